What follows belongs to an exercise in optimizing a design on an open flow for small area; a production flow would make more cautious choices.
Function was checked by simulation only, so behaviour that the tests miss may differ from the original.
Order is by start time. A run may have started before the one above it ended, and the first run may already hold edits.
The series may have gaps, and a smaller design here may also do less where the tests do not look.
Power and IR drop assume default switching activity.

File: flow/constraint.sdc
create_clock -name core_clock -period 9.0 [get_ports {clk}]
set_input_delay 1.8000 -clock core_clock [delete_from_list [all_inputs] [get_ports {clk}]]
set_output_delay 1.8000 -clock core_clock [all_outputs]
set_load 0.01 [all_outputs]
File: flow/run.sh
#!/bin/bash
# synth_recipe.tcl (not shown) runs the flow's synth.tcl, then flattens the netlist and writes it again
# the make line also repeats each setting of config.mk as NAME=value (left out here)
make -C /OpenROAD-flow-scripts/flow DESIGN_CONFIG=/design/flow/config.mk WORK_HOME=/design/flow/orfs CLKGATE_MAP_FILE= SYNTH_SCRIPT=/design/flow/synth_recipe.tcl finish
File: flow/config.mk
export PLATFORM = sky130hd
export DESIGN_NAME = turtle_regfile
export DESIGN_NICKNAME = turtle_regfile
export VERILOG_FILES = /design/flow/design.v
export SDC_FILE = /design/flow/constraint.sdc
export NUM_CORES = 8
export LEC_CHECK = 0
export CAP_MARGIN = 30
export CORE_MARGIN = 2
export CORE_UTILIZATION = 30
export PLACE_DENSITY = 0.5
export SLEW_MARGIN = 40
File: flow/design.v
module reg_file_mp #(
  parameter int              XLEN     = 32,
  parameter int              NREGS    = 32,
  parameter int              NUM_RD   = 2,
  parameter int              NUM_WR   = 1,
  parameter int              SP_INDEX = 2,
  parameter logic [XLEN-1:0] SP_RESET = XLEN'(32'h80000800),
  localparam int             AW       = $clog2(NREGS)
) (
  input  logic                   clk,
  input  logic                   reset,
  input  logic [NUM_RD*AW-1:0]   rd_addr,
  output logic [NUM_RD*XLEN-1:0] rd_data,
  output logic [NUM_RD-1:0]      rd_busy,
  input  logic [NUM_WR-1:0]      wr_en,
  input  logic [NUM_WR*AW-1:0]   wr_addr,
  input  logic [NUM_WR*XLEN-1:0] wr_data,
  input  logic                   sb_set_en,
  input  logic [AW-1:0]          sb_set_addr,
  output logic [AW:0]            busy_count
);
  logic [XLEN-1:0]    regs [1:NREGS-1];
  logic [NREGS-1:1]   busy;
  logic [NREGS-1:1]   wr_hit;
  logic [XLEN-1:0]    wr_val [1:NREGS-1];
  logic [NREGS-1:1]   busy_next;
  logic [AW:0]        busy_next_count;
  logic [XLEN-1:0]    view [NREGS];
  logic [NREGS-1:0]   busy_view;
  always_comb begin
    wr_hit = '0;
    for (int r = 1; r < NREGS; r++) begin
      wr_val[r] = '0;
      for (int w = 0; w < NUM_WR; w++) begin
        if (wr_en[w] && (wr_addr[w*AW +: AW] == AW'(r))) begin
          wr_hit[r] = 1'b1;
          wr_val[r] = wr_data[w*XLEN +: XLEN];
        end
      end
    end
  end
  always_comb begin
    busy_next       = '0;
    busy_next_count = '0;
    for (int r = 1; r < NREGS; r++) begin
      busy_next[r] = (busy[r] & ~wr_hit[r]) |
                     (sb_set_en && (sb_set_addr == AW'(r)));
      busy_next_count = busy_next_count + (AW+1)'(busy_next[r]);
    end
  end
  always_comb begin
    view[0]      = '0;
    busy_view[0] = 1'b0;
    for (int r = 1; r < NREGS; r++) begin
      view[r]      = wr_hit[r] ? wr_val[r] : regs[r];
      busy_view[r] = busy[r] & ~wr_hit[r];
    end
  end
  always_comb begin
    rd_data = '0;
    rd_busy = '0;
    for (int p = 0; p < NUM_RD; p++) begin
      rd_data[p*XLEN +: XLEN] = view[rd_addr[p*AW +: AW]];
      rd_busy[p]              = busy_view[rd_addr[p*AW +: AW]];
    end
  end
  always_ff @(posedge clk) begin
    if (reset) begin
      for (int r = 1; r < NREGS; r++) begin
        regs[r] <= (r == SP_INDEX) ? SP_RESET : '0;
      end
      busy       <= '0;
      busy_count <= '0;
    end else begin
      for (int r = 1; r < NREGS; r++) begin
        if (wr_hit[r]) begin
          regs[r] <= wr_val[r];
        end
      end
      busy       <= busy_next;
      busy_count <= busy_next_count;
    end
  end
endmodule
module turtle_regfile (
  input  logic         clk,
  input  logic         reset,
  input  logic [9:0]   rd_addr,
  output logic [63:0]  rd_data,
  output logic [1:0]   rd_busy,
  input  logic [1:0]   wr_en,
  input  logic [9:0]   wr_addr,
  input  logic [63:0]  wr_data,
  input  logic         sb_set_en,
  input  logic [4:0]   sb_set_addr,
  output logic [5:0]   busy_count
);
  reg_file_mp #(
    .XLEN(32), .NREGS(32), .NUM_RD(2), .NUM_WR(2),
    .SP_INDEX(2), .SP_RESET(32'h80000800)
  ) u_rf (
    .clk(clk), .reset(reset),
    .rd_addr(rd_addr), .rd_data(rd_data), .rd_busy(rd_busy),
    .wr_en(wr_en), .wr_addr(wr_addr), .wr_data(wr_data),
    .sb_set_en(sb_set_en), .sb_set_addr(sb_set_addr),
    .busy_count(busy_count)
  );
endmodule
==> results of run 1 <==
==> per-layer routing <==
layer | up-vias | track usage [%]
li1 | 31100 | -
met4 | 41 | 34.5
met3 | 2556 | 21.4
met2 | 8333 | 56.8
met5 | - | 1.05
met1 | 39100 | 51.4
==> cells in the mapped netlist, drive strengths merged (48+ instances only) <==
cell type,number
a221oi,190
nand4,106
clkbuf,851
nor2b,883
nor2,635
o2111ai,48
a22o,227
dfxtp,1029
buf,227
a22oi,334
nor3,511
mux2i,375
nand3,765
a31oi,515
o21ai,757
nand2,317
a21oi,370
==> final timing paths <==
check | to | slack [ns] | cells after the start
worst min register to register | u_rf.busy[1] | 0.56 | 2
worst max register to register | u_rf.busy_count[4] | 3.49 | 21
worst min-delay path | u_rf.busy[1] | 0.56 | 2
worst max-delay path | rd_data[62] | 0.34 | 14
==> layout make-up <==
cell class              instances  area (sq um)
fillers                     22100        136000
multi-input cells            6435         39700
flip-flops and latches       1029         20600
repair buffers                721          7120
clock buffers                 195          4010
well taps                    2821          3530
clock inverters                42           542
inverters                      33           124
diodes                         48           120
==> power groups by stage <==
| stage | sequential [W] | clock [W] | combinational (W) |
|---|---|---|---|
| global route | 0.00467 | 0.00596 | 0.00169 |
| floorplan | 0.00476 | 0 | 0.000751 |
| detailed placement | 0.00477 | 0 | 0.00159 |
| CTS | 0.00467 | 0.00579 | 0.00160 |
| global placement | 0.00476 | 0 | 0.00158 |
| finish | 0.00467 | 0.00582 | 0.00173 |
==> cells by family after synthesis <==
group           after synthesis  share of synthesized area [%]
xor+xnor                      3                         0.0412
buf+inv                    1111                           6.79
simple gates               3382                           27.3
mux                         379                           6.00
fa+ha+maj                    32                          0.898
flops                      1029                           32.3
compound gates             2639                           26.7
==> registers in the layout, indices dropped and copies added (netlist names) <==
register / cells
u_rf.regs: 992
u_rf.busy_count: 6
u_rf.busy: 31
==> cells in the final DEF, fill, tap and decap left out, drive strengths merged, types with 317 or more instances in the layout <==
cell type / n
nand2: 317
buf: 576
a31oi: 515
a21oi: 370
nor2b: 883
nor2: 635
dfxtp: 1029
a22oi: 334
mux2i: 375
o21ai: 757
nand3: 765
nor3: 511
==> critical path: stages <==
cell	delay, ns
clkdlybuf4s50_1	0.73
buf_4	0.24
nand4b_1	0.19
buf_4	0.51
or2_2	0.78
buf_4	0.41
buf_4	0.35
nor2_1	0.07
a21oi_1	0.36
a22oi_1	0.15
o2111ai_1	0.21
or4_1	0.25
buf_4	0.22
clkdlybuf4s50_1	0.56
==> through the flow <==
| step | instance area [sq um] | hold WS [ns] | util (%) |
|---|---|---|---|
| 2_1_floorplan | 63800 | 0.486 | - |
| 3_3_place_gp | 70200 | 0.553 | 33.1 |
| 3_5_place_dp | 70900 | 0.545 | 33.5 |
| 4_1_cts | 75500 | 0.553 | 35.6 |
| 5_1_grt | 75600 | 0.581 | 35.7 |
| 6_report | 75700 | 0.560 | 35.7 |
==> qor.yml, run 1 <==
wl_met3_mm: 77.2
slew-limit-headroom_pct: 28.5
yosysUniqueCellTypes: 70
via_per_inst: 7.17
startpoint: "wr_addr[9]"
cts.sinks: 1029
intPower_w: 0.00842
drive_gt1_share_pct: 11.3
drv_cap: 0
cts_buffer_depth: 3
worstPathArrival_ns: 6.86
yosys.area.top_type: "dfxtp_1"
synthesis.area_sq_mm: 0.0638
post-cts-setup-buffers: 0
ir_worst_vdd_v: 0.000207
place_congestion: 1.05
ctsResizeCount: 0
grt_first_pass_wirelength_mm: 645
numPortBuffers: 165
wl_met1_mm: 178
period_share_pct: 96.3
placementRows: 169
setup_ws_ns: 0.337
wire_per_inst_um: 43.2
hold_buffers: 0
cp_max_fo: 17
dieHeight_um: 465
grt_usage_pct: 42.8
clk_latency_ns: 0.85
path_class: "primary input to output pin"
share_comb_of_total_power_pct: 14.1
first_iter_violations: 15500
firstDrtPassIters: 10
ant_nets: 0
seq_area_frac_synth_pct: 32.3
drv_slew: 0
route.vias.total: 81200
nNetsFinal: 8481
synth_cells: 8575
drt-total-wl_mm: 489
fin_skew_ns: 0.0292
cts_root_buf: "clkbuf_16"
async_flop_share_pct: 0
synth-seq-cells: 1029
seqPwrFrac_pct: 38.2
rsz0062_at_grt: "no"
fmax_mhz: 115
dp_cells: 11000
routed-wl-met2_mm: 184
timing.setup.tns_ns: 0
pre_cts_slack_ns: 0.526
min_from: "u_rf.busy[1]"
hpwl_mm: 297
dieArea_sq_mm: 0.217
p_sw_w: 0.00379
netlist.area_leader.share_pct: 32.3
power_density_mw_per_mm2: 161
post-route-min-period_ns: 8.66
cts_tree: "done"
die_w_um: 465
worstSetupStartpointType: "primary input"
fp.coreArea_sq_mm: 0.212
min_path_type: "flop to flop"
p_clk_share_pct: 47.6
p_leak_nw: 27.8
syn_avg_cell_area_sq_um: 7.45
status: "timing/DRC/antenna clean"
grt_overflow: 0
synth_ff_type: "dfxtp_1"
clk_pin_slew_ns: 0.06
crit_path_end_kind: "output pin"
io_pins: 166
required_ns: 7.20
setup_viol: 0
grt_max_degree: 167
reg2reg_from: "u_rf.busy[17]"
cts_max_level: 4
antenna_found_initial: 49
numCtsBuffers: 135
start_util_pct: 30.1
synth_warnings: 4
ys_top_cells_by_area: "dfxtp_1, nor2b_1, nand3_1"
first_global_vias: 71900
power.total_w: 0.0122
worst-slew-pin-transition_ns: 1.07
drc_errors: 0
top_layer: "met5"
synth_edf_count: 0
hold_violations: 0
area_growth_pct: 18.6
p_sw_share_pct: 31.0
fin_cells: 11300
==> run 2, diff against run 1 <==
==> flow/design.v (replaced) <==
module reg_file_mp #(
  parameter int              XLEN     = 32,
  parameter int              NREGS    = 32,
  parameter int              NUM_RD   = 2,
  parameter int              NUM_WR   = 2,
  parameter int              SP_INDEX = 2,
  parameter logic [XLEN-1:0] SP_RESET = XLEN'(32'h80000800),
  localparam int             AW       = $clog2(NREGS)
) (
  input  logic                   clk,
  input  logic                   reset,
  input  logic [NUM_RD*AW-1:0]   rd_addr,
  output logic [NUM_RD*XLEN-1:0] rd_data,
  output logic [NUM_RD-1:0]      rd_busy,
  input  logic [NUM_WR-1:0]      wr_en,
  input  logic [NUM_WR*AW-1:0]   wr_addr,
  input  logic [NUM_WR*XLEN-1:0] wr_data,
  input  logic                   sb_set_en,
  input  logic [AW-1:0]          sb_set_addr,
  output logic [AW:0]            busy_count
);
  logic [XLEN-1:0]  regs [1:NREGS-1];
  logic [NREGS-1:1] busy;
  logic [XLEN-1:0] wd0, wd1;
  assign wd0 = wr_data[0 +: XLEN];
  assign wd1 = wr_data[XLEN +: XLEN];
  logic [3:0] w0_hi_n, w1_hi_n, sb_hi_n;
  logic [7:0] w0_lo_n, w1_lo_n, sb_lo_n;
  rf_predec u_pw0 (.en(wr_en[0] & ~reset), .a(wr_addr[0 +: AW]),  .hi_n(w0_hi_n), .lo_n(w0_lo_n));
  rf_predec u_pw1 (.en(wr_en[1] & ~reset), .a(wr_addr[AW +: AW]), .hi_n(w1_hi_n), .lo_n(w1_lo_n));
  rf_predec u_psb (.en(sb_set_en & ~reset), .a(sb_set_addr),      .hi_n(sb_hi_n), .lo_n(sb_lo_n));
  for (genvar r = 1; r < NREGS; r++) begin : g_row
    logic            hold, s1, s0, busy_nx;
    logic [XLEN-1:0] nx;
    rf_wctl u_wctl (
      .reset(reset),
      .w1_hi_n(w1_hi_n[r/8]), .w1_lo_n(w1_lo_n[r%8]),
      .w0_hi_n(w0_hi_n[r/8]), .w0_lo_n(w0_lo_n[r%8]),
      .sb_hi_n(sb_hi_n[r/8]), .sb_lo_n(sb_lo_n[r%8]),
      .busy(busy[r]),
      .hold(hold), .s1(s1), .s0(s0), .busy_nx(busy_nx)
    );
    rf_wrow #(.XLEN(XLEN)) u_wrow (
      .hold(hold), .s1(s1), .s0(s0), .d1(wd1), .d0(wd0), .q(regs[r]), .nx(nx)
    );
    always_ff @(posedge clk) busy[r] <= busy_nx;
    if (r == SP_INDEX) begin : g_sp
      always_ff @(posedge clk) regs[r] <= nx | ({XLEN{reset}} & SP_RESET);
    end else begin : g_gp
      always_ff @(posedge clk) regs[r] <= nx;
    end
  end
  rf_popcount31 u_cnt (.b(busy), .y(busy_count[4:0]));
  assign busy_count[5] = 1'b0;
  for (genvar p = 0; p < NUM_RD; p++) begin : g_rd
    logic [NREGS+1:1] rs;
    rf_rsel u_rsel (
      .a(rd_addr[p*AW +: AW]), .wr_en(wr_en), .wr_addr(wr_addr), .rs(rs)
    );
    for (genvar i = 0; i < XLEN; i++) begin : g_bit
      logic [NREGS+1:1] col;
      always_comb begin
        for (int r = 1; r < NREGS; r++) col[r] = regs[r][i];
        col[NREGS]   = wd0[i];
        col[NREGS+1] = wd1[i];
      end
      rf_rmux #(.N(NREGS+1)) u_rmux (.sel(rs), .d(col), .y(rd_data[p*XLEN+i]));
    end
    rf_rmux #(.N(NREGS-1)) u_bmux (.sel(rs[NREGS-1:1]), .d(busy), .y(rd_busy[p]));
  end
endmodule
module rf_predec (
  input  logic       en,
  input  logic [4:0] a,
  output logic [3:0] hi_n,
  output logic [7:0] lo_n
);
  always_comb begin
    for (int k = 0; k < 4; k++) hi_n[k] = ~(en && a[4:3] == 2'(k));
    for (int k = 0; k < 8; k++) lo_n[k] = ~(a[2:0] == 3'(k));
  end
endmodule
module rf_wctl (
  input  logic reset,
  input  logic w1_hi_n, w1_lo_n, w0_hi_n, w0_lo_n, sb_hi_n, sb_lo_n,
  input  logic busy,
  output logic hold, s1, s0, busy_nx
);
  logic hit0, set;
  assign s1      = ~(w1_hi_n | w1_lo_n);
  assign hit0    = ~(w0_hi_n | w0_lo_n);
  assign s0      = ~(w0_hi_n | w0_lo_n | s1);
  assign hold    = ~(hit0 | s1 | reset);
  assign set     = ~(sb_hi_n | sb_lo_n);
  assign busy_nx = (busy & hold) | set;
endmodule
module rf_rsel (
  input  logic [4:0]  a,
  input  logic [1:0]  wr_en,
  input  logic [9:0]  wr_addr,
  output logic [33:1] rs
);
  logic nz, bh1, bh0, byp;
  logic [3:0] hi_n;
  logic [7:0] lo_n;
  assign nz  = |a;
  assign bh1 = wr_en[1] & (wr_addr[9:5] == a) & nz;
  assign bh0 = wr_en[0] & (wr_addr[4:0] == a) & nz & ~bh1;
  assign byp = bh1 | (wr_en[0] & (wr_addr[4:0] == a));
  always_comb begin
    for (int k = 0; k < 4; k++) hi_n[k] = ~(a[4:3] == 2'(k));
    for (int k = 0; k < 8; k++) lo_n[k] = ~(~byp && a[2:0] == 3'(k));
    for (int r = 1; r < 32; r++) rs[r] = ~(hi_n[r/8] | lo_n[r%8]);
    rs[32] = bh0;
    rs[33] = bh1;
  end
endmodule
module rf_wrow #(parameter int XLEN = 32) (
  input  logic            hold, s1, s0,
  input  logic [XLEN-1:0] d1, d0, q,
  output logic [XLEN-1:0] nx
);
  assign nx = ({XLEN{hold}} & q) | ({XLEN{s1}} & d1) | ({XLEN{s0}} & d0);
endmodule
module rf_rmux #(parameter int N = 33) (
  input  logic [N-1:0] sel, d,
  output logic         y
);
  localparam int G = (N + 2) / 3;
  logic [3*G-1:0] s3, d3;
  logic [G-1:0]   gn;
  assign s3 = (3*G)'(sel);
  assign d3 = (3*G)'(d);
  for (genvar g = 0; g < G; g++) begin : g_grp
    rf_aoi222 u_aoi (.s(s3[3*g +: 3]), .d(d3[3*g +: 3]), .yn(gn[g]));
  end
  assign y = ~&gn;
endmodule
module rf_aoi222 (
  input  logic [2:0] s, d,
  output logic       yn
);
  assign yn = ~|(s & d);
endmodule
module rf_popcount31 (
  input  logic [30:0] b,
  output logic [4:0]  y
);
  logic s0, c0;
  logic s1, c1;
  logic s2, c2;
  logic s3, c3;
  logic s4, c4;
  logic s5, c5;
  logic s6, c6;
  logic s7, c7;
  logic s8, c8;
  logic s9, c9;
  logic s10, c10;
  logic s11, c11;
  logic s12, c12;
  logic s13, c13;
  logic s14, c14;
  logic s15, c15;
  logic s16, c16;
  logic s17, c17;
  logic s18, c18;
  logic s19, c19;
  logic s20, c20;
  logic s21, c21;
  logic s22, c22;
  logic s23, c23;
  logic s24, c24;
  logic s25, c25;
  rf_fa u_fa0 (.a(b[0]), .b(b[1]), .c(b[2]), .s(s0), .co(c0));
  rf_fa u_fa1 (.a(b[3]), .b(b[4]), .c(b[5]), .s(s1), .co(c1));
  rf_fa u_fa2 (.a(b[6]), .b(b[7]), .c(b[8]), .s(s2), .co(c2));
  rf_fa u_fa3 (.a(b[9]), .b(b[10]), .c(b[11]), .s(s3), .co(c3));
  rf_fa u_fa4 (.a(b[12]), .b(b[13]), .c(b[14]), .s(s4), .co(c4));
  rf_fa u_fa5 (.a(b[15]), .b(b[16]), .c(b[17]), .s(s5), .co(c5));
  rf_fa u_fa6 (.a(b[18]), .b(b[19]), .c(b[20]), .s(s6), .co(c6));
  rf_fa u_fa7 (.a(b[21]), .b(b[22]), .c(b[23]), .s(s7), .co(c7));
  rf_fa u_fa8 (.a(b[24]), .b(b[25]), .c(b[26]), .s(s8), .co(c8));
  rf_fa u_fa9 (.a(b[27]), .b(b[28]), .c(b[29]), .s(s9), .co(c9));
  rf_fa u_fa10 (.a(s0), .b(s1), .c(s2), .s(s10), .co(c10));
  rf_fa u_fa11 (.a(s3), .b(s4), .c(s5), .s(s11), .co(c11));
  rf_fa u_fa12 (.a(s6), .b(s7), .c(s8), .s(s12), .co(c12));
  rf_fa u_fa13 (.a(s10), .b(s11), .c(s12), .s(s13), .co(c13));
  rf_fa u_fa14 (.a(s13), .b(s9), .c(b[30]), .s(s14), .co(c14));
  rf_fa u_fa15 (.a(c0), .b(c1), .c(c2), .s(s15), .co(c15));
  rf_fa u_fa16 (.a(c3), .b(c4), .c(c5), .s(s16), .co(c16));
  rf_fa u_fa17 (.a(c6), .b(c7), .c(c8), .s(s17), .co(c17));
  rf_fa u_fa18 (.a(c9), .b(c10), .c(c11), .s(s18), .co(c18));
  rf_fa u_fa19 (.a(c12), .b(c13), .c(c14), .s(s19), .co(c19));
  rf_fa u_fa20 (.a(s15), .b(s16), .c(s17), .s(s20), .co(c20));
  rf_fa u_fa21 (.a(s20), .b(s18), .c(s19), .s(s21), .co(c21));
  rf_fa u_fa22 (.a(c15), .b(c16), .c(c17), .s(s22), .co(c22));
  rf_fa u_fa23 (.a(c18), .b(c19), .c(c20), .s(s23), .co(c23));
  rf_fa u_fa24 (.a(s22), .b(s23), .c(c21), .s(s24), .co(c24));
  rf_fa u_fa25 (.a(c22), .b(c23), .c(c24), .s(s25), .co(c25));
  assign y = {c25, s25, s24, s21, s14};
endmodule
module rf_fa (
  input  logic a, b, c,
  output logic s, co
);
  assign {co, s} = 2'(a) + 2'(b) + 2'(c);
endmodule
module turtle_regfile (
  input  logic         clk,
  input  logic         reset,
  input  logic [9:0]   rd_addr,
  output logic [63:0]  rd_data,
  output logic [1:0]   rd_busy,
  input  logic [1:0]   wr_en,
  input  logic [9:0]   wr_addr,
  input  logic [63:0]  wr_data,
  input  logic         sb_set_en,
  input  logic [4:0]   sb_set_addr,
  output logic [5:0]   busy_count
);
  reg_file_mp #(
    .XLEN(32), .NREGS(32), .NUM_RD(2), .NUM_WR(2),
    .SP_INDEX(2), .SP_RESET(32'h80000800)
  ) u_rf (
    .clk(clk), .reset(reset),
    .rd_addr(rd_addr), .rd_data(rd_data), .rd_busy(rd_busy),
    .wr_en(wr_en), .wr_addr(wr_addr), .wr_data(wr_data),
    .sb_set_en(sb_set_en), .sb_set_addr(sb_set_addr),
    .busy_count(busy_count)
  );
endmodule
==> flow/flow/run.sh (new file) <==
#!/bin/bash
# Standard ORFS layout (standard.sh) with three changes:
#  - clock tree: clkbuf_8 buffers, sink clusters of at most 16 within 60 um,
#    no dummy loads
#  - port buffers: the smallest buffer cell (repair_design upsizes where needed)
#  - power recovery after global routing downsizes cells off the critical path
set -euo pipefail
export CTS_ARGS="-sink_clustering_enable -repair_clock_nets -dont_use_dummy_load -buf_list sky130_fd_sc_hd__clkbuf_8 -sink_clustering_size 16 -sink_clustering_max_diameter 60"
export BUFFER_PORTS_ARGS="-buffer_cell sky130_fd_sc_hd__buf_1"
export RECOVER_POWER=100
bash standard.sh > standard_make.log 2>&1
==> flow/standard.sh (new file) <==
#!/bin/bash
# synth_recipe.tcl (not shown) runs the flow's synth.tcl, then flattens the netlist and writes it again
# the make line also repeats each setting of config.mk as NAME=value (left out here)
make -C /OpenROAD-flow-scripts/flow DESIGN_CONFIG=/design/flow/config.mk WORK_HOME=/design/flow/orfs CLKGATE_MAP_FILE= SYNTH_SCRIPT=/design/flow/synth_recipe.tcl "${@:-finish}"
--- a/flow/config.mk
+++ b/flow/config.mk
@@ -7,6 +7,9 @@
 export LEC_CHECK = 0
-export CAP_MARGIN = 30
+export CAP_MARGIN = 20
+export CELL_PAD_IN_SITES_DETAIL_PLACEMENT = 1
+export CELL_PAD_IN_SITES_GLOBAL_PLACEMENT = 1
 export CORE_MARGIN = 2
 export CORE_UTILIZATION = 30
-export PLACE_DENSITY = 0.5
-export SLEW_MARGIN = 40
+export PLACE_DENSITY = 0.45
+export SLEW_MARGIN = 20
+export SYNTH_HIERARCHICAL = 1
removed: flow/run.sh
==> run 2 against run 1 <==
  * Now fails the layout checks on max-capacitance violations, max-slew violations
  * Combinational power down 49%
  * Sequential power about the same
  * Critical endpoint is now u_rf.regs[21][18]
  * Largest power group is now registers
  * Synthesized area down 24%
  * Highest routed layer unchanged
  * Critical path type is now primary input to flop
==> qor.yml, run 2 <==
drt-total-wl_mm: 341
clk_pin_slew_ns: 0.07
first_global_vias: 52100
first_iter_violations: 16300
worstPathArrival_ns: 9.39
violations: "max-capacitance violations, max-slew violations"
setup_viol: 0
ys_top_cells_by_area: "dfxtp_1, a222oi_1, inv_1"
synth.most_common_cell: "a222oi_1"
grt_first_pass_wirelength_mm: 451
netlist.area_leader.share_pct: 42.4
cp_cell_sequence: "clkbuf_1 > and2b_1 > nand3b_1 > nor2_1 > clkbuf_1 > nor3_2 > clkbuf_1 > a222oi_1 > inv_1"
min_path_type: "flop to flop"
worst-slew-pin-transition_ns: 4.15
timing.setup.tns_ns: 0
yosysUniqueCellTypes: 36
drv_slew: 1162
slew-limit-headroom_pct: -176
io_pins: 166
worstSetupStartpointType: "primary input"
synth-seq-cells: 1023
start_util_pct: 30.1
antenna_found_initial: 23
path_buf_inv: 4
pre_cts_slack_ns: 1.52
synth_cells: 4690
synthesis.area_sq_mm: 0.0483
utilization_pct: 33.5
post-cts-setup-buffers: 0
hold_violations: 0
critical_path.top_delay_family: "buffers and inverters"
setup_ws_ns: 0.385
cts_max_level: 4
drv_cap: 42
async_flop_share_pct: 0
largest_reg_flops: 992
yosys-top-cells-count: "a222oi_1, dfxtp_1, inv_1, buf_2, nand4_1"
hold_buffers: 0
nNetsFinal: 5071
cp_common_cell: "clkbuf_1"
power.total_w: 0.00870
hpwl_mm: 198
cp_max_fo: 32
cts_buffer_depth: 3
die_w_um: 405
path_class: "primary input to flop"
via_per_inst: 7.65
dieArea_sq_mm: 0.164
placementRows: 147
synth_ff_type: "dfxtp_1"
fin_skew_ns: 0
ctsResizeCount: 0
wire_per_inst_um: 48.0
grt_usage_pct: 39.6
required_ns: 9.78
ant_nets: 0
dieHeight_um: 405
cts_root_buf: "clkbuf_8"
route.vias.total: 54400
final_common_cell: "a222oi_1"
cp_slowest_stage_delay_ns: 2.26
crit_path_end_kind: "flop"
drive_gt1_share_pct: 11.4
fp.coreArea_sq_mm: 0.160
top_register: "u_rf.regs"
synth_warnings: 11
area_growth_pct: 11.3
ir_worst_vdd_v: 0.000154
post-route-min-period_ns: 8.61
period_share_pct: 95.7
grt_overflow: 0
synth_edf_count: 0
p_leak_nw: 25.0
syn_avg_cell_area_sq_um: 10.3
top_regs: "u_rf.regs x992, u_rf.busy x31"
numCtsBuffers: 132
fmax_mhz: 116
drc_errors: 0
cts.sinks: 1023
seq_area_frac_synth_pct: 42.4
yosys.area.top_type: "dfxtp_1"
rsz0062_at_grt: "no"
place_congestion: 0.885
cts_tree: "done"
power_density_mw_per_mm2: 162
status: "finished with violations"
clk_latency_ns: 0.85
cp_slowest_cell: "nor2_1"
numPortBuffers: 164
layout_common_cells: "a222oi_1, dfxtp_1, inv_1"
grt_max_degree: 66
firstDrtPassIters: 12
run 2: worst paths after layout:
kind | start | to | slack (ns) | cells after the start
max | reset | u_rf.regs[21][18] | 0.39 | 9
min | u_rf.regs[17][11] | u_rf.regs[17][11] | 0.53 | 2
max reg2reg | u_rf.regs[2][11] | u_rf.regs[2][11] | 7.95 | 3
min reg2reg | u_rf.regs[17][11] | u_rf.regs[17][11] | 0.53 | 2
run 2: routing by layer:
metal  up-vias  share of wire, %  track usage [%]
met3       951                13             12.2
li1      21000                 -                -
met1     28100                38             50.9
met5         -             0.034            0.238
met4        12               6.9             25.0
met2      4324                42             57.3
run 2: Yosys stat by module (local to each module, per instance), a selection:
module         cells  area, sq um
rf_aoi222          1         10.0
rf_fa              1         20.0
rf_popcount31      5         37.5
rf_predec         12         88.8
rf_rsel           76          566
rf_wctl            6         42.5
run 2: kinds of logic after synthesis:
group | Yosys count | synth area share, %
AOI/OAI and AO/OA | 1749 | 36.7
buffers and inverters | 1307 | 12.5
DFF | 1023 | 42.4
and+or+nand+nor | 562 | 6.97
adders and majority gates | 26 | 1.08
xor gates and xnor gates | 20 | 0.363
other | 3 | 0.0233
run 2: metrics by stage:
step / area, sq um / hold slack [ns] / instances
2_1_floorplan: 48300 / 0.477 / 4696
3_3_place_gp: 52400 / 0.494 / 6975
3_5_place_dp: 52400 / 0.505 / 6977
4_1_cts: 54200 / 0.521 / 7109
5_1_grt: 53700 / 0.542 / 7111
6_report: 53700 / 0.527 / 7114
run 2: area by class of cell:
type | instances | area, sq um
inverter | 992 | 3720
antenna | 5 | 12.5
clock buffer | 132 | 1820
sequential | 1023 | 20500
fill | 17900 | 106000
timing repair buffer | 436 | 2650
tap | 2160 | 2700
multi-input combinational | 2366 | 22400
run 2: worst reg2reg max path: stages (launching register included):
cell and delay, ns:
dfxtp_1 0.35, a222oi_1 0.33, inv_1 0.07, or2_1 0.20
run 2: power by group:
group | internal (W) | switching, W | total, W
Sequential | 0.00459 | 0.0000601 | 0.00465
Combinational | 0.000168 | 0.000715 | 0.000884
Clock | 0.00130 | 0.00186 | 0.00316
Total | 0.00606 | 0.00264 | 0.00870
==> run 3, diff against run 2 <==
--- a/flow/design.v
+++ b/flow/design.v
@@ -23,5 +23,7 @@
   logic [NREGS-1:1] busy;
+  logic phase;
+  always_ff @(posedge clk) phase <= reset | ~phase;
   logic [XLEN-1:0] wd0, wd1;
-  assign wd0 = wr_data[0 +: XLEN];
-  assign wd1 = wr_data[XLEN +: XLEN];
+  assign wd0 = wr_data[0 +: XLEN] ^ {XLEN{phase}};
+  assign wd1 = wr_data[XLEN +: XLEN] ^ {XLEN{phase}};
   logic [3:0] w0_hi_n, w1_hi_n, sb_hi_n;
@@ -47,3 +49,3 @@
     if (r == SP_INDEX) begin : g_sp
-      always_ff @(posedge clk) regs[r] <= nx | ({XLEN{reset}} & SP_RESET);
+      always_ff @(posedge clk) regs[r] <= nx & ~({XLEN{reset}} & SP_RESET);
     end else begin : g_gp
@@ -56,2 +58,6 @@
     logic [NREGS+1:1] rs;
+    logic [XLEN-1:0]  y;
+    logic             ph;
+    assign ph = phase & |rd_addr[p*AW +: AW];
+    assign rd_data[p*XLEN +: XLEN] = y ^ {XLEN{ph}};
     rf_rsel u_rsel (
@@ -66,3 +72,3 @@
       end
-      rf_rmux #(.N(NREGS+1)) u_rmux (.sel(rs), .d(col), .y(rd_data[p*XLEN+i]));
+      rf_rmux #(.N(NREGS+1)) u_rmux (.sel(rs), .d(col), .y(y[i]));
     end
@@ -122,3 +128,3 @@
 );
-  assign nx = ({XLEN{hold}} & q) | ({XLEN{s1}} & d1) | ({XLEN{s0}} & d0);
+  assign nx = ~(({XLEN{hold}} & q) | ({XLEN{s1}} & d1) | ({XLEN{s0}} & d0));
 endmodule
==> run 3 against run 2 <==
  * The layout still fails its checks (max-capacitance violations, max-slew violations)
  * Design area shrank 3.3%
  * Worst setup slack better by 0.18 ns
  * Utilization grew 0.22 points
  * Non-clock buffer count rose by 5
  * Routed wire length down 7.9%
  * Sequential share of layout area is 1.3 points higher
  * Via count shrank 6.5%
  * Global-route usage decreased by 1.9 points
  * Combinational power increased by 150%
  * Sequential power up 13%
==> qor.yml, run 3 <==
status: "finished with violations"
violations: "max-capacitance violations, max-slew violations"
drt-total-wl_mm: 314
dieHeight_um: 398
start_util_pct: 30.2
final_common_cell: "a222oi_1"
crit_path_end_kind: "output pin"
worst-slew-pin-transition_ns: 3.77
required_ns: 7.20
cts.sinks: 1024
antenna_found_initial: 16
grt_usage_pct: 37.7
yosys-top-cells-count: "a222oi_1, dfxtp_1, buf_6, nand4_1, buf_2"
hpwl_mm: 183
synthesis.area_sq_mm: 0.0465
power_density_mw_per_mm2: 199
async_flop_share_pct: 0
min_path_type: "flop to flop"
post-cts-setup-buffers: 0
utilization_pct: 33.8
synth_cells: 3846
cts_max_level: 3
setup_viol: 0
cts_tree: "done"
yosysUniqueCellTypes: 37
clk_latency_ns: 0.90
grt_overflow: 0
path_class: "primary input to output pin"
firstDrtPassIters: 12
ctsResizeCount: 0
die_w_um: 398
place_congestion: 0.953
clk_pin_slew_ns: 0.07
numPortBuffers: 164
dieArea_sq_mm: 0.158
fin_skew_ns: 0.0570
ir_worst_vdd_v: 0.000127
p_leak_nw: 16.3
cp_slowest_stage_delay_ns: 0.75
first_iter_violations: 15300
numCtsBuffers: 118
period_share_pct: 93.7
final_area_sq_mm: 0.0520
nNetsFinal: 4204
drv_slew: 1844
wire_per_inst_um: 51.2
cts_root_buf: "clkbuf_8"
drv_cap: 70
cts_buffer_depth: 3
cp_slowest_cell: "and3_1"
via_per_inst: 8.29
fp.coreArea_sq_mm: 0.154
netlist.area_leader.share_pct: 44.1
synth_edf_count: 0
post-route-min-period_ns: 8.43
top_regs: "u_rf.regs x992, u_rf.busy x31, u_rf.phase x1"
rsz0062_at_grt: "no"
worstSetupStartpointType: "primary input"
first_global_vias: 49300
layout_common_cells: "a222oi_1, dfxtp_1, buf_4"
yosys.area.top_type: "dfxtp_1"
synth-seq-cells: 1024
cp_max_fo: 21
largest_reg_flops: 992
io_pins: 166
seq_area_frac_synth_pct: 44.1
hold_buffers: 0
route.vias.total: 50900
fmax_mhz: 119
placed_area_sq_mm: 0.0508
syn_avg_cell_area_sq_um: 12.1
path_buf_inv: 4
slew-limit-headroom_pct: -151
synth.most_common_cell: "a222oi_1"
synth_ff_type: "dfxtp_1"
ys_top_cells_by_area: "dfxtp_1, a222oi_1, buf_6"
area_growth_pct: 11.8
cp_common_cell: "nor4_1"
timing.setup.tns_ns: 0
worstPathArrival_ns: 6.63
hold_violations: 0
grt_first_pass_wirelength_mm: 420
grt_max_degree: 51
top_register: "u_rf.regs"
ant_nets: 0
synth_warnings: 11
critical_path.top_delay_family: "simple AND/OR/NAND/NOR gates"
drive_gt1_share_pct: 13.8
placementRows: 144
cp_cell_sequence: "clkbuf_1 > xor2_1 > nor4_1 > and3_1 > nor4_1 > buf_4 > clkbuf_2 > a222oi_1 > nand4_1 > or3_1 > xnor2_1 > buf_1"
drc_errors: 0
run 3: worst reg2reg max path, stage by stage, from the launching register on:
cell      delay [ns]
dfxtp_1         2.41
buf_12          0.41
xor2_2          0.99
buf_4           0.43
a222oi_1        0.13
run 3: cells by family (layout without fill, tap and decap cells):
family                     after synthesis  after routing  synth area share (%)
AOI/OAI and AO/OA                     1751           1751                  38.2
DFF                                   1024           1024                  44.1
and+or+nand+nor                        565            565                  7.29
xor gates and xnor gates               148            148                  2.79
other                                    3             20                0.0242
adders and majority gates               26             26                  1.12
buffers and inverters                  329            559                  6.48
run 3: path summary, 6_finish.rpt:
kind,from,end,slack [ns],depth (start not counted)
hold reg to reg,u_rf.regs[29][30],u_rf.regs[29][30],0.50,1
setup / recovery,rd_addr[2],rd_data[12],0.57,12
setup reg to reg,u_rf.phase,u_rf.regs[31][1],4.35,4
hold / removal,u_rf.regs[29][30],u_rf.regs[29][30],0.50,1
run 3: modules after synthesis (local to each module, per instance), excerpt:
module / cells inside / flops+latches / area, sq um
rf_popcount31: 5 / 0 / 37.5
rf_wctl: 6 / 0 / 42.5
rf_aoi222: 1 / 0 / 10.0
rf_predec: 12 / 0 / 88.8
rf_fa: 1 / 0 / 20.0
rf_rsel: 76 / 0 / 566
run 3: cell type report:
class | count | area [sq um]
multi-input combinational | 2499 | 24800
antenna | 11 | 27.5
fill | 16700 | 102000
tap | 2044 | 2560
sequential | 1024 | 20500
timing repair buffer | 441 | 2490
clock buffer | 118 | 1620
run 3: stage by stage:
step	hold slack, ns	std cells	worst slack [ns]	total power [W]
6_report	0.501	6137	0.569	0.0104
5_1_grt	0.510	6133	0.533	0.0106
4_1_cts	0.497	6126	1.26	0.0103
3_5_place_dp	0.487	6008	1.27	0.00743
3_3_place_gp	0.477	6007	1.31	0.00741
2_1_floorplan	0.462	3852	1.27	0.00638
run 3: per-layer routing:
| metal | up-vias | track usage, % | wire [um] |
|---|---|---|---|
| li1 | 19400 | - | - |
| met1 | 26500 | 48.4 | 121000 |
| met2 | 4140 | 56.2 | 134000 |
| met3 | 801 | 9.38 | 37500 |
| met4 | 8 | 24.4 | 21600 |
| met5 | - | 0 | 64 |
run 3: where the power goes:
part	total (W)	internal, W	switching, W
registers	0.00524	0.00492	0.000320
clock network	0.00294	0.00115	0.00179
logic	0.00218	0.000696	0.00148
==> run 4, diff against run 3 <==
==> flow/flow/run.sh (replaced) <==
#!/bin/bash
# Standard ORFS layout (standard.sh) with two changes:
#  - clock tree: clkbuf_8 buffers, sink clusters of at most 16 within 60 um,
#    no dummy loads
#  - port buffers: the smallest buffer cell (repair_design upsizes where needed)

set -euo pipefail
export CTS_ARGS="-sink_clustering_enable -repair_clock_nets -dont_use_dummy_load -buf_list sky130_fd_sc_hd__clkbuf_8 -sink_clustering_size 16 -sink_clustering_max_diameter 60"
export BUFFER_PORTS_ARGS="-buffer_cell sky130_fd_sc_hd__buf_1"
bash standard.sh > standard_make.log 2>&1
--- a/flow/config.mk
+++ b/flow/config.mk
@@ -11,4 +11,4 @@
 export CORE_MARGIN = 2
-export CORE_UTILIZATION = 30
-export PLACE_DENSITY = 0.45
+export CORE_UTILIZATION = 35
+export PLACE_DENSITY = 0.5
 export SLEW_MARGIN = 20
==> run 4 against run 3 <==
  * Now clean on timing, DRC and antenna
  * Count of clock-buffer cells in the layout down 8
  * Clock skew up 0.031 ns
  * Clock power down 4%
  * Cell count down 5.4%
  * Largest power group unchanged
==> qor.yml, run 4 <==
cts_buffer_depth: 3
ant_nets: 0
nNetsFinal: 4164
fin_skew_ns: 0.0883
grt_first_pass_wirelength_mm: 412
cp_common_cell: "buf_4"
yosysUniqueCellTypes: 37
drv_cap: 0
min_path_type: "flop to flop"
power_density_mw_per_mm2: 198
reg2reg_setup_slack_ns: 5.97
worstPathArrival_ns: 6.55
cts_max_level: 3
drv_slew: 0
antenna_found_initial: 19
setup_viol: 0
synthesis.area_sq_mm: 0.0465
hold_violations: 0
seq_area_frac_synth_pct: 44.1
synth-seq-cells: 1024
path_class: "primary input to output pin"
cp_max_fo: 33
async_flop_share_pct: 0
io_pins: 166
top_register: "u_rf.regs"
first_global_vias: 51900
synth.most_common_cell: "a222oi_1"
ir_worst_vdd_v: 0.000112
start_util_pct: 35.3
synth_ff_type: "dfxtp_1"
p_leak_nw: 16.4
yosys-top-cells-count: "a222oi_1, dfxtp_1, buf_6, nand4_1, buf_2"
whs_ns: 0.500
drt-total-wl_mm: 306
first_iter_violations: 17600
hold_buffers: 0
worst-slew-pin-transition_ns: 1.23
grt_usage_pct: 42.6
r2r_cells: 4
placementRows: 133
synth_edf_count: 0
die_w_um: 368
crit_path_end_kind: "output pin"
numCtsBuffers: 110
clk_pin_slew_ns: 0.06
via_per_inst: 9.03
synth_cells: 3846
top_regs: "u_rf.regs x992, u_rf.busy x31, u_rf.phase x1"
cp_cell_sequence: "buf_1 > or3_4 > nor2_4 > nor3_4 > buf_4 > buf_4 > nor4_2 > buf_4 > a222oi_1 > nand4_1 > or3_1 > xnor2_1 > buf_1"
final.fill_count: 13900
clk_latency_ns: 0.89
fp.coreArea_sq_mm: 0.132
dieHeight_um: 368
grt_max_degree: 46
cp_slowest_stage_delay_ns: 0.64
drive_gt1_share_pct: 15.5
period_share_pct: 92.7
hpwl_mm: 172
ys_top_cells_by_area: "dfxtp_1, a222oi_1, buf_6"
firstDrtPassIters: 17
synth_warnings: 11
place_congestion: 0.985
slew-limit-headroom_pct: 17.6
worstSetupStartpointType: "primary input"
largest_reg_flops: 992
grt_overflow: 0
netlist.area_leader.share_pct: 44.1
timing.setup.tns_ns: 0
ctsResizeCount: 0
layout_common_cells: "a222oi_1, dfxtp_1, buf_4"
numPortBuffers: 164
post-route-min-period_ns: 8.35
whs_path_depth: 1
final_common_cell: "a222oi_1"
route.vias.total: 52500
area_growth_pct: 11.3
rsz0062_at_grt: "no"
cp_slowest_cell: "buf_1"
fmax_mhz: 120
dieArea_sq_mm: 0.136
utilization_pct: 39.3
required_ns: 7.20
cts.sinks: 1024
syn_avg_cell_area_sq_um: 12.1
post-cts-setup-buffers: 0
status: "timing/DRC/antenna clean"
yosys.area.top_type: "dfxtp_1"
cts_root_buf: "clkbuf_8"
cts_tree: "done"
wire_per_inst_um: 52.7
drc_errors: 0
==> run 4: cell counts after synthesis <==
No cell type changed its count.
==> run 4: logic make-up (layout without fill, tap and decap cells) <==
family / Yosys count / count (layout) / synth area share (%)
other: 3 / 20 / 0.0242
and+or+nand+nor: 565 / 565 / 7.29
adders and majority gates: 26 / 26 / 1.12
xor gates and xnor gates: 148 / 148 / 2.79
DFF: 1024 / 1024 / 44.1
buffers and inverters: 329 / 519 / 6.48
AOI/OAI and AO/OA: 1751 / 1751 / 38.2
==> run 4: metal layers <==
| layer | vias to the layer above | GRT usage, % | routed length (um) |
|---|---|---|---|
| met2 | 5296 | 62.0 | 128000 |
| met1 | 26900 | 52.7 | 110000 |
| met4 | 10 | 30.1 | 22800 |
| met3 | 1033 | 14.1 | 45300 |
| met5 | - | 0.0356 | 57 |
| li1 | 19300 | - | - |
==> run 4: cell type report <==
| class | count | area [sq um] | share of cell area, % |
|---|---|---|---|
| diodes | 11 | 27.5 | 0.0532 |
| repair buffers | 409 | 2520 | 4.87 |
| well taps | 1755 | 2200 | 4.25 |
| clock buffers | 110 | 1510 | 2.93 |
| flip-flops and latches | 1024 | 20500 | 39.7 |
| multi-input cells | 2499 | 25000 | 48.3 |
==> run 4: critical path, delay by kind of cell <==
| kind | cells | cell delay [ns] |
|---|---|---|
| xor gates and xnor gates | 1 | 0.54 |
| AOI/OAI and AO/OA | 1 | 0.56 |
| buffers and inverters | 5 | 1.82 |
| and+or+nand+nor | 6 | 1.72 |
==> run 4: per-stage QoR <==
step	std cells	worst slack, ns	total power [W]	instance area [sq um]
3_5_place_dp	5686	0.945	0.00741	50100
5_1_grt	5802	0.690	0.0105	51700
3_3_place_gp	5685	0.942	0.00732	50100
4_1_cts	5796	0.932	0.0101	51600
2_1_floorplan	3852	1.27	0.00638	46500
6_report	5808	0.654	0.0102	51700
==> run 4: Yosys stat by module, one instance, submodules excluded, excerpt <==
| module | cell area [sq um] | times used |
|---|---|---|
| rf_aoi222 | 10.0 | 726 |
| rf_rsel | 566 | 2 |
| rf_popcount31 | 37.5 | 1 |
| rf_predec | 88.8 | 3 |
| rf_fa | 20.0 | 26 |
| rf_wctl | 42.5 | 31 |
==> run 4: worst paths after layout <==
path	start	end
setup / recovery	rd_addr[7]	rd_data[36]
setup reg to reg	u_rf.phase	u_rf.regs[2][11]
hold / removal	u_rf.regs[28][22]	u_rf.regs[28][22]
hold reg to reg	u_rf.regs[28][22]	u_rf.regs[28][22]
==> run 4: where the power goes <==
| group | internal [W] | leakage (nW) | switching, W | total, W |
|---|---|---|---|---|
| clock | 0.00108 | 0.791 | 0.00173 | 0.00281 |
| combinational | 0.000692 | 7.01 | 0.00150 | 0.00219 |
| sequential | 0.00492 | 8.60 | 0.000327 | 0.00524 |
| total | 0.00668 | 16.4 | 0.00356 | 0.0102 |
==> run 5, diff against run 4 <==
==> flow/run.sh (new file) <==
#!/bin/bash
# synth_recipe.tcl (not shown) runs the flow's synth.tcl, then flattens the netlist and writes it again
# the make line also repeats each setting of config.mk as NAME=value (left out here)
make -C /OpenROAD-flow-scripts/flow DESIGN_CONFIG=/design/flow/config.mk WORK_HOME=/design/flow/orfs CLKGATE_MAP_FILE= SYNTH_SCRIPT=/design/flow/synth_recipe.tcl finish
--- a/flow/config.mk
+++ b/flow/config.mk
@@ -12,2 +12,5 @@
 export CORE_UTILIZATION = 35
+export CTS_BUF_LIST = sky130_fd_sc_hd__clkbuf_8
+export CTS_CLUSTER_DIAMETER = 60
+export CTS_CLUSTER_SIZE = 16
 export PLACE_DENSITY = 0.5
removed: flow/flow/run.sh
removed: flow/standard.sh
==> run 5 against run 4 <==
  * Still clean on timing, DRC and antenna
  * First-iteration DRC count is 6.7% higher
  * Cell count is 2.1% higher
  * Sequential power hardly changed
  * Critical path depth stayed put
  * Flip-flop and latch count stayed put
  * Design area is 5.0% higher
  * Register-to-register slack worse by 0.26 ns
  * Fmax is 4.3% lower
  * Critical path type unchanged
  * Highest routed layer unchanged
==> qor.yml, run 5 <==
nNetsFinal: 4185
synth.most_common_cell: "a222oi_1"
cts_buffer_depth: 3
final_common_cell: "a222oi_1"
numPortBuffers: 164
status: "timing/DRC/antenna clean"
place_congestion: 0.986
worstPathArrival_ns: 6.92
cts_root_buf: "clkbuf_8"
synth_warnings: 11
ys_top_cells_by_area: "dfxtp_1, a222oi_1, buf_6"
rsz0062_at_grt: "no"
netlist.area_leader.share_pct: 44.1
syn_avg_cell_area_sq_um: 12.1
slew-limit-headroom_pct: 12.1
layout_common_cells: "a222oi_1, dfxtp_1, buf_4"
grt_overflow: 0
hold_buffers: 0
drc_errors: 0
period_share_pct: 96.9
fmax_mhz: 115
drt-total-wl_mm: 315
grt_usage_pct: 43.7
top_register: "u_rf.regs"
first_global_vias: 52200
utilization_pct: 41.3
wire_per_inst_um: 53.1
cp_slowest_stage_delay_ns: 0.65
cp_cell_sequence: "clkdlybuf4s50_1 > xor2_1 > nor4_1 > and3_2 > buf_4 > nor4_2 > buf_4 > buf_4 > a222oi_1 > nand4_1 > or3_1 > xnor2_1 > clkdlybuf4s50_1"
cp_common_cell: "buf_4"
path_buf_inv: 5
drv_slew: 0
whs_ns: 0.505
yosysUniqueCellTypes: 37
seq_area_frac_synth_pct: 44.1
ant_nets: 0
crit_path_end_kind: "output pin"
synth_edf_count: 0
dieArea_sq_mm: 0.136
post-route-min-period_ns: 8.72
grt_first_pass_wirelength_mm: 422
fp.coreArea_sq_mm: 0.132
yosys-top-cells-count: "a222oi_1, dfxtp_1, buf_6, nand4_1, buf_2"
worst-slew-pin-transition_ns: 1.32
top_regs: "u_rf.regs x992, u_rf.busy x31, u_rf.phase x1"
cts_max_level: 3
drv_cap: 0
cp_slowest_cell: "clkdlybuf4s50_1"
worstSetupStartpointType: "primary input"
p_leak_nw: 17.5
cts_tree: "done"
critical_path.top_delay_family: "buffers and inverters"
fin_cells: 5929
synth_ff_type: "dfxtp_1"
die_w_um: 368
placementRows: 133
yosys.area.top_type: "dfxtp_1"
post-cts-setup-buffers: 0
hold_violations: 0
hpwl_mm: 178
ctsResizeCount: 0
via_per_inst: 9.00
synthesis.area_sq_mm: 0.0465
drive_gt1_share_pct: 17.6
min_path_type: "flop to flop"
area_growth_pct: 16.9
io_pins: 166
firstDrtPassIters: 20
timing.setup.tns_ns: 0
grt_max_degree: 62
pre_cts_slack_ns: 0.551
largest_reg_flops: 992
cp_max_fo: 32
numCtsBuffers: 111
antenna_found_initial: 11
synth_cells: 3846
clk_pin_slew_ns: 0.10
synth-seq-cells: 1024
setup_viol: 0
ir_worst_vdd_v: 0.000113
final.fill_count: 13800
dieHeight_um: 368
start_util_pct: 35.3
async_flop_share_pct: 0
fin_skew_ns: 0.0779
required_ns: 7.20
clk_latency_ns: 0.93
dp_cells: 5703
power_density_mw_per_mm2: 207
setup_ws_ns: 0.283
cts.sinks: 1024
route.vias.total: 53300
path_class: "primary input to output pin"
first_iter_violations: 18800
run 5: routing by layer:
layer | global-route usage [%] | vias up | wire (um)
met4 | 32.4 | 4 | 25900
met1 | 53.9 | 27100 | 110000
met2 | 62.5 | 5669 | 129000
met3 | 15.6 | 1187 | 50300
li1 | - | 19400 | -
met5 | 0 | - | 20
run 5: area by class of cell:
class	instances	area [sq um]	share of cell area, %
flip-flops and latches	1024	20500	37.7
diodes	11	27.5	0.0507
clock inverters	93	893	1.64
multi-input cells	2499	24900	45.9
clock buffers	118	1620	2.99
well taps	1755	2200	4.04
repair buffers	429	4130	7.61
run 5: logic make-up (layout without fill, tap and decap cells):
kind of cell | after synthesis | in the layout | share of synthesized area [%]
other | 3 | 20 | 0.0242
and+or+nand+nor | 565 | 565 | 7.29
adders and majority gates | 26 | 26 | 1.12
AOI/OAI and AO/OA | 1751 | 1751 | 38.2
DFF | 1024 | 1024 | 44.1
buffers and inverters | 329 | 640 | 6.48
xor gates and xnor gates | 148 | 148 | 2.79
run 5: final timing paths:
path	start	end	slack [ns]	cells past startpoint
worst max-delay path	rd_addr[2]	rd_data[31]	0.28	13
worst min-delay path	u_rf.regs[26][28]	u_rf.regs[26][28]	0.51	1
worst max register to register	u_rf.phase	u_rf.regs[19][21]	5.71	4
worst min register to register	u_rf.regs[26][28]	u_rf.regs[26][28]	0.51	1
run 5: modules after synthesis (local to each module, per instance), a selection:
module | area [sq um] | copies in the design | flip-flops and latches | cells
rf_rsel | 566 | 2 | 0 | 76
rf_predec | 88.8 | 3 | 0 | 12
rf_wctl | 42.5 | 31 | 0 | 6
rf_popcount31 | 37.5 | 1 | 0 | 5
rf_fa | 20.0 | 26 | 0 | 1
rf_aoi222 | 10.0 | 726 | 0 | 1
run 5: where the power goes:
part           total (W)  internal (W)  switching, W
Combinational    0.00234      0.000854       0.00149
Clock            0.00364       0.00156       0.00208
Sequential       0.00524       0.00491      0.000329
run 5: stage by stage:
step                total power [W]  cell area [sq um]
CTS                          0.0111              54100
global route                 0.0115              54300
finish                       0.0112              54300
floorplan                   0.00638              46500
detailed placement          0.00754              51600
global placement            0.00745              51600
==> run 6, diff against run 5 <==
--- a/flow/design.v
+++ b/flow/design.v
@@ -94,9 +94,21 @@
 );
-  logic hit0, set;
-  assign s1      = ~(w1_hi_n | w1_lo_n);
-  assign hit0    = ~(w0_hi_n | w0_lo_n);
-  assign s0      = ~(w0_hi_n | w0_lo_n | s1);
-  assign hold    = ~(hit0 | s1 | reset);
-  assign set     = ~(sb_hi_n | sb_lo_n);
-  assign busy_nx = (busy & hold) | set;
+  logic hit0, kept_n;
+  rf_nor2  u_s1   (.a(w1_hi_n), .b(w1_lo_n), .y(s1));
+  rf_nor2  u_hit0 (.a(w0_hi_n), .b(w0_lo_n), .y(hit0));
+  rf_nor3  u_s0   (.a(w0_hi_n), .b(w0_lo_n), .c(s1), .y(s0));
+  rf_nor3  u_hold (.a(hit0), .b(s1), .c(reset), .y(hold));
+  rf_nand2 u_kept (.a(busy), .b(hold), .y(kept_n));
+  rf_o21ai u_bnx  (.a1(sb_hi_n), .a2(sb_lo_n), .b1(kept_n), .y(busy_nx));
+endmodule
+module rf_nor2 (input logic a, b, output logic y);
+  assign y = ~(a | b);
+endmodule
+module rf_nor3 (input logic a, b, c, output logic y);
+  assign y = ~(a | b | c);
+endmodule
+module rf_nand2 (input logic a, b, output logic y);
+  assign y = ~(a & b);
+endmodule
+module rf_o21ai (input logic a1, a2, b1, output logic y);
+  assign y = ~((a1 | a2) & b1);
 endmodule
@@ -108,5 +120,22 @@
 );
-  logic nz, bh1, bh0, byp;
+  logic bh1, bh0;
   logic [3:0] hi_n;
   logic [7:0] lo_n;
+  rf_rpre u_pre (.a(a), .wr_en(wr_en), .wr_addr(wr_addr),
+                 .bh1(bh1), .bh0(bh0), .hi_n(hi_n), .lo_n(lo_n));
+  for (genvar r = 1; r < 32; r++) begin : g_rs
+    rf_nor2 u_rs (.a(hi_n[r/8]), .b(lo_n[r%8]), .y(rs[r]));
+  end
+  assign rs[32] = bh0;
+  assign rs[33] = bh1;
+endmodule
+module rf_rpre (
+  input  logic [4:0] a,
+  input  logic [1:0] wr_en,
+  input  logic [9:0] wr_addr,
+  output logic       bh1, bh0,
+  output logic [3:0] hi_n,
+  output logic [7:0] lo_n
+);
+  logic nz, byp;
   assign nz  = |a;
@@ -118,5 +147,2 @@
     for (int k = 0; k < 8; k++) lo_n[k] = ~(~byp && a[2:0] == 3'(k));
-    for (int r = 1; r < 32; r++) rs[r] = ~(hi_n[r/8] | lo_n[r%8]);
-    rs[32] = bh0;
-    rs[33] = bh1;
   end
==> flow/flow/run.sh (new file) <==
#!/bin/bash
# Standard ORFS layout (standard.sh), with these changes after the
# (unchanged) synthesis:
#  - clock tree: clkbuf_8 buffers, sink clusters of at most 16 within 60 um,
#    no dummy loads
#  - port buffers: the smallest buffer cell (repair_design upsizes where needed)
#  - the resizer may not pick the larger-area drive strengths of logic cells
#    (flow/dont_use_extra.txt), so high-fanout nets get buffers instead of
#    upsized gates; buffers, inverters and clock buffers stay available;
#    after floorplanning, logic cells that synthesis upsized are set back to
#    their smallest drive strength (flow/downsize.tcl)
set -euo pipefail
export CTS_ARGS="-sink_clustering_enable -repair_clock_nets -dont_use_dummy_load -buf_list sky130_fd_sc_hd__clkbuf_8 -sink_clustering_size 16 -sink_clustering_max_diameter 60"
export BUFFER_PORTS_ARGS="-buffer_cell sky130_fd_sc_hd__buf_1"
export POST_FLOORPLAN_TCL="$PWD/flow/downsize.tcl"
export DOWNSIZE_LIST="$PWD/flow/dont_use_extra.txt"

bash standard.sh synth > synth_make.log 2>&1

# The platform's own dont-use list, as ORFS computes it for this design.
mk=$(grep -o 'make -C .*SYNTH_SCRIPT=[^ ]*' standard.sh)
platform_du=$($mk print-DONT_USE_CELLS 2>/dev/null | sed -n 's/^DONT_USE_CELLS: //p')
[[ -n "$platform_du" ]]
extra_du=$(tr '\n' ' ' < flow/dont_use_extra.txt)
printf '%s\n' "$platform_du $extra_du" > dont_use_cells.txt

# standard.sh with DONT_USE_CELLS added to its make command line.
sed "s|\"\${@:-finish}\"|DONT_USE_CELLS=\"\$(cat dont_use_cells.txt)\" \"\${@:-finish}\"|" standard.sh > standard_du.sh
grep -q 'DONT_USE_CELLS=' standard_du.sh
bash standard_du.sh > layout_make.log 2>&1
==> flow/flow/dont_use_extra.txt (new file) <==
sky130_fd_sc_hd__a2111o_2 sky130_fd_sc_hd__a2111o_4 sky130_fd_sc_hd__a2111oi_1 sky130_fd_sc_hd__a2111oi_2 sky130_fd_sc_hd__a2111oi_4 sky130_fd_sc_hd__a211o_2 sky130_fd_sc_hd__a211o_4 sky130_fd_sc_hd__a211oi_2 sky130_fd_sc_hd__a211oi_4 sky130_fd_sc_hd__a21bo_4 sky130_fd_sc_hd__a21boi_2 sky130_fd_sc_hd__a21boi_4 sky130_fd_sc_hd__a21o_2 sky130_fd_sc_hd__a21o_4 sky130_fd_sc_hd__a21oi_2 sky130_fd_sc_hd__a21oi_4 sky130_fd_sc_hd__a221o_2 sky130_fd_sc_hd__a221o_4 sky130_fd_sc_hd__a221oi_2 sky130_fd_sc_hd__a221oi_4 sky130_fd_sc_hd__a22o_2 sky130_fd_sc_hd__a22o_4 sky130_fd_sc_hd__a22oi_2 sky130_fd_sc_hd__a22oi_4 sky130_fd_sc_hd__a2bb2o_2 sky130_fd_sc_hd__a2bb2o_4 sky130_fd_sc_hd__a2bb2oi_2 sky130_fd_sc_hd__a2bb2oi_4 sky130_fd_sc_hd__a311o_2 sky130_fd_sc_hd__a311o_4 sky130_fd_sc_hd__a311oi_2 sky130_fd_sc_hd__a311oi_4 sky130_fd_sc_hd__a31o_4 sky130_fd_sc_hd__a31oi_2 sky130_fd_sc_hd__a31oi_4 sky130_fd_sc_hd__a32o_2 sky130_fd_sc_hd__a32o_4 sky130_fd_sc_hd__a32oi_2 sky130_fd_sc_hd__a32oi_4 sky130_fd_sc_hd__a41o_2 sky130_fd_sc_hd__a41o_4 sky130_fd_sc_hd__a41oi_2 sky130_fd_sc_hd__a41oi_4 sky130_fd_sc_hd__and2_2 sky130_fd_sc_hd__and2_4 sky130_fd_sc_hd__and2b_2 sky130_fd_sc_hd__and2b_4 sky130_fd_sc_hd__and3_2 sky130_fd_sc_hd__and3_4 sky130_fd_sc_hd__and3b_2 sky130_fd_sc_hd__and3b_4 sky130_fd_sc_hd__and4_2 sky130_fd_sc_hd__and4_4 sky130_fd_sc_hd__and4b_2 sky130_fd_sc_hd__and4b_4 sky130_fd_sc_hd__and4bb_4 sky130_fd_sc_hd__clkinvlp_4 sky130_fd_sc_hd__dfbbn_2 sky130_fd_sc_hd__dfrbp_2 sky130_fd_sc_hd__dfrtp_2 sky130_fd_sc_hd__dfrtp_4 sky130_fd_sc_hd__dfsbp_2 sky130_fd_sc_hd__dfstp_4 sky130_fd_sc_hd__dfxbp_2 sky130_fd_sc_hd__dfxtp_2 sky130_fd_sc_hd__dfxtp_4 sky130_fd_sc_hd__fa_2 sky130_fd_sc_hd__fa_4 sky130_fd_sc_hd__ha_2 sky130_fd_sc_hd__ha_4 sky130_fd_sc_hd__maj3_2 sky130_fd_sc_hd__maj3_4 sky130_fd_sc_hd__mux2_4 sky130_fd_sc_hd__mux2_8 sky130_fd_sc_hd__mux2i_2 sky130_fd_sc_hd__mux2i_4 sky130_fd_sc_hd__mux4_1 sky130_fd_sc_hd__mux4_4 sky130_fd_sc_hd__nand2_2 sky130_fd_sc_hd__nand2_4 sky130_fd_sc_hd__nand2_8 sky130_fd_sc_hd__nand2b_2 sky130_fd_sc_hd__nand2b_4 sky130_fd_sc_hd__nand3_2 sky130_fd_sc_hd__nand3_4 sky130_fd_sc_hd__nand3b_2 sky130_fd_sc_hd__nand3b_4 sky130_fd_sc_hd__nand4_2 sky130_fd_sc_hd__nand4_4 sky130_fd_sc_hd__nand4b_2 sky130_fd_sc_hd__nand4b_4 sky130_fd_sc_hd__nand4bb_2 sky130_fd_sc_hd__nand4bb_4 sky130_fd_sc_hd__nor2_2 sky130_fd_sc_hd__nor2_4 sky130_fd_sc_hd__nor2_8 sky130_fd_sc_hd__nor2b_2 sky130_fd_sc_hd__nor2b_4 sky130_fd_sc_hd__nor3_2 sky130_fd_sc_hd__nor3_4 sky130_fd_sc_hd__nor3b_2 sky130_fd_sc_hd__nor3b_4 sky130_fd_sc_hd__nor4_2 sky130_fd_sc_hd__nor4_4 sky130_fd_sc_hd__nor4b_2 sky130_fd_sc_hd__nor4b_4 sky130_fd_sc_hd__nor4bb_2 sky130_fd_sc_hd__nor4bb_4 sky130_fd_sc_hd__o2111a_2 sky130_fd_sc_hd__o2111a_4 sky130_fd_sc_hd__o2111ai_2 sky130_fd_sc_hd__o2111ai_4 sky130_fd_sc_hd__o211a_4 sky130_fd_sc_hd__o211ai_2 sky130_fd_sc_hd__o211ai_4 sky130_fd_sc_hd__o21a_2 sky130_fd_sc_hd__o21a_4 sky130_fd_sc_hd__o21ai_2 sky130_fd_sc_hd__o21ai_4 sky130_fd_sc_hd__o21ba_4 sky130_fd_sc_hd__o21bai_2 sky130_fd_sc_hd__o21bai_4 sky130_fd_sc_hd__o221a_4 sky130_fd_sc_hd__o221ai_2 sky130_fd_sc_hd__o221ai_4 sky130_fd_sc_hd__o22a_2 sky130_fd_sc_hd__o22a_4 sky130_fd_sc_hd__o22ai_2 sky130_fd_sc_hd__o22ai_4 sky130_fd_sc_hd__o2bb2a_2 sky130_fd_sc_hd__o2bb2a_4 sky130_fd_sc_hd__o2bb2ai_2 sky130_fd_sc_hd__o2bb2ai_4 sky130_fd_sc_hd__o311a_2 sky130_fd_sc_hd__o311a_4 sky130_fd_sc_hd__o311ai_2 sky130_fd_sc_hd__o311ai_4 sky130_fd_sc_hd__o31a_2 sky130_fd_sc_hd__o31a_4 sky130_fd_sc_hd__o31ai_2 sky130_fd_sc_hd__o31ai_4 sky130_fd_sc_hd__o32a_2 sky130_fd_sc_hd__o32a_4 sky130_fd_sc_hd__o32ai_2 sky130_fd_sc_hd__o32ai_4 sky130_fd_sc_hd__o41a_2 sky130_fd_sc_hd__o41a_4 sky130_fd_sc_hd__o41ai_2 sky130_fd_sc_hd__o41ai_4 sky130_fd_sc_hd__or2_4 sky130_fd_sc_hd__or2b_2 sky130_fd_sc_hd__or2b_4 sky130_fd_sc_hd__or3_2 sky130_fd_sc_hd__or3_4 sky130_fd_sc_hd__or3b_4 sky130_fd_sc_hd__or4_2 sky130_fd_sc_hd__or4_4 sky130_fd_sc_hd__or4b_4 sky130_fd_sc_hd__or4bb_2 sky130_fd_sc_hd__or4bb_4 sky130_fd_sc_hd__sdfbbn_2 sky130_fd_sc_hd__sdfrbp_2 sky130_fd_sc_hd__sdfrtp_2 sky130_fd_sc_hd__sdfrtp_4 sky130_fd_sc_hd__sdfsbp_2 sky130_fd_sc_hd__sdfstp_2 sky130_fd_sc_hd__sdfstp_4 sky130_fd_sc_hd__sdfxbp_2 sky130_fd_sc_hd__sdfxtp_2 sky130_fd_sc_hd__sdfxtp_4 sky130_fd_sc_hd__sedfxbp_2 sky130_fd_sc_hd__sedfxtp_2 sky130_fd_sc_hd__sedfxtp_4 sky130_fd_sc_hd__xnor2_2 sky130_fd_sc_hd__xnor2_4 sky130_fd_sc_hd__xnor3_2 sky130_fd_sc_hd__xnor3_4 sky130_fd_sc_hd__xor2_2 sky130_fd_sc_hd__xor2_4 sky130_fd_sc_hd__xor3_2 sky130_fd_sc_hd__xor3_4
==> flow/flow/downsize.tcl (new file) <==
# Sourced after floorplanning (POST_FLOORPLAN_TCL): every logic cell that
# synthesis left at a larger-area drive strength (one listed in
# flow/dont_use_extra.txt) becomes the smallest-area cell of the same
# function.  Placement's repair_design then buffers nets that need drive.
set f [open $::env(DOWNSIZE_LIST) r]
set extra [split [string trim [read $f]]]
close $f
set target [dict create]
foreach name $extra {
  if {![regexp {^(.*)_([0-9]+)$} $name -> base drive]} { continue }
  set best ""
  set best_area 1e9
  foreach lc [get_lib_cells ${base}_*] {
    set ln [get_name $lc]
    if {![regexp "^${base}_\[0-9\]+\$" $ln]} { continue }
    if {[lsearch -exact $extra $ln] >= 0} { continue }
    set a [get_property $lc area]
    if {$a < $best_area} { set best $ln; set best_area $a }
  }
  if {$best ne ""} { dict set target $name $best }
}
set n 0
foreach inst [get_cells *] {
  set m [get_property $inst ref_name]
  if {[dict exists $target $m]} {
    replace_cell $inst [dict get $target $m]
    incr n
  }
}
puts "downsize.tcl: resized $n instances to their smallest drive strength"
==> flow/standard.sh (new file) <==
#!/bin/bash
# synth_recipe.tcl (not shown) runs the flow's synth.tcl, then flattens the netlist and writes it again
# the make line also repeats each setting of config.mk as NAME=value (left out here)
make -C /OpenROAD-flow-scripts/flow DESIGN_CONFIG=/design/flow/config.mk WORK_HOME=/design/flow/orfs CLKGATE_MAP_FILE= SYNTH_SCRIPT=/design/flow/synth_recipe.tcl "${@:-finish}"
--- a/flow/config.mk
+++ b/flow/config.mk
@@ -12,5 +12,2 @@
 export CORE_UTILIZATION = 35
-export CTS_BUF_LIST = sky130_fd_sc_hd__clkbuf_8
-export CTS_CLUSTER_DIAMETER = 60
-export CTS_CLUSTER_SIZE = 16
 export PLACE_DENSITY = 0.5
removed: flow/run.sh
==> run 6 against run 5 <==
  * Worst setup slack better by 0.49 ns
  * Design area is 9.6% lower
  * Hold slack worse by 0.0053 ns
  * Utilization is 3.5 points lower
  * Routed wire length is 7.3% lower
  * Die area is 1.1% lower
  * Largest cell class unchanged
  * Flip-flop and latch count stayed put
  * Via count is 5.6% lower
  * Power is 9.4% lower
==> qor.yml, run 6 <==
seq_area_frac_synth_pct: 44.6
pre_cts_slack_ns: 0.866
drv_slew: 0
worstSetupStartpointType: "primary input"
final_common_cell: "a222oi_1"
post-route-min-period_ns: 8.23
cp_slowest_cell: "a222oi_1"
firstDrtPassIters: 15
cts_buffer_depth: 3
cp_cell_sequence: "buf_1 > or2_2 > nor4_1 > or4_1 > nand4_1 > nor2_1 > buf_4 > a222oi_1 > nand4_1 > or3_1 > xnor2_1 > buf_1"
yosysUniqueCellTypes: 31
cts.sinks: 1024
top_register: "u_rf.regs"
netlist.area_leader.share_pct: 44.6
numCtsBuffers: 113
cts_tree: "done"
timing.setup.tns_ns: 0
p_sw_share_pct: 34.4
whs_path_depth: 1
period_share_pct: 91.4
syn_avg_cell_area_sq_um: 12.0
dieHeight_um: 366
die_w_um: 366
hold_buffers: 0
largest_reg_flops: 992
post-cts-setup-buffers: 0
synth_cells: 3838
hold_violations: 0
fmax_mhz: 122
crit_path_end_kind: "output pin"
clk_latency_ns: 0.91
rsz0062_at_grt: "no"
setup_ws_ns: 0.773
yosys.area.top_type: "dfxtp_1"
wire_per_inst_um: 50.2
utilization_pct: 37.8
top_regs: "u_rf.regs x992, u_rf.busy x31, u_rf.phase x1"
ant_nets: 0
cp_slowest_stage_delay_ns: 0.86
worstPathArrival_ns: 6.43
yosys-top-cells-count: "a222oi_1, dfxtp_1, buf_6, nand4_1, nor2_1"
clk_pin_slew_ns: 0.08
final.fill_count: 14000
fin_skew_ns: 0.100
p_clk_share_pct: 27.8
numPortBuffers: 164
dieArea_sq_mm: 0.134
io_pins: 166
place_congestion: 1.02
worst-slew-pin-transition_ns: 1.21
synthesis.area_sq_mm: 0.0460
via_per_inst: 8.66
ir_worst_vdd_v: 0.000112
min_path_type: "flop to flop"
slew-limit-headroom_pct: 18.8
nNetsFinal: 4192
grt_max_degree: 36
required_ns: 7.20
synth.most_common_cell: "a222oi_1"
p_sw_w: 0.00351
synth-seq-cells: 1024
power.total_w: 0.0102
area_growth_pct: 6.86
placementRows: 132
drv_cap: 0
drc_errors: 0
hpwl_mm: 174
status: "timing/DRC/antenna clean"
route.vias.total: 50400
intPower_w: 0.00667
grt_first_pass_wirelength_mm: 394
seqPwrFrac_pct: 51.5
async_flop_share_pct: 0
drive_gt1_share_pct: 9.29
cts_max_level: 3
p_leak_nw: 16.2
layout_common_cells: "a222oi_1, dfxtp_1, buf_4"
ctsResizeCount: 0
synth_warnings: 11
r2r_cells: 4
fp.coreArea_sq_mm: 0.130
ys_top_cells_by_area: "dfxtp_1, a222oi_1, buf_6"
synth_ff_type: "dfxtp_1"
start_util_pct: 35.4
drt-total-wl_mm: 292
first_iter_violations: 17500
grt_overflow: 0
path_class: "primary input to output pin"
first_global_vias: 48500
antenna_found_initial: 10
power_density_mw_per_mm2: 207
cp_max_fo: 33
share_comb_of_total_power_pct: 20.7
synth_edf_count: 0
grt_usage_pct: 40.6
setup_viol: 0
cts_root_buf: "clkbuf_8"
==> run 6: changes by cell type in the layout (fill, tap and decap cells not counted), sizes merged, moves of 29 or more <==
cell	previous run	this run
buf	266	422
clkdlybuf4s50	163	0
inv	37	2
nand2	6	35
nand2b	34	1
nor2	66	128
nor4	64	4
o21ai	2	33
o32ai	31	0
==> run 6: worst max-delay path, delay by kind of cell <==
| kind | cells | cell delay [ns] |
|---|---|---|
| AND/OR/NAND/NOR | 7 | 2.76 |
| AO/OA/AOI/OAI | 1 | 0.86 |
| buffers and inverters | 3 | 0.78 |
| XOR/XNOR | 1 | 0.18 |
==> run 6: path summary, 6_finish.rpt <==
check / from / endpoint / slack (ns)
min reg2reg: u_rf.regs[17][30] / u_rf.regs[17][30] / 0.50
min: u_rf.regs[17][30] / u_rf.regs[17][30] / 0.50
max: rd_addr[9] / rd_data[38] / 0.77
max reg2reg: u_rf.phase / u_rf.regs[16][18] / 6.19
==> run 6: layer usage <==
| layer | track usage [%] | up-vias | wire length (um) |
|---|---|---|---|
| met5 | 0 | - | 38 |
| met4 | 23.4 | 6 | 18100 |
| met1 | 52.6 | 25800 | 110000 |
| li1 | - | 19200 | - |
| met3 | 11.0 | 791 | 38600 |
| met2 | 60.5 | 4606 | 125000 |
==> run 6: final cells by class <==
| type | instances | area, sq um | share of cell area [%] |
|---|---|---|---|
| sequential | 1024 | 20500 | 41.7 |
| tap | 1742 | 2180 | 4.44 |
| clock buffer | 113 | 1560 | 3.17 |
| inverter | 2 | 7.51 | 0.0153 |
| multi-input combinational | 2507 | 22300 | 45.4 |
| timing repair buffer | 424 | 2570 | 5.23 |
| antenna | 5 | 12.5 | 0.0255 |
==> run 6: logic make-up after synthesis <==
kind of cell	count (synthesis)	share of synthesized area, %
other cells	3	0.0245
compound gates	1751	37.8
flops	1024	44.6
buf+inv	313	6.16
xor+xnor	148	2.82
fa+ha+maj	26	1.13
simple gates	573	7.43
==> run 6: through the flow <==
step / hold slack, ns / instances / cell area [sq um]
finish: 0.500 / 5817 / 49100
global route: 0.509 / 5813 / 49100
CTS: 0.499 / 5809 / 49100
detailed placement: 0.488 / 5696 / 47500
global placement: 0.475 / 5696 / 47500
floorplan: 0.462 / 3844 / 46000
==> run 6: power groups by stage <==
stage          sequential [W]  combinational (W)  clock (W)
2_1_floorplan         0.00522            0.00114          0
3_3_place_gp          0.00529            0.00196          0
3_5_place_dp          0.00532            0.00201          0
4_1_cts               0.00522            0.00201    0.00284
5_1_grt               0.00528            0.00213    0.00302
6_report              0.00525            0.00210    0.00283
==> run 6: per-module statistics from Yosys, one instance, submodules excluded, a selection <==
module / flops+latches / cells inside / cell area [sq um] / copies in the design
rf_rpre: 0 / 39 / 279 / 2
rf_nand2: 0 / 1 / 3.75 / 31
rf_o21ai: 0 / 1 / 5.00 / 31
rf_popcount31: 0 / 5 / 37.5 / 1
rf_nor2: 0 / 1 / 3.75 / 124
rf_fa: 0 / 1 / 20.0 / 26
rf_predec: 0 / 12 / 88.8 / 3
rf_nor3: 0 / 1 / 10.0 / 62
rf_aoi222: 0 / 1 / 10.0 / 726
rf_rsel: 0 / 2 / 15.0 / 2
==> run 7, diff against run 6 <==
--- a/flow/design.v
+++ b/flow/design.v
@@ -58,6 +58,4 @@
     logic [NREGS+1:1] rs;
-    logic [XLEN-1:0]  y;
     logic             ph;
     assign ph = phase & |rd_addr[p*AW +: AW];
-    assign rd_data[p*XLEN +: XLEN] = y ^ {XLEN{ph}};
     rf_rsel u_rsel (
@@ -72,3 +70,3 @@
       end
-      rf_rmux #(.N(NREGS+1)) u_rmux (.sel(rs), .d(col), .y(y[i]));
+      rf_rmuxf #(.N(NREGS+1)) u_rmux (.sel(rs), .d(col), .flip(ph), .y(rd_data[p*XLEN+i]));
     end
@@ -160,11 +158,40 @@
 );
-  localparam int G = (N + 2) / 3;
-  logic [3*G-1:0] s3, d3;
-  logic [G-1:0]   gn;
-  assign s3 = (3*G)'(sel);
-  assign d3 = (3*G)'(d);
-  for (genvar g = 0; g < G; g++) begin : g_grp
-    rf_aoi222 u_aoi (.s(s3[3*g +: 3]), .d(d3[3*g +: 3]), .yn(gn[g]));
+  localparam int G3 = N / 3;
+  localparam int R  = N % 3;
+  localparam int G  = G3 + (R != 0 ? 1 : 0);
+  logic [G-1:0] gn;
+  for (genvar g = 0; g < G3; g++) begin : g_grp
+    rf_aoi222 u_aoi (.s(sel[3*g +: 3]), .d(d[3*g +: 3]), .yn(gn[g]));
+  end
+  if (R == 2) begin : g_r2
+    rf_aoi22 u_aoi (.s(sel[N-2 +: 2]), .d(d[N-2 +: 2]), .yn(gn[G-1]));
+  end else if (R == 1) begin : g_r1
+    rf_nand2 u_nand (.a(sel[N-1]), .b(d[N-1]), .y(gn[G-1]));
   end
   assign y = ~&gn;
+endmodule
+module rf_rmuxf #(parameter int N = 33) (
+  input  logic [N-1:0] sel, d,
+  input  logic         flip,
+  output logic         y
+);
+  localparam int G3 = N / 3;
+  localparam int R  = N % 3;
+  localparam int G  = G3 + (R != 0 ? 1 : 0);
+  logic [G-1:0] gn;
+  for (genvar g = 0; g < G3; g++) begin : g_grp
+    rf_aoi222 u_aoi (.s(sel[3*g +: 3]), .d(d[3*g +: 3]), .yn(gn[g]));
+  end
+  if (R == 2) begin : g_r2
+    rf_aoi22 u_aoi (.s(sel[N-2 +: 2]), .d(d[N-2 +: 2]), .yn(gn[G-1]));
+  end else if (R == 1) begin : g_r1
+    rf_nand2 u_nand (.a(sel[N-1]), .b(d[N-1]), .y(gn[G-1]));
+  end
+  assign y = ~&gn ^ flip;
+endmodule
+module rf_aoi22 (
+  input  logic [1:0] s, d,
+  output logic       yn
+);
+  assign yn = ~|(s & d);
 endmodule
==> run 7 against run 6 <==
  * Still clean on timing, DRC and antenna
  * Design area is 0.38% lower
  * Sequential share of layout area is 0.16 points higher
  * Cell count hardly changed
  * Synthesized cell count is 0.21% lower
  * Critical path type unchanged
  * Largest cell class unchanged
==> qor.yml, run 7 <==
status: "timing/DRC/antenna clean"
synth-seq-cells: 1024
fp.coreArea_sq_mm: 0.131
wire_per_inst_um: 53.6
grt_first_pass_wirelength_mm: 417
required_ns: 7.20
first_iter_violations: 18200
hold_buffers: 0
r2r-end: "u_rf.regs[2][31]"
ir_worst_vdd_v: 0.000110
netlist.area_leader.share_pct: 44.5
via_per_inst: 9.02
cp_cell_sequence: "buf_1 > or2_2 > nor4_1 > or4_1 > nand3_1 > nor2_1 > buf_4 > a222oi_1 > nand4_1 > nor3_1 > xnor2_1 > buf_1"
cp_slowest_cell: "nor3_1"
yosysUniqueCellTypes: 31
slew-limit-headroom_pct: 18.6
crit_path_end_kind: "output pin"
io_pins: 166
cts_root_buf: "clkbuf_8"
reg2reg_setup_slack_ns: 6.10
numCtsBuffers: 111
power_density_mw_per_mm2: 207
synth_cells: 3830
grt_usage_pct: 43.3
period_share_pct: 90.2
drv_slew: 0
clk_latency_ns: 0.90
firstDrtPassIters: 17
ys_top_cells_by_area: "dfxtp_1, a222oi_1, buf_6"
whs_endpoint: "u_rf.regs[26][11]"
area_growth_pct: 6.14
timing.setup.tns_ns: 0
p_leak_nw: 15.9
ctsResizeCount: 0
async_flop_share_pct: 0
start_util_pct: 35.2
final_common_cell: "a222oi_1"
path_class: "primary input to output pin"
synth_edf_count: 0
post-route-min-period_ns: 8.12
synth.most_common_cell: "a222oi_1"
critical_path.top_delay_family: "simple AND/OR/NAND/NOR gates"
die_w_um: 367
post-cts-setup-buffers: 0
min_path_type: "flop to flop"
reg2reg_from: "u_rf.phase"
worstSetupStartpointType: "primary input"
r2r_cells: 6
cts.sinks: 1024
setup_viol: 0
antenna_found_initial: 19
placementRows: 133
cp_common_cell: "buf_1"
cp_slowest_stage_delay_ns: 0.81
path_buf_inv: 3
place_congestion: 0.928
drc_errors: 0
fin_skew_ns: 0.0798
min_from: "u_rf.regs[26][11]"
whs_path_depth: 1
largest_reg_flops: 992
power.total_w: 0.0101
route.vias.total: 52400
rsz0062_at_grt: "no"
synth_ff_type: "dfxtp_1"
synthesis.area_sq_mm: 0.0461
clk_pin_slew_ns: 0.07
cts_max_level: 3
hold_violations: 0
numPortBuffers: 164
layout_common_cells: "a222oi_1, dfxtp_1, buf_4"
drive_gt1_share_pct: 9.04
cts_tree: "done"
grt_overflow: 0
dieHeight_um: 367
dieArea_sq_mm: 0.135
worst-slew-pin-transition_ns: 1.22
hpwl_mm: 172
yosys.area.top_type: "dfxtp_1"
nNetsFinal: 4172
ant_nets: 0
seq_area_frac_synth_pct: 44.5
drt-total-wl_mm: 312
worstPathArrival_ns: 6.32
first_global_vias: 51400
cp_max_fo: 33
cts_buffer_depth: 3
drv_cap: 0
yosys-top-cells-count: "a222oi_1, dfxtp_1, buf_6, nand4_1, nor2_1"
syn_avg_cell_area_sq_um: 12.0
synth_warnings: 11
top_regs: "u_rf.regs x992, u_rf.busy x31, u_rf.phase x1"
fmax_mhz: 123
grt_max_degree: 45
top_register: "u_rf.regs"
## run 7: cell count changes in the layout (fill, tap and decap cells not counted), sizes merged
cell,before,now
diode,5,10
buf,422,413
nand2,35,37
clkbuf,115,112
or3,69,5
a222oi,1718,1716
o21a,0,2
conb,9,1
nor3,62,126
o21ai,33,31
## run 7: kinds of logic after synthesis
| group | Yosys count | share of synthesized area [%] |
|---|---|---|
| compound gates | 1749 | 37.6 |
| flops | 1024 | 44.5 |
| simple gates | 575 | 7.93 |
| buf+inv | 307 | 6.01 |
| xor+xnor | 148 | 2.81 |
| fa+ha+maj | 26 | 1.13 |
| other cells | 1 | 0.00814 |
## run 7: layer usage
metal / routed length, um / up-vias / global-route usage [%]
met5: 80 / - / 0.142
met1: 113000 / 26700 / 54.3
li1: - / 19200 / -
met4: 21200 / 12 / 27.6
met3: 49900 / 1251 / 16.7
met2: 127000 / 5350 / 61.8
## run 7: modules after synthesis (local to each module, per instance), excerpt
module | cells inside | times used | flip-flops and latches | cell area [sq um]
rf_nor3 | 1 | 62 | 0 | 10.0
rf_o21ai | 1 | 31 | 0 | 5.00
rf_nor2 | 1 | 124 | 0 | 3.75
rf_fa | 1 | 26 | 0 | 20.0
rf_rsel | 2 | 2 | 0 | 15.0
rf_popcount31 | 5 | 1 | 0 | 37.5
rf_predec | 12 | 3 | 0 | 88.8
rf_nand2 | 1 | 33 | 0 | 3.75
rf_aoi222 | 1 | 724 | 0 | 10.0
rf_rpre | 39 | 2 | 0 | 279
## run 7: how the worst max path moves through the flow
stage / startpoint / end / slack, ns / cells after the start
final: rd_addr[9] / rd_data[40] / 0.88 / 12
after global routing: rd_addr[8] / rd_data[34] / 0.87 / 12
after CTS: rd_addr[9] / rd_data[56] / 1.14 / 13
after detailed placement: rd_addr[9] / rd_data[56] / 1.17 / 13
after global placement: rd_addr[9] / rd_data[40] / 1.28 / 12
after floorplan: rd_addr[4] / rd_data[0] / 2.65 / 10
## run 7: final cells by class
class	instances	area, sq um
clock buffer	111	1530
sequential	1024	20500
antenna	10	25.0
inverter	2	7.51
timing repair buffer	414	2490
fill	14200	82200
multi-input combinational	2499	22200
tap	1755	2200
## run 7: through the flow
step           util [%]  hold slack [ns]  instances  cell area (sq um)  setup WS (ns)
2_1_floorplan         -            0.462       3830              46100           2.65
3_3_place_gp       36.1            0.476       5693              47400           1.28
3_5_place_dp       36.1            0.488       5693              47400           1.17
4_1_cts            37.3            0.500       5804              48900           1.14
5_1_grt            37.3            0.512       5806              48900          0.873
6_report           37.3            0.501       5815              48900          0.879
## run 7: power by group
group	internal (W)	switching [W]	total (W)
clock network	0.00109	0.00172	0.00281
logic	0.000637	0.00145	0.00209
registers	0.00492	0.000314	0.00523
==> run 8, diff against run 7 <==
--- a/flow/config.mk
+++ b/flow/config.mk
@@ -11,4 +11,4 @@
 export CORE_MARGIN = 2
-export CORE_UTILIZATION = 35
-export PLACE_DENSITY = 0.5
+export CORE_UTILIZATION = 45
+export PLACE_DENSITY = 0.6
 export SLEW_MARGIN = 20
==> run 8 against run 7 <==
  * Synthesized cell count did not move
  * Clock power fell by 7.8%
  * Global-route usage rose by 8.7 points
  * Clock skew fell by 0.036 ns
  * Non-clock buffer count rose by 1
  * Largest cell class unchanged
  * Critical endpoint is now rd_data[23]
  * Via count rose by 0.78%
  * Highest routed layer unchanged
  * Fmax fell by 0.46%
  * Still clean
  * Synthesized area did not move
  * Combinational power barely moved
==> qor.yml, run 8 <==
status: "timing/DRC/antenna clean"
gr-usage-met2_pct: 71.6
grt_overflow: 0
path_class: "primary input to output pin"
cp_max_fo: 32
layout_common_cells: "a222oi_1, dfxtp_1, buf_4"
numCtsBuffers: 95
firstDrtPassIters: 17
cts_root_buf: "clkbuf_8"
hpwl_mm: 161
async_flop_share_pct: 0
reg2reg_setup_slack_ns: 5.99
cts_tree: "done"
yosys-top-cells-count: "a222oi_1, dfxtp_1, buf_6, nand4_1, nor2_1"
io_pins: 166
seqPwrFrac_pct: 52.9
power_density_mw_per_mm2: 205
cts_buffer_depth: 3
setup_viol: 0
netlist.area_leader.share_pct: 44.5
worst-slew-pin-transition_ns: 1.30
fp.coreArea_sq_mm: 0.102
post-route-min-period_ns: 8.16
dieArea_sq_mm: 0.105
synthesis.area_sq_mm: 0.0461
min_path_type: "flop to flop"
hold_buffers: 0
via_per_inst: 9.78
synth_edf_count: 0
p_clk_share_pct: 26.2
p_leak_nw: 15.8
seq_area_frac_synth_pct: 44.5
grt_usage_pct: 52.0
dieHeight_um: 324
grt_max_degree: 40
endpoint: "rd_data[23]"
nNetsFinal: 4157
start_util_pct: 45.3
p_sw_share_pct: 34.5
cp_slowest_stage_delay_ns: 0.96
yosys.area.top_type: "dfxtp_1"
period_share_pct: 90.6
grt-busiest-layer: "met2"
cts_max_level: 3
cts.sinks: 1024
power.total_w: 0.00990
synth_ff_type: "dfxtp_1"
drc_errors: 0
intPower_w: 0.00649
drv_cap: 0
largest_reg_flops: 992
area_growth_pct: 4.59
crit_path_end_kind: "output pin"
clk_pin_slew_ns: 0.07
slew-limit-headroom_pct: 12.8
r2r_cells: 4
final_common_cell: "a222oi_1"
numPortBuffers: 164
rsz0062_at_grt: "no"
yosysUniqueCellTypes: 31
worstPathArrival_ns: 6.36
synth.most_common_cell: "a222oi_1"
p_sw_w: 0.00341
grt_use_met3_pct: 27.1
ctsResizeCount: 0
grt_first_pass_wirelength_mm: 390
drive_gt1_share_pct: 8.70
worstSetupStartpointType: "primary input"
fin_skew_ns: 0.0437
cp_cell_sequence: "buf_1 > or2_2 > nor4_1 > or4_1 > clkinv_2 > a222oi_1 > nand3_1 > nor3_1 > xnor2_1 > buf_1"
post-cts-setup-buffers: 0
utilization_pct: 47.4
synth_cells: 3830
cp_common_cell: "buf_1"
ir_worst_vdd_v: 0.000129
cp_slowest_cell: "clkinv_2"
first_global_vias: 51300
use_met1_pct: 62.3
route.vias.total: 52900
die_w_um: 324
place_congestion: 1.02
hold_violations: 0
startpoint: "rd_addr[4]"
share_comb_of_total_power_pct: 21.0
ant_nets: 0
clk_latency_ns: 0.84
wire_per_inst_um: 53.3
synth_warnings: 11
drv_slew: 0
first_iter_violations: 20500
synth-seq-cells: 1024
antenna_found_initial: 24
top_register: "u_rf.regs"
drt-total-wl_mm: 288
timing.setup.tns_ns: 0
r2r-end: "u_rf.regs[6][17]"
syn_avg_cell_area_sq_um: 12.0
fmax_mhz: 123
top_regs: "u_rf.regs x992, u_rf.busy x31, u_rf.phase x1"
placementRows: 117
ys_top_cells_by_area: "dfxtp_1, a222oi_1, buf_6"
required_ns: 7.20
reg2reg_from: "u_rf.phase"
-- run 8: cell counts after synthesis --
Identical to the previous run, type by type.
-- run 8: worst min-delay path by stage --
stage | from | to | slack, ns | cells past startpoint
after global placement | u_rf.regs[18][30] | u_rf.regs[18][30] | 0.47 | 1
after detailed placement | u_rf.regs[19][1] | u_rf.regs[19][1] | 0.49 | 1
after floorplan | u_rf.regs[1][30] | u_rf.regs[1][30] | 0.46 | 1
after CTS | u_rf.regs[20][8] | u_rf.regs[20][8] | 0.50 | 1
final | u_rf.regs[14][10] | u_rf.regs[14][10] | 0.50 | 1
after global routing | u_rf.regs[2][6] | u_rf.regs[2][6] | 0.51 | 1
-- run 8: critical path: cells and delay by family --
family | cells | cell delay [ns]
AO/OA/AOI/OAI | 1 | 0.73
AND/OR/NAND/NOR | 5 | 2.20
buffers and inverters | 3 | 1.38
XOR/XNOR | 1 | 0.19
-- run 8: modules after synthesis, one instance, submodules excluded, a selection --
module	cells	flops+latches	cell area [sq um]
rf_rsel	2	0	15.0
rf_rpre	39	0	279
rf_nor2	1	0	3.75
rf_o21ai	1	0	5.00
rf_popcount31	5	0	37.5
rf_predec	12	0	88.8
rf_fa	1	0	20.0
rf_aoi222	1	0	10.0
rf_nor3	1	0	10.0
rf_nand2	1	0	3.75
-- run 8: cell families (layout without fill, tap and decap cells) --
group / count (synthesis) / count (layout) / share of synthesized area (%)
adders and majority gates: 26 / 26 / 1.13
buffers and inverters: 307 / 512 / 6.01
other: 1 / 5 / 0.00814
DFF: 1024 / 1024 / 44.5
xor gates and xnor gates: 148 / 148 / 2.81
AOI/OAI and AO/OA: 1749 / 1749 / 37.6
and+or+nand+nor: 575 / 575 / 7.93
-- run 8: layer usage --
layer / vias to the layer above / share of wire (%)
li1: 19100 / -
met1: 26000 / 33
met2: 6067 / 39
met3: 1633 / 19
met4: 14 / 8.1
met5: - / 0.034
-- run 8: final cells by class --
cell class,instances,area (sq um)
Multi-Input combinational cell,2499,22200
Clock buffer,95,1310
Inverter,2,10.0
Antenna cell,4,10.0
Sequential cell,1024,20500
Fill cell,10800,53500
Tap cell,1368,1710
Timing Repair Buffer,415,2500
-- run 8: power groups by stage --
stage                     Sequential (W)  Clock, W  Combinational, W
after floorplan                  0.00522         0           0.00117
after global placement           0.00527         0           0.00184
after detailed placement         0.00532         0           0.00190
after CTS                        0.00521   0.00255           0.00191
after global routing             0.00527   0.00274           0.00207
final                            0.00524   0.00259           0.00208
-- run 8: through the flow --
| step | hold slack, ns | worst slack, ns | instances | instance area [sq um] |
|---|---|---|---|---|
| after CTS | 0.501 | 1.39 | 5399 | 48200 |
| after detailed placement | 0.489 | 1.39 | 5304 | 46900 |
| after floorplan | 0.462 | 2.65 | 3830 | 46100 |
| after global routing | 0.511 | 0.978 | 5404 | 48200 |
| final | 0.501 | 0.842 | 5407 | 48200 |
| after global placement | 0.475 | 1.53 | 5303 | 46900 |

-- re-timing with driven ports --
The results above use ideal ports. As a check the final layouts listed here were re-extracted and re-timed, cells and wires unchanged.
Step 1 assumes that a clkbuf_16 drives the clock port and a buf_2 every other input.
Step 2 times the ports against the registers' clock, not the clock port: input delays grow and output delays shrink by t, the midpoint of the rising clock arrivals with the driver on.
a / b / c = no drivers / after step 1 / after step 2; a / b = the first two.
| run | t (ns) | setup WS [ns] | slew at the worst register clock pin (ns) | worst data-port slew with drivers (ns) |
|---|---|---|---|---|
| run 1 | 0.933 | 0.337 / 0.314 / 0.314 | 0.07 / 0.07 | 0.30 |
| run 2 | 0.984 | 0.385 / 0.444 / -0.541 | 0.10 / 0.10 | 0.14 |
| run 3 | 0.940 | 0.569 / 0.518 / -0.258 | 0.11 / 0.11 | 0.09 |
| run 4 | 0.955 | 0.654 / 0.590 / 0.590 | 0.11 / 0.11 | 0.06 |
| run 5 | 0.964 | 0.283 / 0.261 / 0.261 | 0.12 / 0.12 | 0.10 |
| run 6 | 0.923 | 0.773 / 0.751 / 0.751 | 0.11 / 0.11 | 0.07 |
| run 7 | 0.902 | 0.879 / 0.846 / 0.846 | 0.11 / 0.11 | 0.09 |
| run 8 | 0.873 | 0.842 / 0.820 / 0.820 | 0.11 / 0.11 | 0.08 |
The setup slack of run 2, which loses most, moves by +0.059 ns with the drivers and by -0.926 ns with both steps.
